This design comes from an exercise in tuning for small area and a short achievable clock period on the open sky130 flow, not from production work.
In this exercise RTL edits were held to simulation tests only and were not proved equivalent to the original.
Order is by start time. A run may have started before the one above it ended, and the first run may already hold edits.
Not every run is shown, and edits may drop behaviour that the tests do not exercise.
Power is estimated from default activity; no workload was simulated.

### design/flow/constraint.sdc
create_clock -name core_clock -period 5.5 [get_ports {CLK}]
set_input_delay 1.1000 -clock core_clock [delete_from_list [all_inputs] [get_ports {CLK}]]
set_output_delay 1.1000 -clock core_clock [all_outputs]
set_load 0.01 [all_outputs]
### design/flow/design.v
package stump_mem_pkg;
    typedef enum logic [1:0] {
        IDLE = 2'd0,
        WAIT = 2'd1,
        RESP = 2'd2
    } state_t;
    localparam int CNT_W               = 4;
    localparam int DATA_W              = 16;
    localparam int ADDR_W              = 16;
    localparam int DEFAULT_DEPTH_LOG2  = 8;
    localparam int DEFAULT_WAIT_CYCLES = 2;
    function automatic logic addr_out_of_range(input logic [ADDR_W-1:0] addr,
                                               input int depth_log2);
        addr_out_of_range = |(addr >> depth_log2);
    endfunction
endpackage
module stump_mem_array
#(
    parameter int DEPTH_LOG2 = stump_mem_pkg::DEFAULT_DEPTH_LOG2
) (
    input  logic                  clk,
    input  logic [DEPTH_LOG2-1:0] addr,
    input  logic                  we,
    input  logic [stump_mem_pkg::DATA_W-1:0]     wdata,
    output logic [stump_mem_pkg::DATA_W-1:0]     rdata
);
    logic [stump_mem_pkg::DATA_W-1:0] mem [0:(2**DEPTH_LOG2)-1];
    always_ff @(posedge clk) begin
        if (we) begin
            mem[addr] <= wdata;
        end
        rdata <= mem[addr];
    end
endmodule
module stump_mem_responder
#(
    parameter int DEPTH_LOG2  = stump_mem_pkg::DEFAULT_DEPTH_LOG2,
    parameter int WAIT_CYCLES = stump_mem_pkg::DEFAULT_WAIT_CYCLES
) (
    input  logic              CLK,
    input  logic              RST,
    input  logic              REQ,
    input  logic              WEN,
    input  logic [stump_mem_pkg::ADDR_W-1:0] ADDR,
    input  logic [stump_mem_pkg::DATA_W-1:0] DIN,
    output logic              ACK,
    output logic [stump_mem_pkg::DATA_W-1:0] DOUT,
    output logic              ERR,
    output logic              BUSY
);
    localparam logic [stump_mem_pkg::CNT_W-1:0] WAIT_INIT = stump_mem_pkg::CNT_W'(WAIT_CYCLES);
    stump_mem_pkg::state_t state_reg;
    stump_mem_pkg::state_t state_next;
    logic [stump_mem_pkg::CNT_W-1:0]  cnt_reg, cnt_next;
    logic [stump_mem_pkg::ADDR_W-1:0] addr_reg;
    logic              wen_reg;
    logic [stump_mem_pkg::DATA_W-1:0] din_reg;
    logic [stump_mem_pkg::DATA_W-1:0] dout_reg;
    logic              err_reg;
    logic              latch_en;
    logic              resp_entry;
    logic              leave_resp;
    logic              addr_oor;
    logic [DEPTH_LOG2-1:0] ram_addr;
    logic              ram_we;
    logic [stump_mem_pkg::DATA_W-1:0] ram_rdata;
    always_comb begin
        state_next = state_reg;
        cnt_next   = cnt_reg;
        latch_en   = 1'b0;
        resp_entry = 1'b0;
        leave_resp = 1'b0;
        case (state_reg)
            stump_mem_pkg::IDLE: begin
                if (REQ) begin
                    state_next = stump_mem_pkg::WAIT;
                    cnt_next   = WAIT_INIT;
                    latch_en   = 1'b1;
                end
            end
            stump_mem_pkg::WAIT: begin
                if (cnt_reg == '0) begin
                    state_next = stump_mem_pkg::RESP;
                    resp_entry = 1'b1;
                end else begin
                    cnt_next = cnt_reg - stump_mem_pkg::CNT_W'(1);
                end
            end
            stump_mem_pkg::RESP: begin
                if (!REQ) begin
                    state_next = stump_mem_pkg::IDLE;
                    leave_resp = 1'b1;
                end
            end
            default: state_next = stump_mem_pkg::IDLE;
        endcase
    end
    assign addr_oor = stump_mem_pkg::addr_out_of_range(addr_reg, DEPTH_LOG2);
    assign ram_addr = (state_reg == stump_mem_pkg::IDLE) ? ADDR[DEPTH_LOG2-1:0]
                                          : addr_reg[DEPTH_LOG2-1:0];
    assign ram_we   = resp_entry && wen_reg && !addr_oor;
    stump_mem_array #(
        .DEPTH_LOG2(DEPTH_LOG2)
    ) u_array (
        .clk   (CLK),
        .addr  (ram_addr),
        .we    (ram_we),
        .wdata (din_reg),
        .rdata (ram_rdata)
    );
    always_ff @(posedge CLK or posedge RST) begin
        if (RST) begin
            state_reg <= stump_mem_pkg::IDLE;
            cnt_reg   <= '0;
            addr_reg  <= '0;
            wen_reg   <= 1'b0;
            din_reg   <= '0;
            dout_reg  <= '0;
            err_reg   <= 1'b0;
        end else begin
            state_reg <= state_next;
            cnt_reg   <= cnt_next;
            if (latch_en) begin
                addr_reg <= ADDR;
                wen_reg  <= WEN;
                din_reg  <= DIN;
            end
            if (resp_entry) begin
                err_reg <= addr_oor;
                if (addr_oor) begin
                    dout_reg <= '0;
                end else if (wen_reg) begin
                    dout_reg <= din_reg;
                end else begin
                    dout_reg <= ram_rdata;
                end
            end
            if (leave_resp) begin
                err_reg <= 1'b0;
            end
        end
    end
    assign ACK  = (state_reg == stump_mem_pkg::RESP);
    assign BUSY = (state_reg != stump_mem_pkg::IDLE);
    assign DOUT = dout_reg;
    assign ERR  = err_reg;
endmodule
### design/flow/config.mk
export PLATFORM = sky130hd
export DESIGN_NAME = stump_mem_responder
export DESIGN_NICKNAME = stump_mem_responder
export VERILOG_FILES = /design/flow/design.v
export SDC_FILE = /design/flow/constraint.sdc
export NUM_CORES = 4
export LEC_CHECK = 0
export CAP_MARGIN = 20
export CORE_MARGIN = 2
export CORE_UTILIZATION = 50
export SLEW_MARGIN = 20
### design/flow/run.sh
#!/bin/bash
# synth_recipe.tcl (not shown) runs the flow's synth.tcl, then flattens the netlist and writes it again
# the make line also repeats each setting of config.mk as NAME=value (left out here)
make -C /OpenROAD-flow-scripts/flow DESIGN_CONFIG=/design/flow/config.mk WORK_HOME=/design/flow/orfs CLKGATE_MAP_FILE= SYNTH_SCRIPT=/design/flow/synth_recipe.tcl finish
==> results of run 1 <==
==> power groups by stage <==
stage	logic, mW	registers (mW)	clock network, mW
after floorplan	13.7	43.3	0
after detailed placement	29.8	41.3	0
after CTS	29.9	40.6	27.8
after global placement	29.4	41.2	0
after global routing	31.7	40.7	29.0
final	30.3	40.7	27.5
==> worst min path at each step <==
stage                             start                        to  slack [ns]
2_1_floorplan   addr_reg[8]$_DFFE_PP0P_   addr_reg[8]$_DFFE_PP0P_        0.45
3_3_place_gp   addr_reg[14]$_DFFE_PP0P_  addr_reg[14]$_DFFE_PP0P_        0.46
3_5_place_dp    dout_reg[3]$_DFFE_PP0N_   dout_reg[3]$_DFFE_PP0N_        0.47
4_1_cts         dout_reg[3]$_DFFE_PP0N_   dout_reg[3]$_DFFE_PP0N_        0.48
5_1_grt         addr_reg[8]$_DFFE_PP0P_   addr_reg[8]$_DFFE_PP0P_        0.50
6_report        dout_reg[3]$_DFFE_PP0N_   dout_reg[3]$_DFFE_PP0N_        0.48
==> cells in the final DEF (no fill, tap or decap), types with 6 or more instances in the layout <==
master	count
buf_4	713
or4_1	17
nand3_1	8
clkinv_2	84
nand2_1	127
clkinv_1	97
nor2_2	9
inv_1	8
edfxtp_1	4096
buf_12	91
a22oi_1	2048
o41ai_2	14
dfxtp_1	16
bufinv_16	32
mux2i_1	16
clkinv_8	6
dfrtp_4	16
nand3_2	12
clkbuf_16	420
nor2_1	254
clkinvlp_4	25
nand2b_1	8
clkbuf_1	84
dfrtp_1	39
o41ai_1	242
clkdlybuf4s50_1	54
a21oi_1	1025
a41oi_1	61
o21ai_0	23
inv_6	10
diode_2	16
==> metrics by stage <==
stage | setup WS [ns] | TNS (ns) | total power [mW] | cell area [µm²]
floorplan | 1.496 | 0 | 56.95 | 153200
global placement | -0.4600 | -2.147 | 70.64 | 163600
detailed placement | -0.3205 | -1.023 | 71.11 | 163700
CTS | 0.4469 | 0 | 98.29 | 176800
global route | 0.3686 | 0 | 101.4 | 176900
finish | 0.2901 | 0 | 98.50 | 176900
==> per-layer routing <==
| metal | vias up | wire [µm] |
|---|---|---|
| met5 | - | 66 |
| met4 | 8 | 17940 |
| met3 | 716 | 48370 |
| met2 | 5220 | 211000 |
| met1 | 46950 | 181500 |
| li1 | 37770 | - |
==> area by class of cell <==
cell class | instances | share of cell area (%)
multi-input combinational | 3914 | 14.70
clock inverter | 262 | 1.294
sequential | 4168 | 70.53
antenna | 16 | 0.02263
timing repair buffer | 860 | 4.379
tap | 4100 | 2.900
clock buffer | 508 | 6.150
inverter | 10 | 0.02192
==> worst max-delay path, delay by kind of cell, from the launching register on <==
kind,cells,cell delay (ns)
and+or+nand+nor,2,1.09
DFF,1,0.46
AOI/OAI and AO/OA,4,1.96
buffers and inverters,4,1.44
==> synthesized netlist by cell type, drive strengths merged (2+ instances only) <==
| library cell | n |
|---|---|
| edfxtp | 4096 |
| a22oi | 2048 |
| a21oi | 1025 |
| clkbuf | 401 |
| nor2 | 264 |
| o41ai | 256 |
| buf | 252 |
| nand2 | 134 |
| a41oi | 64 |
| dfrtp | 56 |
| o21ai | 27 |
| nand3 | 20 |
| or4 | 17 |
| dfxtp | 16 |
| mux2i | 16 |
| inv | 10 |
| nand2b | 8 |
| a31oi | 5 |
| nand3b | 4 |
| nor3 | 3 |
| nor3b | 3 |
| nor4 | 3 |
| o31ai | 3 |
| nor2b | 2 |
| o211ai | 2 |
| o21a | 2 |
| or4b | 2 |
| xnor2 | 2 |
==> cell families (layout without fill, tap and decap cells) <==
logic type | after synthesis | after routing
buf+inv | 663 | 1640
mux | 16 | 16
flops | 4168 | 4168
fa+ha+maj | 1 | 1
simple gates | 462 | 462
other cells | 0 | 16
xor+xnor | 2 | 2
compound gates | 3433 | 3433
==> impl_metrics.yaml, run 1 <==
run_status:
  status: "complete, no violations"
floorplanning:
  fp.dieW_um: 557.5
  die-area_mm2: 0.3108
  start_util_pct: 50.18
  rows: 203
  die_h_um: 557.5
  fp.coreArea_mm2: 0.3053
  io_pins: 55
setup_path:
  cp_slowest_stage_delay_ns: 0.74
  crit_chain: "nor2_4, inv_2, a31oi_4, buf_12, buf_4, buf_4, a21oi_1, o41ai_1, a41oi_2, or4_1"
  crit_type: "reg -> reg"
  crit_required_ns: 6.32
  reg2reg_slack_ns: 0.29
  start_kind: "flip-flop"
  r2r_cells: 10
  endpoint: "u_array.rdata[1]$_DFF_P_"
  rr_startpoint: "state_reg[0]$_DFFE_PP0P_"
  crit_start: "state_reg[0]$_DFFE_PP0P_"
  path_common_cell: "buf_4"
  worst_path_max_delay_cell: "o41ai_1"
  arrival_ns: 6.03
  end_kind: "flip-flop"
  timing.rr.end: "u_array.rdata[1]$_DFF_P_"
  cp_max_fo: 68
clock_tree:
  cts_buffers: 416
  clock-sinks: 4168
  postCtsHoldBufs: 0
  htree_levels: 5
  insertion_delay_ns: 0.96
  cts_root_buf: "clkbuf_16"
  cts_tree: "built"
  cts_resized: 0
  clk_pin_slew_ns: 0.06
  clk_path_buf_depth: 4
  post_cts_buffers: 0
synth:
  ys_types: 40
  synth_warnings: 2
  synthTopCellsByArea: "edfxtp_1 80%, a22oi_1 10%, a21oi_1 3.3%"
  synth_area_mm2: 0.1532
  synth_comb_area_leader: "compound AO/OA/AOI/OAI gates"
  syn-mean-instance-area_um2: 17.52
  synth_compound_area_share_pct: 15.39
  syn_nets: 8782
  ys_ff_latch: 4168
  ys_seq_area_share_pct: 81.42
  synth_top_area_cell: "edfxtp_1"
  synth-main-ff-cell: "edfxtp_1"
  synth_enable_flop_cells: 4096
  synthAdderAreaFrac_pct: 0.008168
  synthXorXnorAreaFrac_pct: 0.01144
  synth_top_cell_area_share_pct: 80.29
  postSynthCellCount: 8745
  synthMuxAreaShare_pct: 0.1045
  synth-simple-area-share_pct: 1.247
  async_flop_share_pct: 1.344
power:
  p_per_area_mw_per_mm2: 556.7
  comb_power_share_pct: 30.8
  p_clk_share_pct: 27.9
  peakVddDrop_uv: 540.8
  leakage_nw: 54.61
  p_int_mw: 63.45
  pwr-share-seq_pct: 41.3
  power.switching_mw: 35.05
  swShare_pct: 35.59
drt:
  drcViolationCount: 0
  wl_um: 458900
  ant_nets: 0
  vias_per_cell: 6.552
  drt_iter0_markers: 13870
  wl_per_cell_um: 33.16
  vias: 90670
  first_pass_iters: 8
run:
  maxCapViolations: 0
global_routing:
  use_met3_pct: 5.847
  grt-ovfl-total: 0
  grt_max_degree: 174
  antenna_found_initial: 28
  met2_usage_pct: 44.28
  first_global_vias: 87110
  grt_first_pass_wirelength_um: 647000
  grt.met1_usage_pct: 41.55
  top_usage_layer: "met2"
  grt_use_total_pct: 28.96
layout:
  multi_input_comb_area_mm2: 0.02602
  regArea_mm2: 0.1248
  fin_cells: 13840
  final_util_pct: 57.95
  layout-drive-gt1-share_pct: 15.17
  final_nets: 9407
  area_delta_synth_final_pct: 15.50
  top_register: "u_array.mem"
  n_fill_cell: 22850
  largest_register_ffs: 4096
timing:
  min_period_ns: 5.210
  rsz0062_at_grt: "no"
  fin_crit_sh_pct: 94.73
  relSlewSlack_pct: 17.24
  finalSetupViolCount: 0
  hold_viol: 0
  fin_skew_ns: 0.05069
  fmax_mhz: 191.9
  slew_violations: 0
  worstMarginPinSlew_ns: 1.225
  fin_hold_ws_ns: 0.4842
placed_design:
  portBuffers: 54
  dp.cells: 13050
  routabilityCongestion: 0.8734
  dp_hpwl_um: 270700
worst_hold_path:
  hold_path_depth: 2
  hp-class: "reg -> reg"
==> run 2: changes to the inputs <==
==> design/flow/design.v (replaced) <==
package stump_mem_pkg;
    localparam int DATA_W     = 16;
    localparam int ADDR_W     = 16;
    localparam int DEPTH_LOG2 = 8;
    localparam int DEPTH      = 256;
    localparam int RD_STEP    = 3;
    localparam int WR_STEP    = 5;
endpackage
module stump_mem_array (
    input  logic                                    clk,
    input  logic [stump_mem_pkg::DEPTH_LOG2-1:0]    wpos,
    input  logic [stump_mem_pkg::DATA_W-1:0]        wdata,
    input  logic [stump_mem_pkg::DEPTH_LOG2-1:0]    rpos,
    output logic                                    rhit,
    output logic [stump_mem_pkg::DATA_W-1:0]        rdata
);
    localparam int N  = stump_mem_pkg::DEPTH;
    localparam int DW = stump_mem_pkg::DATA_W;
    localparam int RS = stump_mem_pkg::RD_STEP;
    localparam int WS = stump_mem_pkg::WR_STEP;
    localparam int NR = (N + RS - 1) / RS;
    logic [DW-1:0] ring [0:N-1];
    genvar p;
    generate
        for (p = 0; p < N; p++) begin : g_pos
            localparam int PREV = (p + N - 1) % N;
            if ((PREV % WS) == 0) begin : g_wport
                always_ff @(posedge clk) begin
                    ring[p] <= (wpos == PREV[stump_mem_pkg::DEPTH_LOG2-1:0]) ? wdata : ring[PREV];
                end
            end else begin : g_shift
                always_ff @(posedge clk) begin
                    ring[p] <= ring[PREV];
                end
            end
        end
    endgenerate
    logic [NR-1:0] tsel;
    logic [DW-1:0] tdata [0:NR-1];
    genvar j;
    generate
        for (j = 0; j < NR; j++) begin : g_tap
            assign tsel[j]  = (rpos == (j * RS));
            assign tdata[j] = ring[j * RS] & {DW{tsel[j]}};
        end
    endgenerate
    always_comb begin
        rdata = '0;
        for (int k = 0; k < NR; k++) begin
            rdata = rdata | tdata[k];
        end
    end
    assign rhit = |tsel;
endmodule
module stump_mem_responder (
    input  logic              CLK,
    input  logic              RST,
    input  logic              REQ,
    input  logic              WEN,
    input  logic [stump_mem_pkg::ADDR_W-1:0] ADDR,
    input  logic [stump_mem_pkg::DATA_W-1:0] DIN,
    output logic              ACK,
    output logic [stump_mem_pkg::DATA_W-1:0] DOUT,
    output logic              ERR,
    output logic              BUSY
);
    localparam int AW = stump_mem_pkg::DEPTH_LOG2;
    localparam int DW = stump_mem_pkg::DATA_W;
    logic busy_q, ack_q, s1_q, s2_q, s3_q;
    logic accept;
    assign accept = REQ && !busy_q;
    always_ff @(posedge CLK or posedge RST) begin
        if (RST) begin
            busy_q <= 1'b0;
            ack_q  <= 1'b0;
            s1_q   <= 1'b0;
            s2_q   <= 1'b0;
            s3_q   <= 1'b0;
        end else begin
            s1_q   <= accept;
            s2_q   <= s1_q;
            s3_q   <= s2_q;
            ack_q  <= s3_q || (ack_q && REQ);
            busy_q <= accept || s1_q || s2_q || s3_q || (ack_q && REQ);
        end
    end
    logic [AW-1:0] tnext_q;       
    logic [AW-1:0] rpos_q;        
    logic [AW-1:0] wpos_q;        
    logic [DW-1:0] wdata_q;       
    logic          oor_q, wen_q;
    logic [DW-1:0] dout_q;
    logic          err_q;
    logic [AW-1:0] rpos_inc;
    logic          commit;
    logic          rhit;
    logic [DW-1:0] rdata;
    assign rpos_inc = rpos_q + AW'(1);
    assign commit   = s3_q && wen_q && !oor_q;
    always_ff @(posedge CLK) begin
        tnext_q <= tnext_q + AW'(1);
        rpos_q  <= accept ? (ADDR[AW-1:0] + tnext_q) : rpos_inc;
        wpos_q  <= commit ? rpos_inc : (wpos_q + AW'(1));
        if (commit) wdata_q <= DIN;
        if (accept) begin
            oor_q <= |ADDR[stump_mem_pkg::ADDR_W-1:AW];
            wen_q <= WEN;
        end
        if (s3_q) begin
            err_q <= oor_q;
            if (oor_q)                 dout_q <= '0;
            else if (wen_q)            dout_q <= DIN;
            else if (rpos_q == wpos_q) dout_q <= wdata_q;
            else if (rhit)             dout_q <= rdata;
        end else if ((s1_q || s2_q) && rhit) begin
            dout_q <= rdata;
        end
    end
    stump_mem_array u_array (
        .clk   (CLK),
        .wpos  (wpos_q),
        .wdata (wdata_q),
        .rpos  (rpos_q),
        .rhit  (rhit),
        .rdata (rdata)
    );
    assign ACK  = ack_q;
    assign BUSY = busy_q;
    assign DOUT = dout_q;
    assign ERR  = err_q;
endmodule
==> run 2 against run 1 <==
  * Now fails the layout checks on antenna rules, setup timing
  * Cell count fell by 25%
  * Hold slack worse by 0.21 ns
  * Critical path depth did not move
  * Via count decreased by 31%
  * Clock skew increased by 0.024 ns
  * Routed wire length fell by 3.8%
  * Largest power group unchanged
==> impl_metrics.yaml, run 2 <==
drt:
  drt_iter0_markers: 9339
  vias_per_cell: 6.030
  vias: 62510
  drcViolationCount: 0
  ant_nets: 1
  wl_um: 441600
  wl_per_cell_um: 42.60
  first_pass_iters: 9
run:
  maxCapViolations: 0
layout:
  layout-drive-gt1-share_pct: 25.06
  final_nets: 7250
  mostFrequentLayoutCells: "4,116 x dfxtp_1, 833 x mux2_2, 414 x a22oi_1, 412 x clkbuf_16, 232 x buf_4"
  multi_input_comb_area_mm2: 0.02049
  reg_top3: "u_array.ring: 4096 flops, dout_q: 16 flops, wdata_q: 16 flops"
  n_fill_cell: 16320
  final_common_cell: "dfxtp_1"
  regArea_mm2: 0.08366
  top_register: "u_array.ring"
  fin_cells: 10370
  largest_register_ffs: 4096
  area_delta_synth_final_pct: 18.19
setup_path:
  arrival_ns: 6.23
  end_kind: "flip-flop"
  cp_max_fo: 11
  crit_type: "reg -> reg"
  start_kind: "flip-flop"
  crit_required_ns: 6.22
timing:
  hold_viol: 0
  finalWorstSetupSlack_ns: -0.01312
  relSlewSlack_pct: 4.441
  fin_crit_sh_pct: 100.2
  worstMarginPinSlew_ns: 1.432
  fmax_mhz: 181.4
  rsz0062_at_grt: "no"
  slew_violations: 0
  fin_skew_ns: 0.07479
  finalSetupViolCount: 1
  min_period_ns: 5.513
global_routing:
  grt_use_total_pct: 40.66
  grt_first_pass_wirelength_um: 561700
  grt_max_degree: 54
  grt-ovfl-total: 0
  antenna_found_initial: 76
  first_global_vias: 57460
synth:
  syn-mean-instance-area_um2: 15.30
  synth_warnings: 4
  postSynthCellCount: 6851
  ys_ff_latch: 4160
  synth_top_area_cell: "dfxtp_1"
  ys_seq_area_share_pct: 79.81
  synth_common_cells: "4,120 x dfxtp_1, 833 x mux2_2, 414 x a22oi_1, 283 x clkbuf_1, 107 x nor2_1"
  synth_enable_flop_cells: 35
  ys_types: 71
  yosysMostFrequentCell: "dfxtp_1"
  async_flop_share_pct: 0.1202
  synth_top_cell_area_share_pct: 78.69
  synthTopCellsByArea: "dfxtp_1 79%, mux2_2 8.9%, a22oi_1 3.0%"
  syn_nets: 6904
  synth-main-ff-cell: "dfxtp_1"
  synth_area_mm2: 0.1048
clock_tree:
  post_cts_buffers: 0
  cts_buffers: 402
  insertion_delay_ns: 1.00
  htree_levels: 5
  clk_pin_slew_ns: 0.07
  cts_resized: 0
  clk_path_buf_depth: 4
  clock-sinks: 4160
  cts_root_buf: "clkbuf_16"
  postCtsHoldBufs: 0
  cts_tree: "built"
worst_hold_path:
  hp-class: "reg -> reg"
power:
  p_per_area_mw_per_mm2: 564.8
  p_total_mw: 69.97
  leakage_nw: 50.37
  peakVddDrop_uv: 393.0
floorplanning:
  fp.dieW_um: 461.9
  rows: 168
  fp.coreArea_mm2: 0.2089
  start_util_pct: 50.17
  io_pins: 55
  die_h_um: 461.9
  die-area_mm2: 0.2133
placed_design:
  dp.cells: 9597
  routabilityCongestion: 1.004
  dp_hpwl_um: 293600
  portBuffers: 54
run_status:
  status: "finished with violations"
  so_faults: "antenna rules, setup timing"
run 2: cell types whose count changed after synthesis, moves of 101 or more:
cell / previous run / this run
dfxtp_1: 16 / 4120
nor2_1: 263 / 107
clkbuf_1: 401 / 283
a21oi_1: 1025 / 41
and3_1: 1 / 102
o41ai_1: 256 / 0
buf_2: 209 / 48
a22oi_1: 2048 / 414
edfxtp_1: 4096 / 35
mux2_2: 0 / 833
run 2: through the flow:
step	instance area, µm²	TNS [ns]	hold slack, ns	util (%)	setup slack (ns)
final	123900	-0.01312	0.2700	59.29	-0.01312
after global routing	123800	0	0.2725	59.23	0.04505
after CTS	123800	0	0.2734	59.23	0.2735
after detailed placement	110200	0	0.3121	52.72	0.3054
after global placement	110100	0	0.3095	52.68	0.2773
after floorplan	104800	0	0.3096	-	1.907
run 2: kinds of logic (layout without fill, tap and decap cells):
kind of cell               Yosys count  count (layout)  synth area share [%]
DFF                               4160            4160                 79.81
muxes                              835             835                 8.968
AOI/OAI and AO/OA                  804             804                 5.922
and+or+nand+nor                    634             634                 3.405
buffers and inverters              368            1028                 1.412
xor gates and xnor gates            33              33                0.2757
adders and majority gates           17              17                0.2101
other                                0              50                     0
run 2: layer usage:
metal	wire length [µm]	track usage [%]	part of all wire, %
met1	176300	52.93	40
met2	185900	59.03	42
met3	45690	11.97	10
met4	33410	26.17	7.6
met5	276	0.02262	0.063
run 2: critical path, stage by stage, from the launching register on:
cell and delay, ns:
dfxtp_1 0.52, inv_1 0.11, ha_1 0.40, nand3b_1 0.95
nor2_4 0.35, buf_4 0.39, a22oi_1 0.78, o211ai_1 0.66
or4_1 0.66, nor4_1 0.29, o21ai_1 0.09
run 2: area by class of cell:
cell class / instances / area share (%)
antenna: 50 / 0.1010
clock buffer: 572 / 9.494
clock inverter: 146 / 1.477
inverter: 16 / 0.04848
multi-input combinational: 2323 / 16.54
sequential: 4160 / 67.53
tap: 2805 / 2.833
timing repair buffer: 294 / 1.977
run 2: report_power, final:
part / total [mW] / internal (mW) / switching (mW)
Combinational: 5.63 / 1.58 / 4.06
Sequential: 36.2 / 33.8 / 2.38
Clock: 28.2 / 16.6 / 11.5
Total: 70.0 / 52.0 / 18.0
run 2: worst paths after layout:
check	slack [ns]	startpoint	cells after the start	endpoint
max in group asynchronous	5.02	RST	2	s1_q$_DFF_PP0_
worst max register to register	-0.01	rpos_q[0]$_DFF_P_	10	dout_q[8]$_DFFE_PP_
min in group asynchronous	0.31	RST	2	s2_q$_DFF_PP0_
worst min-delay path	0.27	u_array.ring[44][4]$_DFF_P_	0	u_array.ring[45][4]$_DFF_P_
worst max-delay path	-0.01	rpos_q[0]$_DFF_P_	10	dout_q[8]$_DFFE_PP_
worst min register to register	0.27	u_array.ring[44][4]$_DFF_P_	0	u_array.ring[45][4]$_DFF_P_
==> run 3: changes to the inputs <==
==> design/flow/design.v (replaced) <==
package stump_mem_pkg;
    localparam int DATA_W     = 16;
    localparam int ADDR_W     = 16;
    localparam int DEPTH_LOG2 = 8;
    localparam int DEPTH      = 256;
    localparam int TAPS_PER_BLK = 11;
    localparam int NBLK         = 8;
    localparam int WR_STEP  = 5;
    localparam int NWPORT   = (DEPTH + WR_STEP - 1) / WR_STEP;
    function automatic logic [TAPS_PER_BLK-1:0] tap_lo(input logic [4:0] off);
        for (int i = 0; i < TAPS_PER_BLK; i++) tap_lo[i] = (off == 5'(3 * i));
    endfunction
endpackage
module stump_mem_array (
    input  logic                                        clk,
    input  logic [15:0]                                 whi,
    input  logic [15:0]                                 wlo,
    input  logic [stump_mem_pkg::DATA_W-1:0]            wdata,
    input  logic [stump_mem_pkg::NBLK-1:0]              thi,
    input  logic [stump_mem_pkg::TAPS_PER_BLK-1:0]      tlo,
    output logic [stump_mem_pkg::DATA_W-1:0]            rdata
);
    localparam int N  = stump_mem_pkg::DEPTH;
    localparam int DW = stump_mem_pkg::DATA_W;
    localparam int WS = stump_mem_pkg::WR_STEP;
    localparam int NB = stump_mem_pkg::NBLK;
    localparam int NT = stump_mem_pkg::TAPS_PER_BLK;
    logic [DW-1:0] ring [0:N-1];
    genvar p;
    generate
        for (p = 0; p < N; p++) begin : g_pos
            localparam int PREV = (p + N - 1) % N;
            if ((PREV % WS) == 0 || PREV == N - 1) begin : g_wport
                always_ff @(posedge clk) begin
                    ring[p] <= (whi[PREV / 16] && wlo[PREV % 16]) ? wdata : ring[PREV];
                end
            end else begin : g_shift
                always_ff @(posedge clk) begin
                    ring[p] <= ring[PREV];
                end
            end
        end
    endgenerate
    logic [DW-1:0] tdata [0:NB*NT-1];
    genvar g, i;
    generate
        for (g = 0; g < NB; g++) begin : g_blk
            for (i = 0; i < NT; i++) begin : g_tap
                assign tdata[g*NT+i] = ring[32*g + 3*i] & {DW{thi[g] & tlo[i]}};
            end
        end
    endgenerate
    always_comb begin
        rdata = '0;
        for (int k = 0; k < NB * NT; k++) begin
            rdata = rdata | tdata[k];
        end
    end
endmodule
module stump_mem_responder (
    input  logic              CLK,
    input  logic              RST,
    input  logic              REQ,
    input  logic              WEN,
    input  logic [stump_mem_pkg::ADDR_W-1:0] ADDR,
    input  logic [stump_mem_pkg::DATA_W-1:0] DIN,
    output logic              ACK,
    output logic [stump_mem_pkg::DATA_W-1:0] DOUT,
    output logic              ERR,
    output logic              BUSY
);
    localparam int AW = stump_mem_pkg::DEPTH_LOG2;
    localparam int DW = stump_mem_pkg::DATA_W;
    localparam int NB = stump_mem_pkg::NBLK;
    localparam int NT = stump_mem_pkg::TAPS_PER_BLK;
    logic busy_q, ack_q, s1_q, s2_q, s3_q;
    logic accept;
    assign accept = REQ && !busy_q;
    always_ff @(posedge CLK or posedge RST) begin
        if (RST) begin
            busy_q <= 1'b0;
            ack_q  <= 1'b0;
            s1_q   <= 1'b0;
            s2_q   <= 1'b0;
            s3_q   <= 1'b0;
        end else begin
            s1_q   <= accept;
            s2_q   <= s1_q;
            s3_q   <= s2_q;
            ack_q  <= s3_q || (ack_q && REQ);
            busy_q <= accept || s1_q || s2_q || s3_q || (ack_q && REQ);
        end
    end
    logic [AW-1:0] tnext_q;       
    logic [AW-1:0] rpos_q;        
    logic [NB-1:0] thi_q;         
    logic [NT-1:0] tlo_q;         
    logic          rhit_q;        
    logic [AW-1:0] wpos_q;        
    logic [15:0]   whi_q, wlo_q;  
    logic [AW-1:0] wpos_d;
    logic [DW-1:0] wdata_q;       
    logic          oor_q, wen_q, byp_q;
    logic [DW-1:0] dout_q;
    logic          err_q;
    logic [AW-1:0] rpos_inc, rpos_d;
    logic [NT-1:0] tlo_d;
    logic          commit;
    logic [DW-1:0] rdata;
    assign rpos_inc = rpos_q + AW'(1);
    assign rpos_d   = accept ? (ADDR[AW-1:0] + tnext_q) : rpos_inc;
    assign tlo_d    = stump_mem_pkg::tap_lo(rpos_d[4:0]);
    assign commit   = s3_q && wen_q && !oor_q;
    assign wpos_d   = commit ? rpos_inc : (wpos_q + AW'(1));
    always_ff @(posedge CLK) begin
        tnext_q <= tnext_q + AW'(1);
        rpos_q  <= rpos_d;
        thi_q   <= NB'(1) << rpos_d[AW-1:5];
        tlo_q   <= tlo_d;
        rhit_q  <= |tlo_d;
        wpos_q  <= wpos_d;
        whi_q   <= 16'(1) << wpos_d[7:4];
        wlo_q   <= 16'(1) << wpos_d[3:0];
        if (commit) wdata_q <= DIN;
        if (accept) begin
            oor_q <= |ADDR[stump_mem_pkg::ADDR_W-1:AW];
            wen_q <= WEN;
        end
        if (s1_q) byp_q <= (rpos_q == wpos_q);
        if (s3_q) begin
            err_q <= oor_q;
            if (oor_q)       dout_q <= '0;
            else if (wen_q)  dout_q <= DIN;
            else if (byp_q)  dout_q <= wdata_q;
            else if (rhit_q) dout_q <= rdata;
        end else if (rhit_q && !ack_q) begin
            dout_q <= rdata;
        end
    end
    stump_mem_array u_array (
        .clk   (CLK),
        .whi   (whi_q),
        .wlo   (wlo_q),
        .wdata (wdata_q),
        .thi   (thi_q),
        .tlo   (tlo_q),
        .rdata (rdata)
    );
    assign ACK  = ack_q;
    assign BUSY = busy_q;
    assign DOUT = dout_q;
    assign ERR  = err_q;
endmodule
--- a/design/flow/config.mk
+++ b/design/flow/config.mk
@@ -5,7 +5,11 @@
 export SDC_FILE = /design/flow/constraint.sdc
 export NUM_CORES = 4
 export LEC_CHECK = 0
+export ABC_CLOCK_PERIOD_IN_PS = 2800
 export CAP_MARGIN = 20
 export CORE_MARGIN = 2
-export CORE_UTILIZATION = 50
+export CORE_UTILIZATION = 65
+export CTS_CLUSTER_DIAMETER = 60
+export CTS_CLUSTER_SIZE = 30
+export SETUP_SLACK_MARGIN = 2.5
 export SLEW_MARGIN = 20
==> run 3 against run 2 <==
  * The run now finishes clean
  * Combinational power rose by 3%
  * Cell count down 10%
  * Sequential power increased by 3%
  * Highest routed layer unchanged
  * Clock power fell by 41%
  * Routed wire length shrank 31%
  * Largest cell class unchanged
  * Worst setup slack gained 2.4 ns
  * Sequential cell count is 53 higher
  * Largest power group unchanged
==> impl_metrics.yaml, run 3 <==
layout:
  layout-drive-gt1-share_pct: 19.11
  top_register: "u_array.ring"
  final_common_cell: "dfxtp_1"
  largest_register_ffs: 4096
  mostFrequentLayoutCells: "4,153 x dfxtp_1, 834 x mux2_2, 436 x a22oi_1, 183 x nand3_1, 182 x clkbuf_16"
  area_delta_synth_final_pct: 8.623
  final_nets: 7027
synth:
  postSynthCellCount: 6975
  synth_warnings: 4
  syn-mean-instance-area_um2: 15.19
  synth_top_area_cell: "dfxtp_1"
  synth_area_mm2: 0.1060
  ys_ff_latch: 4213
  synthTopCellsByArea: "dfxtp_1 79%, mux2_2 8.9%, a22oi_1 3.1%"
  async_flop_share_pct: 0.1187
  synth-main-ff-cell: "dfxtp_1"
  syn_nets: 7022
  synth_enable_flop_cells: 36
  yosysMostFrequentCell: "dfxtp_1"
  ys_types: 71
  synth_common_cells: "4,172 x dfxtp_1, 834 x mux2_2, 436 x a22oi_1, 271 x clkbuf_1, 183 x nand3_1"
  synth_top_cell_area_share_pct: 78.81
  ys_seq_area_share_pct: 79.94
clock_tree:
  cts_tree: "built"
  clk_pin_slew_ns: 0.11
  htree_levels: 4
  clock-sinks: 4213
  cts_root_buf: "clkbuf_16"
  insertion_delay_ns: 0.89
  cts_buffers: 180
  clk_path_buf_depth: 3
  postCtsHoldBufs: 0
floorplanning:
  fp.dieW_um: 407.8
  io_pins: 55
  die-area_mm2: 0.1663
  die_h_um: 407.8
  start_util_pct: 65.26
  rows: 148
  fp.coreArea_mm2: 0.1624
global_routing:
  first_global_vias: 54420
  grt_first_pass_wirelength_um: 417400
  grt_use_total_pct: 36.09
  grt-ovfl-total: 0
  grt_max_degree: 71
  antenna_found_initial: 18
placed_design:
  dp_hpwl_um: 173700
  routabilityCongestion: 0.8691
  pre_cts_slack_ns: 1.210
  portBuffers: 54
drt:
  first_pass_iters: 6
  wl_um: 306800
  vias: 56400
  drt_iter0_markers: 7234
  wl_per_cell_um: 33.04
  vias_per_cell: 6.075
  ant_nets: 0
  drcViolationCount: 0
timing:
  hold_viol: 0
  fin_crit_sh_pct: 56.53
  finalSetupViolCount: 0
  fmax_mhz: 321.6
  fin_skew_ns: 0.03076
  slew_violations: 0
  totalNegativeSetupSlack_ns: 0
  relSlewSlack_pct: 19.57
  min_period_ns: 3.109
  worstMarginPinSlew_ns: 1.202
  rsz0062_at_grt: "no"
  finalWorstSetupSlack_ns: 2.391
power:
  leakage_nw: 46.05
  peakVddDrop_uv: 442.0
  p_per_area_mw_per_mm2: 518.6
  p_total_mw: 59.70
setup_path:
  start_kind: "flip-flop"
  crit_required_ns: 6.11
  crit_type: "reg -> reg"
  arrival_ns: 3.72
  cp_max_fo: 24
  end_kind: "flip-flop"
worst_hold_path:
  hp-class: "reg -> reg"
run:
  maxCapViolations: 0
run_status:
  status: "complete, no violations"
## run 3: cell type report
type	count	area (µm²)
sequential	4213	84800
fill	10980	47280
multi-input combinational	2368	19930
clock buffer	216	4802
tap	2175	2721
timing repair buffer	184	1634
clock inverter	92	1060
inverter	32	156.4
antenna	4	10.01
timing repair inverter	1	5.005
## run 3: through the flow
stage          util (%)  cell area [µm²]  std cells  hold slack (ns)
5_1_grt           70.88           115100       9281           0.3137
3_3_place_gp      67.21           109100       8969           0.3096
6_report          70.89           115100       9285           0.3139
2_1_floorplan         -           106000       6975           0.3096
4_1_cts           70.85           115100       9279           0.3061
3_5_place_dp      67.22           109200       8970           0.3121
## run 3: final timing paths
path                                              from                           to  slack (ns)  cells past startpoint
min                        u_array.ring[14][6]$_DFF_P_  u_array.ring[15][6]$_DFF_P_        0.31                      0
min reg2reg                u_array.ring[14][6]$_DFF_P_  u_array.ring[15][6]$_DFF_P_        0.31                      0
max reg2reg                        thi_q[6]$_SDFF_PN0_         dout_q[12]$_DFFE_PP_        2.39                      7
max in group asynchronous                          RST             busy_q$_DFF_PP0_        4.89                      2
min in group asynchronous                          RST               s3_q$_DFF_PP0_        0.43                      2
max                                thi_q[6]$_SDFF_PN0_         dout_q[12]$_DFFE_PP_        2.39                      7
## run 3: kinds of logic (layout without fill, tap and decap cells)
family / after synthesis / in the layout / share of synthesized area [%]
flip-flops: 4213 / 4213 / 79.94
AND/OR/NAND/NOR: 552 / 552 / 2.646
other: 0 / 4 / 0
adder cells (fa/ha/maj): 11 / 11 / 0.1369
buffers and inverters: 394 / 525 / 1.450
XOR/XNOR: 31 / 31 / 0.2562
multiplexers: 840 / 840 / 8.918
AO/OA/AOI/OAI: 934 / 934 / 6.649
## run 3: worst max-delay path: stages (launching register included)
cell	delay, ns
dfxtp_4	0.51
inv_2	0.50
buf_4	0.59
o22ai_1	0.23
nor4_1	0.29
nand2_1	0.09
nor3_1	0.43
o21ai_0	0.13
## run 3: timing repair
| item | in CTS | in global routing |
|---|---|---|
| cloned | 0 | 1 |
| gates resized for setup | 19 | 10 |
| setup buffers | 1 | 1 |
| endpoints found under the setup margin | 47 | 22 |
| pin swaps | 0 | 0 |
## run 3: report_power, final
part,internal (mW),switching (mW),leakage [nW]
Sequential,34.9,2.54,34.7
Clock,6.82,9.66,2.86
Combinational,1.70,4.10,8.48
Total,43.4,16.3,46.1
## run 3: per-layer routing
layer,up-vias,GRT usage [%],part of all wire [%]
met1,28700,52.97,44
met5,-,0,0.011
met3,578,6.083,9.0
met2,2868,53.25,43
met4,6,15.15,4.5
li1,24250,-,-
==> run 4: changes to the inputs <==
==> design/flow/design.v (replaced) <==
package stump_mem_pkg;
    localparam int DATA_W     = 16;
    localparam int ADDR_W     = 16;
    localparam int DEPTH_LOG2 = 8;
    localparam int DEPTH      = 256;
    localparam int RD_STEP = 3;
    localparam int NTAP    = (DEPTH + RD_STEP - 1) / RD_STEP;
    localparam int WR_STEP = 5;
    function automatic bit wport_after(input int q);
        wport_after = ((q % WR_STEP) == 0) || (q == DEPTH - 1);
    endfunction
    function automatic bit ring_inv(input int p);
        int c;
        c = 0;
        for (int q = 1; q <= p; q++) begin
            if (wport_after(q - 1)) c = c + 1;
        end
        ring_inv = c[0];
    endfunction
endpackage
module stump_mem_array (
    input  logic                                        clk,
    input  logic [stump_mem_pkg::DEPTH_LOG2-1:0]        wpos,
    input  logic [stump_mem_pkg::DEPTH_LOG2-1:0]        wpos_n,
    input  logic [stump_mem_pkg::DATA_W-1:0]            wdata,
    input  logic [stump_mem_pkg::DATA_W-1:0]            wdata_n,
    input  logic [stump_mem_pkg::NTAP-1:0]              tsel_n,
    input  logic                                        tinv,
    output logic [stump_mem_pkg::DATA_W-1:0]            rdata
);
    localparam int N  = stump_mem_pkg::DEPTH;
    localparam int DW = stump_mem_pkg::DATA_W;
    localparam int RS = stump_mem_pkg::RD_STEP;
    localparam int NT = stump_mem_pkg::NTAP;
    logic [DW-1:0] ring [0:N-1];
    genvar p;
    generate
        for (p = 0; p < N; p++) begin : g_pos
            localparam int PREV = (p + N - 1) % N;
            if (stump_mem_pkg::wport_after(PREV)) begin : g_wport
                localparam bit INV = stump_mem_pkg::ring_inv(p);
                localparam logic [7:0] PQ  = 8'(PREV);
                localparam logic [7:0] PQN = ~PQ;
                logic          sel, sel_n;
                logic [DW-1:0] wd;
                assign sel   = (wpos == PQ);
                assign sel_n = (wpos_n != PQN);
                assign wd    = INV ? wdata : wdata_n;
                always_ff @(posedge clk) begin
                    ring[p] <= ~((wd | {DW{sel_n}}) & (ring[PREV] | {DW{sel}}));
                end
            end else begin : g_shift
                always_ff @(posedge clk) begin
                    ring[p] <= ring[PREV];
                end
            end
        end
    endgenerate
    logic [DW-1:0] r_true, r_inv;
    always_comb begin
        r_true = '1;
        r_inv  = '1;
        for (int j = 0; j < NT; j++) begin
            if (stump_mem_pkg::ring_inv(RS * j))
                r_inv  = r_inv  & (ring[RS * j] | {DW{tsel_n[j]}});
            else
                r_true = r_true & (ring[RS * j] | {DW{tsel_n[j]}});
        end
    end
    assign rdata = tinv ? ~r_inv : r_true;
endmodule
module stump_mem_responder (
    input  logic              CLK,
    input  logic              RST,
    input  logic              REQ,
    input  logic              WEN,
    input  logic [stump_mem_pkg::ADDR_W-1:0] ADDR,
    input  logic [stump_mem_pkg::DATA_W-1:0] DIN,
    output logic              ACK,
    output logic [stump_mem_pkg::DATA_W-1:0] DOUT,
    output logic              ERR,
    output logic              BUSY
);
    localparam int AW = stump_mem_pkg::DEPTH_LOG2;
    localparam int DW = stump_mem_pkg::DATA_W;
    localparam int NT = stump_mem_pkg::NTAP;
    localparam int RS = stump_mem_pkg::RD_STEP;
    logic busy_q, ack_q, s1_q, s2_q, s3_q;
    logic accept;
    assign accept = REQ && !busy_q;
    always_ff @(posedge CLK or posedge RST) begin
        if (RST) begin
            busy_q <= 1'b0;
            ack_q  <= 1'b0;
            s1_q   <= 1'b0;
            s2_q   <= 1'b0;
            s3_q   <= 1'b0;
        end else begin
            s1_q   <= accept;
            s2_q   <= s1_q;
            s3_q   <= s2_q;
            ack_q  <= s3_q || (ack_q && REQ);
            busy_q <= accept || s1_q || s2_q || s3_q || (ack_q && REQ);
        end
    end
    logic [AW-1:0] tnext_q;       
    logic [AW-1:0] rpos_q;        
    logic [NT-1:0] tsel_n_q;      
    logic          rhit;          
    logic          tinv;          
    logic [AW-1:0] wpos_q;        
    logic [AW-1:0] wpos_n_q;      
    logic [AW-1:0] wpos_d;
    logic [DW-1:0] wdata_q;       
    logic [DW-1:0] wdata_n_q;     
    logic          oor_q, wen_q, byp_q;
    logic [DW-1:0] dout_q;
    logic          err_q;
    logic [AW-1:0] rpos_inc, rpos_d;
    logic [NT-1:0] tsel_d;
    logic [4:0]    alo;
    logic [3:0]    ahi;
    logic [15:0]   lo_a, hi_a0, hi_a, lo_r, hi_r0, hi_r, lo_d, hi_d;
    logic          commit;
    logic [DW-1:0] rdata;
    assign rpos_inc = rpos_q + AW'(1);
    assign rpos_d   = accept ? (ADDR[AW-1:0] + tnext_q) : rpos_inc;
    assign commit   = s3_q && wen_q && !oor_q;
    assign wpos_d   = commit ? rpos_inc : (wpos_q + AW'(1));
    assign alo   = {1'b0, ADDR[3:0]} + {1'b0, tnext_q[3:0]};
    assign ahi   = ADDR[7:4] + tnext_q[7:4];
    assign lo_a  = 16'(1) << alo[3:0];
    assign hi_a0 = 16'(1) << ahi;
    assign hi_a  = alo[4] ? {hi_a0[14:0], hi_a0[15]} : hi_a0;
    assign lo_r  = 16'(1) << rpos_inc[3:0];
    assign hi_r0 = 16'(1) << rpos_q[7:4];
    assign hi_r  = (rpos_q[3:0] == 4'hf) ? {hi_r0[14:0], hi_r0[15]} : hi_r0;
    assign lo_d  = accept ? lo_a : lo_r;
    assign hi_d  = accept ? hi_a : hi_r;
    always_comb begin
        for (int j = 0; j < NT; j++) begin
            tsel_d[j] = hi_d[(RS * j) / 16] && lo_d[(RS * j) % 16];
        end
    end
    always_comb begin
        rhit = 1'b0;
        tinv = 1'b0;
        for (int j = 0; j < NT; j++) begin
            rhit = rhit | !tsel_n_q[j];
            if (stump_mem_pkg::ring_inv(RS * j)) tinv = tinv | !tsel_n_q[j];
        end
    end
    always_ff @(posedge CLK) begin
        tnext_q  <= tnext_q + AW'(1);
        rpos_q   <= rpos_d;
        tsel_n_q <= ~tsel_d;
        wpos_q   <= wpos_d;
        wpos_n_q <= ~wpos_d;
        if (commit) begin
            wdata_q   <= DIN;
            wdata_n_q <= ~DIN;
        end
        if (accept) begin
            oor_q <= |ADDR[stump_mem_pkg::ADDR_W-1:AW];
            wen_q <= WEN;
        end
        if (s1_q) byp_q <= (rpos_q == wpos_q);
        if (s3_q) begin
            err_q <= oor_q;
            if (oor_q)       dout_q <= '0;
            else if (wen_q)  dout_q <= DIN;
            else if (byp_q)  dout_q <= wdata_q;
            else if (rhit)   dout_q <= rdata;
        end else if (rhit && !ack_q) begin
            dout_q <= rdata;
        end
    end
    stump_mem_array u_array (
        .clk    (CLK),
        .wpos   (wpos_q),
        .wpos_n (wpos_n_q),
        .wdata  (wdata_q),
        .wdata_n(wdata_n_q),
        .tsel_n (tsel_n_q),
        .tinv   (tinv),
        .rdata  (rdata)
    );
    assign ACK  = ack_q;
    assign BUSY = busy_q;
    assign DOUT = dout_q;
    assign ERR  = err_q;
endmodule
--- a/design/flow/config.mk
+++ b/design/flow/config.mk
@@ -11,5 +11,5 @@
 export CORE_UTILIZATION = 65
 export CTS_CLUSTER_DIAMETER = 60
 export CTS_CLUSTER_SIZE = 30
-export SETUP_SLACK_MARGIN = 2.5
+export SETUP_SLACK_MARGIN = 3.0
 export SLEW_MARGIN = 20
==> run 4 against run 3 <==
  * Routed wire length rose by 41%
  * Combinational power fell by 0.7%
  * Sequential share of layout area rose by 1.4 points
  * Synthesized area fell by 3.3%
  * Via count rose by 22%
  * Critical endpoint is now DOUT[5]
==> impl_metrics.yaml, run 4 <==
run_status:
  status: "complete, no violations"
timing:
  fmax_mhz: 362.1
  slew_violations: 0
  fin_skew_ns: 0.05074
  worstMarginPinSlew_ns: 1.305
  min_period_ns: 2.762
  finalSetupViolCount: 0
  rsz0062_at_grt: "yes"
  totalNegativeSetupSlack_ns: 0
  hold_viol: 0
  relSlewSlack_pct: 13.01
  fin_crit_sh_pct: 50.21
setup_path:
  path_depth: 1
  crit_chain: "buf_2"
  timing.rr.end: "u_array.ring[11][8]$_DFF_P_"
  cp_top_family: "flip-flops"
  arrival_ns: 1.66
  cp.buffers_inverters: 1
  worst_path_max_delay_cell: "edfxtp_1"
  endpoint: "DOUT[5]"
  start_kind: "flip-flop"
  crit_start: "dout_q[5]$_DFFE_PP_"
  end_kind: "output port"
  r2r_cells: 4
  crit_required_ns: 4.40
  reg2reg_slack_ns: 2.75
  rr_startpoint: "wpos_n_q[0]$_DFF_P_"
  cp_max_fo: 2
  crit_type: "reg -> out"
  cp_slowest_stage_delay_ns: 0.56
synth:
  synth_compound_area_share_pct: 10.09
  yosysMostFrequentCell: "dfxtp_1"
  ys_types: 47
  synth-simple-area-share_pct: 3.528
  synth_area_mm2: 0.1025
  async_flop_share_pct: 0.1171
  synth_top_area_cell: "dfxtp_1"
  synth_common_cells: "4,214 x dfxtp_1, 1,477 x o22ai_1, 204 x nand2_1, 185 x clkbuf_1, 183 x buf_2"
  synth_enable_flop_cells: 52
  synthXorXnorAreaFrac_pct: 0.3077
  synthAdderAreaFrac_pct: 0.1978
  synth_warnings: 3
  syn_nets: 7176
  postSynthCellCount: 7125
  ys_ff_latch: 4271
  synthTopCellsByArea: "dfxtp_1 82%, o22ai_1 9.0%, edfxtp_1 1.5%"
  ys_seq_area_share_pct: 83.98
  synth-main-ff-cell: "dfxtp_1"
  synth_comb_area_leader: "compound AO/OA/AOI/OAI gates"
  synthMuxAreaShare_pct: 0.01954
  syn-mean-instance-area_um2: 14.38
  synth_top_cell_area_share_pct: 82.33
floorplanning:
  rows: 145
  io_pins: 55
  start_util_pct: 65.52
  die_h_um: 401.0
  die-area_mm2: 0.1608
  fp.dieW_um: 401.0
  fp.coreArea_mm2: 0.1564
power:
  p_int_mw: 45.85
  swShare_pct: 26.73
  pwr-share-seq_pct: 64.0
  p_clk_share_pct: 26.8
  p_per_area_mw_per_mm2: 543.8
  power.switching_mw: 16.72
  comb_power_share_pct: 9.2
  leakage_nw: 45.58
  peakVddDrop_uv: 423.0
clock_tree:
  clock-sinks: 4271
  htree_levels: 4
  clk_pin_slew_ns: 0.11
  cts_tree: "built"
  cts_buffers: 181
  postCtsHoldBufs: 0
  insertion_delay_ns: 0.88
  cts_root_buf: "clkbuf_16"
  clk_path_buf_depth: 3
layout:
  fin_cells: 9531
  final_common_cell: "dfxtp_1"
  reg_top3: "u_array.ring: 4096 flops, tsel_n_q: 86 flops"
  layout-drive-gt1-share_pct: 12.53
  top_register: "u_array.ring"
  mostFrequentLayoutCells: "4,127 x dfxtp_1, 1,470 x o22ai_1, 231 x buf_4, 186 x clkbuf_16, 152 x nand2_1"
  area_delta_synth_final_pct: 12.30
  largest_register_ffs: 4096
  final_nets: 7359
placed_design:
  dp_hpwl_um: 257200
  portBuffers: 54
  dp.cells: 9014
  routabilityCongestion: 1.024
drt:
  drcViolationCount: 0
  wl_per_cell_um: 45.42
  vias_per_cell: 7.199
  first_pass_iters: 14
  ant_nets: 0
  drt_iter0_markers: 13990
  wl_um: 432900
  vias: 68620
global_routing:
  antenna_found_initial: 65
  grt_use_total_pct: 52.46
  grt_first_pass_wirelength_um: 551000
  first_global_vias: 60590
  grt_max_degree: 32
  grt-ovfl-total: 0
worst_hold_path:
  hp-class: "reg -> reg"
run:
  maxCapViolations: 0
run 4: cell count changes after synthesis, sizes merged, moves of 42 or more:
cell,delta
a21oi,-56
a222oi,-50
a22o,-86
a22oi,-438
buf,+129
clkbuf,-86
dfxtp,+42
mux2,-834
nand2,+79
nand3,-155
nor2,+114
nor4,+114
o22ai,+1425
run 4: power by group through the flow:
stage                     Sequential, mW  Combinational [mW]  Clock, mW
after floorplan                     38.7                2.96          0
after global placement              40.3                4.81          0
after CTS                           39.8                5.24       16.5
after global routing                40.2                5.80       17.6
final                               40.1                5.76       16.7
after detailed placement            40.5                4.91          0
run 4: cell families (layout without fill, tap and decap cells):
group	count (synthesis)	after routing
flops	4271	4271
compound gates	1633	1633
simple gates	725	725
buf+inv	443	727
mux	2	2
other cells	0	64
xor+xnor	36	36
fa+ha+maj	15	15
run 4: cell type report:
cell class	count	area (µm²)
Sequential cell	4271	86320
Fill cell	10180	41330
Multi-Input combinational cell	2411	15820
Clock buffer	214	4880
Timing Repair Buffer	404	4203
Tap cell	2058	2575
Clock inverter	70	948.4
Antenna cell	64	160.2
Inverter	38	151.4
Timing Repair inverter	1	5.005
run 4: worst min-delay path by stage:
stage	start	endpoint	cells past startpoint
floorplan	u_array.ring[101][0]$_DFF_P_	u_array.ring[102][0]$_DFF_P_	0
global placement	u_array.ring[244][3]$_DFF_P_	u_array.ring[245][3]$_DFF_P_	0
detailed placement	u_array.ring[104][2]$_DFF_P_	u_array.ring[105][2]$_DFF_P_	0
CTS	u_array.ring[134][1]$_DFF_P_	u_array.ring[135][1]$_DFF_P_	0
global route	u_array.ring[239][8]$_DFF_P_	u_array.ring[240][8]$_DFF_P_	0
finish	u_array.ring[151][1]$_DFF_P_	u_array.ring[152][1]$_DFF_P_	0
run 4: metrics by stage:
stage                     util, %  power (mW)  area, µm²  hold WS [ns]  setup WS (ns)
final                       73.57       62.58     115100        0.3172          2.738
after global routing        73.48       63.61     114900        0.3267          2.742
after CTS                   72.69       61.52     113700        0.3203          2.760
after detailed placement    67.88       45.37     106200        0.3121          1.836
after global placement      67.75       45.16     106000        0.3096          1.806
after floorplan                 -       41.64     102700        0.3096          2.711
run 4: routing by layer:
metal	wire length, µm	global-route usage [%]	vias up
li1	-	-	25600
met1	146800	65.37	33270
met2	167700	68.83	7415
met3	73130	25.12	2301
met4	44510	42.26	37
met5	707	1.100	-
run 4: what timing repair did:
action,4_1_cts,5_1_grt
gates cloned,1,0
setup endpoints to repair,375,329
gates resized for setup,250,88
setup buffers,106,58
pin swaps,37,22
==> run 5: changes to the inputs <==
--- a/design/flow/design.v
+++ b/design/flow/design.v
@@ -165,16 +165,20 @@
             wen_q <= WEN;
         end
         if (s1_q) byp_q <= (rpos_q == wpos_q);
-        if (s3_q) begin
-            err_q <= oor_q;
-            if (oor_q)       dout_q <= '0;
-            else if (wen_q)  dout_q <= DIN;
-            else if (byp_q)  dout_q <= wdata_q;
-            else if (rhit)   dout_q <= rdata;
-        end else if (rhit && !ack_q) begin
-            dout_q <= rdata;
-        end
+        dout_q <= dout_d;
+        err_q  <= err_d;
     end
+    logic          ld_rd, ld_din, ld_wd, ld_any, err_d;
+    logic [DW-1:0] dout_d;
+    assign ld_rd  = rhit && !ack_q && !(s3_q && (oor_q || wen_q || byp_q));
+    assign ld_din = s3_q && !oor_q && wen_q;
+    assign ld_wd  = s3_q && !oor_q && !wen_q && byp_q;
+    assign ld_any = ld_rd || ld_din || ld_wd || (s3_q && oor_q);
+    assign dout_d = ({DW{ld_rd}}  & rdata)
+                  | ({DW{ld_din}} & DIN)
+                  | ({DW{ld_wd}}  & wdata_q)
+                  | ({DW{!ld_any}} & dout_q);
+    assign err_d  = (s3_q & oor_q) | (!s3_q & err_q);
     stump_mem_array u_array (
         .clk    (CLK),
         .wpos   (wpos_q),
--- a/design/flow/config.mk
+++ b/design/flow/config.mk
@@ -11,5 +11,5 @@
 export CORE_UTILIZATION = 65
 export CTS_CLUSTER_DIAMETER = 60
 export CTS_CLUSTER_SIZE = 30
-export SETUP_SLACK_MARGIN = 3.0
+export SETUP_SLACK_MARGIN = 3.2
 export SLEW_MARGIN = 20
==> run 5 against run 4 <==
  * Routed wire length increased by 1.3%
  * Worst setup slack improved by 0.21 ns
  * Clock skew up 0.0089 ns
  * Non-clock buffer count up 125
  * Critical endpoint unchanged
==> impl_metrics.yaml, run 5 <==
setup_path:
  path_depth: 1
  cp_top_family: "flip-flops"
  end_kind: "output port"
  crit_start: "dout_q[5]$_DFF_P_"
  crit_type: "reg -> out"
  rr_startpoint: "tsel_n_q[72]$_DFF_P_"
  reg2reg_slack_ns: 3.04
  start_kind: "flip-flop"
  crit_required_ns: 4.40
  arrival_ns: 1.46
  r2r_cells: 6
  crit_chain: "buf_6"
  cp.buffers_inverters: 1
  worst_path_max_delay_cell: "dfxtp_4"
  cp_max_fo: 2
  cp_slowest_stage_delay_ns: 0.45
clock_tree:
  clk_pin_slew_ns: 0.11
  insertion_delay_ns: 0.90
  clk_path_buf_depth: 3
  clock-sinks: 4271
  cts_buffers: 177
  cts_tree: "built"
  cts_root_buf: "clkbuf_16"
  htree_levels: 4
layout:
  largest_register_ffs: 4096
  top_register: "u_array.ring"
  fin_cells: 9602
  final_common_cell: "dfxtp_1"
  reg_top3: "u_array.ring: 4096 flops, tsel_n_q: 86 flops"
  final_util_pct: 74.71
  fin_area_mm2: 0.1166
  final_nets: 7402
  area_delta_synth_final_pct: 14.26
  mostFrequentLayoutCells: "4,117 x dfxtp_1, 1,399 x o22ai_1, 327 x buf_4, 183 x clkbuf_16, 131 x nand2_1"
  layout-drive-gt1-share_pct: 15.00
drt:
  vias: 68940
  drcViolationCount: 0
  vias_per_cell: 7.179
  ant_nets: 0
  drt_iter0_markers: 14190
  wl_um: 438700
  first_pass_iters: 15
  wl_per_cell_um: 45.69
synth:
  ys_ff_latch: 4271
  synth_common_cells: "4,230 x dfxtp_1, 1,415 x o22ai_1, 267 x clkbuf_1, 188 x nand2_1, 130 x nor4_1"
  synth-main-ff-cell: "dfxtp_1"
  synth_enable_flop_cells: 36
  synth_warnings: 3
  synth_top_cell_area_share_pct: 83.00
  ys_seq_area_share_pct: 84.18
  syn_nets: 7087
  async_flop_share_pct: 0.1171
  yosysMostFrequentCell: "dfxtp_1"
  ys_types: 59
  synthTopCellsByArea: "dfxtp_1 83%, o22ai_1 8.7%, edfxtp_1 1.1%"
  postSynthCellCount: 7036
  synth_area_mm2: 0.1020
  syn-mean-instance-area_um2: 14.50
  synth_top_area_cell: "dfxtp_1"
placed_design:
  pre_cts_slack_ns: 1.593
  portBuffers: 54
  place_area_mm2: 0.1061
  routabilityCongestion: 0.9951
  dp.cells: 8953
  dp_hpwl_um: 259600
worst_hold_path:
  hold_path_depth: 0
  hp-start: "u_array.ring[19][12]$_DFF_P_"
  hp-class: "reg -> reg"
timing:
  finalSetupViolCount: 0
  fin_crit_sh_pct: 46.47
  totalNegativeSetupSlack_ns: 0
  hold_viol: 0
  min_period_ns: 2.556
  finalWorstSetupSlack_ns: 2.944
  slew_violations: 0
  relSlewSlack_pct: 17.42
  fin_skew_ns: 0.05964
  fin_hold_ws_ns: 0.3007
  rsz0062_at_grt: "yes"
  fmax_mhz: 391.3
  worstMarginPinSlew_ns: 1.239
global_routing:
  grt_max_degree: 33
  first_global_vias: 60160
  grt_first_pass_wirelength_um: 551900
  grt-ovfl-total: 0
  grt_use_total_pct: 53.60
  antenna_found_initial: 65
power:
  peakVddDrop_uv: 457.5
  p_total_mw: 62.68
  p_per_area_mw_per_mm2: 537.7
  leakage_nw: 46.18
floorplanning:
  rows: 145
  fp.dieW_um: 400.2
  die_h_um: 400.2
  die-area_mm2: 0.1601
  io_pins: 55
  start_util_pct: 65.39
  fp.coreArea_mm2: 0.1560
run:
  maxCapViolations: 0
run_status:
  status: "complete, no violations"
## run 5: repair_timing
action / CTS / global route
pin swaps: 78 / 39
setup endpoints to repair: 799 / 490
resized for setup: 383 / 118
gates cloned: 1 / 0
setup buffers: 202 / 71
hold buffers: 0 / 0
## run 5: power breakdown
part	internal, mW	leakage, nW	total [mW]	switching [mW]
Sequential	36.6	35.0	39.8	3.20
Combinational	2.17	8.37	6.21	4.04
Clock	6.88	2.81	16.6	9.76
Total	45.7	46.2	62.7	17.0
## run 5: final timing paths
check                                                to
min in group asynchronous                s2_q$_DFF_PP0_
hold / removal             u_array.ring[20][12]$_DFF_P_
max in group asynchronous               ack_q$_DFF_PP0_
hold reg to reg            u_array.ring[20][12]$_DFF_P_
setup / recovery                                DOUT[5]
setup reg to reg                     dout_q[11]$_DFF_P_
## run 5: cell type report
| cell class | instances | area [µm²] |
|---|---|---|
| well taps | 2058 | 2575 |
| fillers | 9903 | 39450 |
| multi-input cells | 2321 | 16010 |
| flip-flops and latches | 4271 | 86220 |
| clock buffers | 211 | 4805 |
| clock inverters | 76 | 962.2 |
| inverters | 51 | 230.2 |
| diodes | 85 | 212.7 |
| repair buffers | 529 | 5555 |
## run 5: layer usage
metal,vias up,wire length (µm),share of wire [%],track usage [%]
met3,2043,81540,19,31.08
met1,33630,152600,35,67.34
met4,40,40770,9.3,40.80
li1,25610,-,-,-
met5,-,922,0.21,4.086
met2,7611,162900,37,66.25
## run 5: worst reg2reg max path, stage by stage (launching register included)
cell	delay (ns)
dfxtp_2	0.81
buf_6	0.44
o22ai_1	0.30
nor4_1	0.39
and4_1	0.26
nand3_1	0.08
o211ai_1	0.10
## run 5: logic make-up after synthesis
logic type | synth area share (%)
adder cells (fa/ha/maj) | 0.1987
multiplexers | 0.05151
AO/OA/AOI/OAI | 10.39
AND/OR/NAND/NOR | 3.117
XOR/XNOR | 0.3005
buffers and inverters | 1.757
flip-flops | 84.18
==> run 6: changes to the inputs <==
==> design/flow/flow/run.sh (new file) <==
#!/bin/bash
# The standard layout (standard.sh, unchanged synthesis, floorplan,
# power grid and tap cells), with one change at clock tree synthesis: no
# dummy loads are added to balance the tree.  Make's output goes to
# flow.log; each ORFS step keeps its own log under orfs/logs/.
set -euo pipefail
bash standard.sh finish \
  "CTS_ARGS=-sink_clustering_enable -repair_clock_nets -sink_clustering_size 30 -sink_clustering_max_diameter 60 -dont_use_dummy_load" \
  > flow.log 2>&1
==> design/flow/standard.sh (new file) <==
#!/bin/bash
# synth_recipe.tcl (not shown) runs the flow's synth.tcl, then flattens the netlist and writes it again
# the make line also repeats each setting of config.mk as NAME=value (left out here)
make -C /OpenROAD-flow-scripts/flow DESIGN_CONFIG=/design/flow/config.mk WORK_HOME=/design/flow/orfs CLKGATE_MAP_FILE= SYNTH_SCRIPT=/design/flow/synth_recipe.tcl "${@:-finish}"
removed: design/flow/run.sh
==> run 6 against run 5 <==
  * Cell count shrank 0.90%
  * Critical path depth increased by 3
  * Die area stayed put
  * Synthesized cell count unchanged
  * Hold slack worse by 0.064 ns
  * Power shrank 3.1%
==> impl_metrics.yaml, run 6 <==
drt:
  wl_um: 437200
  ant_nets: 0
  drcViolationCount: 0
  wirelength_met1_um: 153400
  drt_iter0_markers: 14760
  first_pass_iters: 9
  vias: 68970
  wl_met3_um: 79830
  top_layer: "met5"
  dr_wl_met2_um: 163300
  vias_per_cell: 7.248
  wl_per_cell_um: 45.94
clock_tree:
  cts_root_buf: "clkbuf_16"
  htree_levels: 4
  cts_tree: "built"
  clock-sinks: 4271
  clk_path_buf_depth: 3
  postCtsHoldBufs: 0
  clk_pin_slew_ns: 0.11
  cts_buffers: 177
  insertion_delay_ns: 0.87
floorplanning:
  die_h_um: 400.2
  die-area_mm2: 0.1601
  fp.coreArea_mm2: 0.1560
  io_pins: 55
  fp.dieW_um: 400.2
  start_util_pct: 65.39
  rows: 145
synth:
  synth-main-ff-cell: "dfxtp_1"
  syn-mean-instance-area_um2: 14.50
  synthTopCellsByArea: "dfxtp_1 83%, o22ai_1 8.7%, edfxtp_1 1.1%"
  synth_area_mm2: 0.1020
  synth_top_cell_area_share_pct: 83.00
  ys_ff_latch: 4271
  synth_top_area_cell: "dfxtp_1"
  syn_nets: 7087
  postSynthCellCount: 7036
  yosysMostFrequentCell: "dfxtp_1"
  synth_enable_flop_cells: 36
  async_flop_share_pct: 0.1171
  synth_warnings: 3
  ys_seq_area_share_pct: 84.18
  synth_common_cells: "4,230 x dfxtp_1, 1,415 x o22ai_1, 267 x clkbuf_1, 188 x nand2_1, 130 x nor4_1"
  ys_types: 59
timing:
  min_period_ns: 2.664
  fmax_mhz: 375.4
  rsz0062_at_grt: "yes"
  finalSetupViolCount: 0
  worstMarginPinSlew_ns: 1.253
  totalNegativeSetupSlack_ns: 0
  finalWorstSetupSlack_ns: 2.836
  fin_crit_sh_pct: 48.44
  slew_violations: 0
  relSlewSlack_pct: 16.47
  hold_viol: 0
  fin_skew_ns: 0.1221
global_routing:
  grt_use_total_pct: 53.24
  grt_first_pass_wirelength_um: 549500
  grt_max_degree: 33
  grt-ovfl-total: 0
  first_global_vias: 60010
  antenna_found_initial: 57
run_status:
  status: "complete, no violations"
power:
  p_per_area_mw_per_mm2: 527.1
  leakage_nw: 45.55
  peakVddDrop_uv: 470.1
layout:
  layout-drive-gt1-share_pct: 13.92
  final_common_cell: "dfxtp_1"
  mostFrequentLayoutCells: "4,119 x dfxtp_1, 1,400 x o22ai_1, 349 x buf_4, 177 x clkbuf_16, 130 x nand2_1"
  n_fill_cell: 10080
  reg_top3: "u_array.ring: 4096 flops, tsel_n_q: 86 flops"
  largest_register_ffs: 4096
  final_nets: 7419
  top_register: "u_array.ring"
  area_delta_synth_final_pct: 12.93
setup_path:
  arrival_ns: 3.37
  start_kind: "flip-flop"
  cp_max_fo: 16
  end_kind: "flip-flop"
  crit_required_ns: 6.21
  crit_type: "reg -> reg"
placed_design:
  routabilityCongestion: 0.9951
  dp_hpwl_um: 259600
  portBuffers: 54
  pre_cts_slack_ns: 1.593
worst_hold_path:
  hp-class: "reg -> reg"
run:
  maxCapViolations: 0
run 6: layout make-up:
class | count | area, µm² | area share, %
inverters | 51 | 232.7 | 0.2020
repair buffers | 546 | 5632 | 4.888
well taps | 2058 | 2575 | 2.235
diodes | 92 | 230.2 | 0.1998
clock buffers | 177 | 4429 | 3.844
multi-input cells | 2321 | 15900 | 13.80
flip-flops and latches | 4271 | 86220 | 74.83
run 6: where the power goes:
group	switching (mW)	total [mW]	internal, mW
combinational	3.97	6.15	2.18
clock	8.97	14.8	5.78
sequential	3.20	39.8	36.6
total	16.1	60.7	44.6
run 6: cell families (layout without fill, tap and decap cells):
| family | Yosys count | count (layout) | synth area share [%] |
|---|---|---|---|
| xor gates and xnor gates | 35 | 35 | 0.3005 |
| AOI/OAI and AO/OA | 1634 | 1634 | 10.39 |
| other | 0 | 92 | 0 |
| adders and majority gates | 15 | 15 | 0.1987 |
| and+or+nand+nor | 633 | 633 | 3.117 |
| muxes | 4 | 4 | 0.05151 |
| DFF | 4271 | 4271 | 84.18 |
| buffers and inverters | 444 | 774 | 1.757 |
run 6: what timing repair did:
item / CTS / global route
resized for setup: 385 / 82
setup buffers: 227 / 63
pin swaps: 76 / 26
endpoints found under the hold margin: 0 / 0
gates cloned: 1 / 0
setup endpoints to repair: 733 / 427
run 6: path summary, 6_finish.rpt:
kind                                                 end  cells after the start  slack (ns)                         start
max                        u_array.ring[161][15]$_DFF_P_                      4        2.84           wpos_n_q[6]$_DFF_P_
min                         u_array.ring[20][12]$_DFF_P_                      0        0.24  u_array.ring[19][12]$_DFF_P_
max reg2reg                u_array.ring[161][15]$_DFF_P_                      4        2.84           wpos_n_q[6]$_DFF_P_
min reg2reg                 u_array.ring[20][12]$_DFF_P_                      0        0.24  u_array.ring[19][12]$_DFF_P_
max in group asynchronous                ack_q$_DFF_PP0_                      2        4.74                           RST
min in group asynchronous                 s2_q$_DFF_PP0_                      2        0.58                           RST
run 6: stage by stage:
step | instances | area [µm²] | util (%) | total power, mW | hold WS, ns
after global placement | 8942 | 105900 | 67.87 | 44.76 | 0.3095
after CTS | 9358 | 113900 | 72.98 | 59.48 | 0.2377
after detailed placement | 8953 | 106100 | 67.97 | 44.95 | 0.3121
after global routing | 9426 | 115000 | 73.70 | 61.67 | 0.2365
final | 9516 | 115200 | 73.85 | 60.73 | 0.2370
after floorplan | 7036 | 102300 | - | 41.31 | 0.3096
run 6: worst max-delay path, stage by stage (launching register included):
cell,delay (ns)
dfxtp_1,0.49
nand2b_1,0.19
nor2_1,0.61
nand2_2,0.86
o22ai_1,0.42
run 6: routing by layer:
| metal | global-route usage [%] | vias up |
|---|---|---|
| li1 | - | 25540 |
| met1 | 67.96 | 33710 |
| met2 | 67.17 | 7652 |
| met3 | 29.49 | 2025 |
| met4 | 37.63 | 35 |
| met5 | 2.512 | - |
==> run 7: changes to the inputs <==
==> design/flow/flow/run.sh (replaced) <==
#!/bin/bash
# The standard layout (standard.sh, unchanged synthesis, floorplan,
# power grid and tap cells), with two changes: clock tree synthesis adds no
# dummy loads to balance the tree, and the resizer may swap a cell for one
# of another footprint.  Make's output goes to flow.log; each ORFS step
# keeps its own log under orfs/logs/.
set -euo pipefail
bash standard.sh finish \
  "CTS_ARGS=-sink_clustering_enable -repair_clock_nets -sink_clustering_size 30 -sink_clustering_max_diameter 60 -dont_use_dummy_load" \
  MATCH_CELL_FOOTPRINT=0 \
  > flow.log 2>&1
==> run 7 against run 6 <==
  * Synthesized area stayed put
  * Utilization is 0.60 points lower
  * Sequential share of layout area is 0.59 points higher
  * Power is 0.28% higher
  * Register-to-register slack better by 0.21 ns
  * Synthesized cell count stayed put
  * Still clean on timing, DRC and antenna
  * Largest power group unchanged
  * Sequential cell count stayed put
==> impl_metrics.yaml, run 7 <==
synth:
  synth_warnings: 3
  yosysMostFrequentCell: "dfxtp_1"
  synth_common_cells: "4,230 x dfxtp_1, 1,415 x o22ai_1, 267 x clkbuf_1, 188 x nand2_1, 130 x nor4_1"
  synthMuxAreaShare_pct: 0.05151
  synthXorXnorAreaFrac_pct: 0.3005
  async_flop_share_pct: 0.1171
  synth_enable_flop_cells: 36
  postSynthCellCount: 7036
  ys_types: 59
  synthTopCellsByArea: "dfxtp_1 83%, o22ai_1 8.7%, edfxtp_1 1.1%"
  synth_compound_area_share_pct: 10.39
  syn-mean-instance-area_um2: 14.50
  synth-main-ff-cell: "dfxtp_1"
  synth_top_area_cell: "dfxtp_1"
  synth_comb_area_leader: "compound AO/OA/AOI/OAI gates"
  synthAdderAreaFrac_pct: 0.1987
  synth_top_cell_area_share_pct: 83.00
  synth_area_mm2: 0.1020
  synth-simple-area-share_pct: 3.117
  ys_seq_area_share_pct: 84.18
  syn_nets: 7087
  ys_ff_latch: 4271
placed_design:
  portBuffers: 54
  routabilityCongestion: 1.033
  dp.cells: 8948
  pre_cts_slack_ns: 1.602
  dp_hpwl_um: 262600
layout:
  top_register: "u_array.ring"
  n_fill_cell: 10120
  mostFrequentLayoutCells: "4,124 x dfxtp_1, 1,402 x o22ai_1, 267 x buf_4, 180 x clkbuf_16, 129 x nand2_1"
  largest_register_ffs: 4096
  final_common_cell: "dfxtp_1"
  layout-drive-gt1-share_pct: 12.84
  final_nets: 7334
  fin_cells: 9414
  reg_top3: "u_array.ring: 4096 flops, tsel_n_q: 86 flops"
  area_delta_synth_final_pct: 12.01
clock_tree:
  postCtsHoldBufs: 0
  cts_buffers: 180
  clock-sinks: 4271
  clk_pin_slew_ns: 0.11
  clk_path_buf_depth: 3
  insertion_delay_ns: 0.86
  cts_root_buf: "clkbuf_16"
  cts_tree: "built"
  htree_levels: 4
global_routing:
  first_global_vias: 59780
  grt_first_pass_wirelength_um: 545700
  grt_use_total_pct: 52.84
  antenna_found_initial: 61
  grt_max_degree: 31
  grt-ovfl-total: 0
setup_path:
  arrival_ns: 1.37
  crit_type: "reg -> out"
  start_kind: "flip-flop"
  crit_required_ns: 4.40
  cp_max_fo: 2
  end_kind: "output port"
  cp.buffers_inverters: 1
  cp_slowest_stage_delay_ns: 0.42
  crit_chain: "buf_6"
  cp_top_family: "flip-flops"
  worst_path_max_delay_cell: "dfxtp_4"
drt:
  vias: 68070
  ant_nets: 0
  drt_iter0_markers: 12510
  vias_per_cell: 7.230
  drcViolationCount: 0
  wl_um: 434300
  wl_per_cell_um: 46.14
  first_pass_iters: 9
power:
  comb_power_share_pct: 9.9
  swShare_pct: 26.65
  p_clk_share_pct: 24.5
  leakage_nw: 45.11
  p_per_area_mw_per_mm2: 532.9
  pwr-share-seq_pct: 65.7
  power.switching_mw: 16.23
  p_total_mw: 60.90
  p_int_mw: 44.67
  peakVddDrop_uv: 423.7
timing:
  hold_viol: 0
  rsz0062_at_grt: "yes"
  fmax_mhz: 404.9
  fin_skew_ns: 0.09001
  fin_crit_sh_pct: 44.90
  totalNegativeSetupSlack_ns: 0
  finalSetupViolCount: 0
  slew_violations: 0
  finalWorstSetupSlack_ns: 3.030
  min_period_ns: 2.470
  relSlewSlack_pct: 27.79
  worstMarginPinSlew_ns: 1.083
floorplanning:
  rows: 145
  die_h_um: 400.2
  start_util_pct: 65.39
  fp.coreArea_mm2: 0.1560
  io_pins: 55
  fp.dieW_um: 400.2
  die-area_mm2: 0.1601
worst_hold_path:
  hp-class: "reg -> reg"
run:
  maxCapViolations: 0
run_status:
  status: "complete, no violations"
[run 7: cell counts after synthesis]
No cell type changed its count.
[run 7: final cells by class]
cell class / count / area, µm² / area share, %
clock buffer: 180 / 4504 / 3.941
multi-input combinational: 2321 / 15930 / 13.94
sequential: 4271 / 86190 / 75.42
tap: 2058 / 2575 / 2.253
inverter: 51 / 217.7 / 0.1905
antenna: 75 / 187.7 / 0.1642
timing repair buffer: 458 / 4672 / 4.088
[run 7: what timing repair did]
action                     in CTS  in global routing
setup buffers                 155                 53
hold endpoints to repair        0                  0
pin swaps                      37                 47
setup endpoints to repair     462                527
resized for setup             334                135
[run 7: final timing paths]
kind                                              start                           end  slack [ns]  cells after the start
max reg2reg                        tsel_n_q[13]$_DFF_P_             dout_q[5]$_DFF_P_        3.05                      6
max in group asynchronous                           RST               ack_q$_DFF_PP0_        4.78                      2
min                        u_array.ring[41][15]$_DFF_P_  u_array.ring[42][15]$_DFF_P_        0.25                      0
min reg2reg                u_array.ring[41][15]$_DFF_P_  u_array.ring[42][15]$_DFF_P_        0.25                      0
min in group asynchronous                           RST                s3_q$_DFF_PP0_        0.51                      2
max                                   dout_q[6]$_DFF_P_                       DOUT[6]        3.03                      1
[run 7: layer usage]
| metal | GRT usage [%] | routed length (µm) |
|---|---|---|
| met5 | 0.6659 | 425 |
| met4 | 42.53 | 43160 |
| met3 | 25.14 | 73810 |
| met2 | 69.16 | 167900 |
| met1 | 66.03 | 149000 |
[run 7: power groups by stage]
stage	Combinational, mW	Sequential [mW]	Clock (mW)
finish	6.00	40.0	14.9
global route	6.00	40.1	15.7
CTS	5.35	39.7	14.6
detailed placement	4.84	40.4	0
global placement	4.61	40.3	0
floorplan	2.84	38.5	0
[run 7: cells by family (layout without fill, tap and decap cells)]
group,Yosys count,count (layout)
AND/OR/NAND/NOR,633,633
adder cells (fa/ha/maj),15,15
other,0,75
AO/OA/AOI/OAI,1634,1634
XOR/XNOR,35,35
flip-flops,4271,4271
multiplexers,4,4
buffers and inverters,444,689
[run 7: metrics by stage]
step                area (µm²)  utilization (%)  hold slack [ns]
finish                  114300            73.24           0.2489
global route            114100            73.13           0.2608
detailed placement      106000            67.97           0.3121
floorplan               102300                -           0.3096
global placement        105900            67.86           0.3095
CTS                     113000            72.42           0.2560
==> run 8: changes to the inputs <==
--- a/design/flow/design.v
+++ b/design/flow/design.v
@@ -20,8 +20,10 @@
 endpackage
 module stump_mem_array (
     input  logic                                        clk,
-    input  logic [stump_mem_pkg::DEPTH_LOG2-1:0]        wpos,
-    input  logic [stump_mem_pkg::DEPTH_LOG2-1:0]        wpos_n,
+    input  logic [15:0]                                 whi,
+    input  logic [15:0]                                 wlo,
+    input  logic [15:0]                                 whi_n,
+    input  logic [15:0]                                 wlo_n,
     input  logic [stump_mem_pkg::DATA_W-1:0]            wdata,
     input  logic [stump_mem_pkg::DATA_W-1:0]            wdata_n,
     input  logic [stump_mem_pkg::NTAP-1:0]              tsel_n,
@@ -39,12 +41,10 @@
             localparam int PREV = (p + N - 1) % N;
             if (stump_mem_pkg::wport_after(PREV)) begin : g_wport
                 localparam bit INV = stump_mem_pkg::ring_inv(p);
-                localparam logic [7:0] PQ  = 8'(PREV);
-                localparam logic [7:0] PQN = ~PQ;
                 logic          sel, sel_n;
                 logic [DW-1:0] wd;
-                assign sel   = (wpos == PQ);
-                assign sel_n = (wpos_n != PQN);
+                assign sel   = whi[PREV / 16] & wlo[PREV % 16];
+                assign sel_n = whi_n[PREV / 16] | wlo_n[PREV % 16];
                 assign wd    = INV ? wdata : wdata_n;
                 always_ff @(posedge clk) begin
                     ring[p] <= ~((wd | {DW{sel_n}}) & (ring[PREV] | {DW{sel}}));
@@ -109,7 +109,8 @@
     logic          rhit;          
     logic          tinv;          
     logic [AW-1:0] wpos_q;        
-    logic [AW-1:0] wpos_n_q;      
+    logic [15:0]   whi_q, wlo_q;      
+    logic [15:0]   whi_n_q, wlo_n_q;  
     logic [AW-1:0] wpos_d;
     logic [DW-1:0] wdata_q;       
     logic [DW-1:0] wdata_n_q;     
@@ -155,7 +156,10 @@
         rpos_q   <= rpos_d;
         tsel_n_q <= ~tsel_d;
         wpos_q   <= wpos_d;
-        wpos_n_q <= ~wpos_d;
+        whi_q    <= 16'(1) << wpos_d[7:4];
+        wlo_q    <= 16'(1) << wpos_d[3:0];
+        whi_n_q  <= ~(16'(1) << wpos_d[7:4]);
+        wlo_n_q  <= ~(16'(1) << wpos_d[3:0]);
         if (commit) begin
             wdata_q   <= DIN;
             wdata_n_q <= ~DIN;
@@ -181,8 +185,10 @@
     assign err_d  = (s3_q & oor_q) | (!s3_q & err_q);
     stump_mem_array u_array (
         .clk    (CLK),
-        .wpos   (wpos_q),
-        .wpos_n (wpos_n_q),
+        .whi    (whi_q),
+        .wlo    (wlo_q),
+        .whi_n  (whi_n_q),
+        .wlo_n  (wlo_n_q),
         .wdata  (wdata_q),
         .wdata_n(wdata_n_q),
         .tsel_n (tsel_n_q),
==> run 8 against run 7 <==
  * Critical path depth unchanged
  * Hold slack better by 0.038 ns
  * Largest power group unchanged
  * Non-clock buffer count up 23
  * Global-route usage down 1.5 points
  * Sequential share of layout area about the same
  * Sequential cell count up 56
  * Fmax down 4.9%
  * Clock power about the same
==> impl_metrics.yaml, run 8 <==
run_status:
  status: "complete, no violations"
timing:
  totalNegativeSetupSlack_ns: 0
  worstMarginPinSlew_ns: 1.366
  relSlewSlack_pct: 8.950
  slew_violations: 0
  finalSetupViolCount: 0
  hold_viol: 0
  fin_hold_ws_ns: 0.2869
  fmax_mhz: 385.2
  rsz0062_at_grt: "yes"
  min_period_ns: 2.596
  fin_crit_sh_pct: 47.20
  fin_skew_ns: 0.06602
clock_tree:
  cts_tree: "built"
  clk_pin_slew_ns: 0.11
  cts_root_buf: "clkbuf_16"
  clk_path_buf_depth: 3
  insertion_delay_ns: 0.88
  cts_buffers: 181
  clock-sinks: 4327
  htree_levels: 4
  postCtsHoldBufs: 0
synth:
  postSynthCellCount: 7212
  yosysMostFrequentCell: "dfxtp_1"
  syn-mean-instance-area_um2: 14.42
  synth_common_cells: "4,286 x dfxtp_1, 1,482 x o22ai_1, 340 x clkbuf_1, 145 x nand2_1, 134 x nor4_1"
  synth_area_mm2: 0.1040
  synth_top_area_cell: "dfxtp_1"
  ys_seq_area_share_pct: 83.69
  async_flop_share_pct: 0.1156
  synth_warnings: 3
  ys_ff_latch: 4327
  synth-main-ff-cell: "dfxtp_1"
  ys_types: 64
  synth_top_cell_area_share_pct: 82.53
  syn_nets: 7260
  synthTopCellsByArea: "dfxtp_1 83%, o22ai_1 8.9%, clkbuf_1 1.2%"
  synth_enable_flop_cells: 36
setup_path:
  end_kind: "output port"
  cp_top_family: "flip-flops"
  cp_slowest_stage_delay_ns: 0.49
  crit_chain: "buf_6"
  cp_max_fo: 2
  cp.buffers_inverters: 1
  crit_required_ns: 4.40
  start_kind: "flip-flop"
  crit_type: "reg -> out"
  worst_path_max_delay_cell: "dfxtp_4"
  arrival_ns: 1.50
drt:
  first_pass_iters: 14
  wl_um: 435600
  drcViolationCount: 0
  drt_iter0_markers: 14100
  ant_nets: 0
  wl_per_cell_um: 45.64
  vias: 69080
  vias_per_cell: 7.238
power:
  leakage_nw: 45.93
  p_per_area_mw_per_mm2: 553.5
  p_total_mw: 64.04
  peakVddDrop_uv: 499.1
placed_design:
  portBuffers: 54
  dp.cells: 8998
  routabilityCongestion: 1.007
  dp_hpwl_um: 249400
layout:
  reg_top3: "u_array.ring: 4096 flops, tsel_n_q: 86 flops"
  area_delta_synth_final_pct: 11.28
  mostFrequentLayoutCells: "4,182 x dfxtp_1, 1,469 x o22ai_1, 286 x buf_4, 187 x clkbuf_16, 137 x nand2_1"
  top_register: "u_array.ring"
  n_fill_cell: 10310
  largest_register_ffs: 4096
  layout-drive-gt1-share_pct: 13.35
  fin_cells: 9544
  final_nets: 7428
  final_util_pct: 72.97
  final_common_cell: "dfxtp_1"
global_routing:
  top_usage_layer: "met2"
  grt.met1_usage_pct: 64.27
  met2_usage_pct: 67.05
  first_global_vias: 59620
  antenna_found_initial: 69
  grt_use_total_pct: 51.29
  use_met3_pct: 25.82
  grt_first_pass_wirelength_um: 542000
  grt_max_degree: 31
  grt-ovfl-total: 0
floorplanning:
  rows: 146
  die-area_mm2: 0.1632
  start_util_pct: 65.57
  die_h_um: 403.9
  io_pins: 55
  fp.dieW_um: 403.9
  fp.coreArea_mm2: 0.1586
run:
  maxCapViolations: 0
worst_hold_path:
  hp-class: "reg -> reg"
[run 8: cell count changes after synthesis, sizes merged, moves of 25 or more]
cell / delta
o22ai: +70
dfxtp: +56
inv: -25
clkbuf: +73
nand2: -43
buf: +32
o22a: -39
or2: +53
o221ai: -28
and2: +54
[run 8: where the power goes]
| group | internal (mW) | switching, mW | total (mW) |
|---|---|---|---|
| Clock | 5.91 | 9.12 | 15.0 |
| Combinational | 2.84 | 4.91 | 7.76 |
| Sequential | 37.7 | 3.53 | 41.3 |
| Total | 46.5 | 17.6 | 64.0 |
[run 8: layer usage]
| layer | vias up | share of wire [%] | routed length [µm] |
|---|---|---|---|
| met5 | - | 0.14 | 599 |
| met4 | 37 | 9.9 | 43280 |
| met3 | 2266 | 17 | 75710 |
| met2 | 7671 | 38 | 166500 |
| met1 | 33500 | 34 | 149500 |
| li1 | 25610 | - | - |
[run 8: cell type report]
type | instances | area, µm² | area share (%)
inverters | 28 | 122.6 | 0.1060
multi-input cells | 2361 | 15540 | 13.43
clock buffers | 181 | 4529 | 3.915
diodes | 94 | 235.2 | 0.2033
repair buffers | 481 | 5409 | 4.675
flip-flops and latches | 4327 | 87260 | 75.43
well taps | 2072 | 2592 | 2.241
[run 8: timing repair]
action | 4_1_cts | 5_1_grt
hold endpoints to repair | 0 | 0
setup endpoints to repair | 215 | 124
setup buffers | 138 | 122
cloned | 1 | 7
resized for setup | 416 | 116
pin swaps | 27 | 53
[run 8: worst paths after layout]
kind                                                   start                      endpoint  slack (ns)  cells past startpoint
worst min register to register  u_array.ring[59][11]$_DFF_P_  u_array.ring[60][11]$_DFF_P_        0.29                      0
worst min-delay path            u_array.ring[59][11]$_DFF_P_  u_array.ring[60][11]$_DFF_P_        0.29                      0
worst max register to register          tsel_n_q[43]$_DFF_P_             dout_q[9]$_DFF_P_        2.94                      8
min in group asynchronous                                RST                s3_q$_DFF_PP0_        0.47                      2
max in group asynchronous                                RST               ack_q$_DFF_PP0_        4.84                      2
worst max-delay path                      dout_q[13]$_DFF_P_                      DOUT[13]        2.90                      1
[run 8: kinds of logic after synthesis]
group	after synthesis	synth area share (%)
flops	4327	83.69
fa+ha+maj	12	0.1589
xor+xnor	37	0.3189
buf+inv	526	2.370
simple gates	680	3.439
compound gates	1623	9.953
mux	7	0.07221
[run 8: through the flow]
step / setup slack [ns] / cell area, µm²
final: 2.904 / 115700
after global routing: 2.908 / 115500
after CTS: 2.904 / 113400
after detailed placement: 1.607 / 106300
after global placement: 1.668 / 106300
after floorplan: 2.736 / 104100
==> run 9: changes to the inputs <==
--- a/design/flow/config.mk
+++ b/design/flow/config.mk
@@ -8,7 +8,7 @@
 export ABC_CLOCK_PERIOD_IN_PS = 2800
 export CAP_MARGIN = 20
 export CORE_MARGIN = 2
-export CORE_UTILIZATION = 65
+export CORE_UTILIZATION = 58
 export CTS_CLUSTER_DIAMETER = 60
 export CTS_CLUSTER_SIZE = 30
 export SETUP_SLACK_MARGIN = 3.2
==> run 9 against run 8 <==
  * The layout now fails its checks (antenna rules)
  * Cell count is 3.1% higher
  * Critical path depth unchanged
  * Clock skew up 0.049 ns
  * Global-route usage shrank 3.5 points
  * Largest power group unchanged
==> impl_metrics.yaml, run 9 <==
drt:
  first_pass_iters: 12
  wl_per_cell_um: 45.48
  wl_um: 447600
  vias: 68590
  ant_nets: 1
  vias_per_cell: 6.969
  drt_iter0_markers: 13240
  drcViolationCount: 0
power:
  peakVddDrop_uv: 348.6
  leakage_nw: 46.03
  p_per_area_mw_per_mm2: 548.9
  p_total_mw: 63.78
floorplanning:
  start_util_pct: 58.33
  io_pins: 55
  die-area_mm2: 0.1827
  rows: 155
  fp.dieW_um: 427.4
  die_h_um: 427.4
  fp.coreArea_mm2: 0.1782
timing:
  totalNegativeSetupSlack_ns: 0
  finalSetupViolCount: 0
  finalWorstSetupSlack_ns: 2.947
  fin_skew_ns: 0.1148
  fin_hold_ws_ns: 0.2616
  worstMarginPinSlew_ns: 1.375
  min_period_ns: 2.553
  slew_violations: 0
  hold_viol: 0
  fmax_mhz: 391.7
  fin_crit_sh_pct: 46.42
  relSlewSlack_pct: 8.330
  rsz0062_at_grt: "yes"
layout:
  top_register: "u_array.ring"
  layout-drive-gt1-share_pct: 13.14
  regArea_mm2: 0.08726
  mostFrequentLayoutCells: "4,182 x dfxtp_1, 1,471 x o22ai_1, 279 x buf_4, 191 x clkbuf_16, 137 x nand2_1"
  multi_input_comb_area_mm2: 0.01534
  final_nets: 7441
  fin_cells: 9842
  reg_top3: "u_array.ring: 4096 flops, tsel_n_q: 86 flops"
  largest_register_ffs: 4096
  n_fill_cell: 13050
  final_common_cell: "dfxtp_1"
  area_delta_synth_final_pct: 11.76
clock_tree:
  cts_buffers: 190
  insertion_delay_ns: 0.90
  htree_levels: 4
  cts_tree: "built"
  clk_pin_slew_ns: 0.11
  clock-sinks: 4327
  clk_path_buf_depth: 3
  cts_root_buf: "clkbuf_16"
global_routing:
  grt_max_degree: 32
  first_global_vias: 59100
  grt_first_pass_wirelength_um: 560700
  grt-ovfl-total: 0
  grt_use_total_pct: 47.80
  antenna_found_initial: 59
run:
  maxCapViolations: 0
setup_path:
  crit_type: "reg -> out"
  arrival_ns: 1.45
  end_kind: "output port"
  cp.buffers_inverters: 1
  reg2reg_slack_ns: 3.07
  start_kind: "flip-flop"
  crit_required_ns: 4.40
  cp_top_family: "flip-flops"
  cp_max_fo: 2
  worst_path_max_delay_cell: "dfxtp_4"
  crit_chain: "buf_6"
  cp_slowest_stage_delay_ns: 0.43
run_status:
  status: "finished with violations"
  so_faults: "antenna rules"
worst_hold_path:
  hp-class: "reg -> reg"
placed_design:
  portBuffers: 54
  routabilityCongestion: 0.9740
  dp.cells: 9324
  pre_cts_slack_ns: 1.686
  dp_hpwl_um: 252900
synth:
  ys_types: 64
  synth_warnings: 3
  synth_top_cell_area_share_pct: 82.53
  synth_common_cells: "4,286 x dfxtp_1, 1,482 x o22ai_1, 340 x clkbuf_1, 145 x nand2_1, 134 x nor4_1"
  synth_top_area_cell: "dfxtp_1"
  synth-main-ff-cell: "dfxtp_1"
  syn_nets: 7260
  ys_seq_area_share_pct: 83.69
  synth_enable_flop_cells: 36
  synthTopCellsByArea: "dfxtp_1 83%, o22ai_1 8.9%, clkbuf_1 1.2%"
  yosysMostFrequentCell: "dfxtp_1"
  postSynthCellCount: 7212
  async_flop_share_pct: 0.1156
  ys_ff_latch: 4327
  syn-mean-instance-area_um2: 14.42
  synth_area_mm2: 0.1040
## run 9: cell types whose count changed in the layout (fill, tap and decap cells not counted), moves of 3 or more
| cell | previous run | this run |
|---|---|---|
| buf_4 | 286 | 279 |
| nor4_2 | 25 | 15 |
| nor2_4 | 8 | 5 |
| clkbuf_16 | 187 | 191 |
| or4_1 | 7 | 15 |
| or4_4 | 9 | 1 |
| a21oi_1 | 6 | 12 |
| nor4_1 | 106 | 117 |
| a21oi_2 | 12 | 5 |
| buf_12 | 110 | 116 |
| buf_6 | 27 | 39 |
| nor2_2 | 9 | 13 |
## run 9: repair_timing
item | CTS | global route
gates resized for setup | 415 | 120
hold endpoints to repair | 0 | 0
setup buffers | 90 | 138
cloned | 0 | 1
setup endpoints to repair | 218 | 118
hold buffers | 0 | 0
pin swaps | 19 | 35
## run 9: cell families (layout without fill, tap and decap cells)
| group | Yosys count | count (layout) | synth area share (%) |
|---|---|---|---|
| flip-flops | 4327 | 4327 | 83.69 |
| AO/OA/AOI/OAI | 1623 | 1623 | 9.953 |
| AND/OR/NAND/NOR | 680 | 680 | 3.439 |
| buffers and inverters | 526 | 705 | 2.370 |
| XOR/XNOR | 37 | 37 | 0.3189 |
| adder cells (fa/ha/maj) | 12 | 12 | 0.1589 |
| multiplexers | 7 | 7 | 0.07221 |
| other | 0 | 96 | 0 |
## run 9: worst paths after layout
kind | depth (start not counted) | from | end
setup / recovery | 1 | dout_q[2]$_DFF_P_ | DOUT[2]
hold / removal | 0 | u_array.ring[188][0]$_DFF_P_ | u_array.ring[189][0]$_DFF_P_
setup reg to reg | 7 | tsel_n_q[43]$_DFF_P_ | dout_q[10]$_DFF_P_
hold reg to reg | 0 | u_array.ring[188][0]$_DFF_P_ | u_array.ring[189][0]$_DFF_P_
max in group asynchronous | 2 | RST | s2_q$_DFF_PP0_
min in group asynchronous | 2 | RST | s3_q$_DFF_PP0_
## run 9: layer usage
layer / vias to the layer above / GRT usage (%) / routed length (µm)
li1: 25670 / - / -
met1: 33480 / 58.63 / 158300
met2: 7114 / 64.10 / 176800
met3: 2294 / 22.97 / 69150
met4: 42 / 36.54 / 42450
met5: - / 2.593 / 819
## run 9: layout make-up
type                            count  area share (%)
Antenna cell                       96          0.2068
Clock buffer                      190           4.092
Inverter                           28          0.1066
Multi-Input combinational cell   2359           13.21
Sequential cell                  4327           75.10
Tap cell                         2355           2.536
Timing Repair Buffer              487           4.752
## run 9: power breakdown
part           leakage, nW  internal, mW  switching, mW
Clock                 2.34          6.18           9.25
Combinational         8.24          2.60           4.62
Sequential            35.5          37.7           3.40
## run 9: per-stage QoR
step                utilization (%)  area (µm²)
floorplan                         -      104100
global placement              60.01      107000
detailed placement            60.03      107000
CTS                           63.87      113800
global route                  65.07      116000
finish                        65.19      116200
==> run 10: changes to the inputs <==
==> design/flow/design.v: back to that of run 5 <==
==> run 10 against run 9 <==
  * Now clean on timing, DRC and antenna
  * Hold slack worse by 0.0015 ns
  * Synthesized area is 1.9% lower
  * Clock power down 3%
  * Global-route usage rose by 1.5 points
  * Via count grew 1.5%
  * Clock skew is 0.0095 ns lower
==> impl_metrics.yaml, run 10 <==
synth:
  yosysMostFrequentCell: "dfxtp_1"
  postSynthCellCount: 7036
  synthTopCellsByArea: "dfxtp_1 83%, o22ai_1 8.7%, edfxtp_1 1.1%"
  synth_top_area_cell: "dfxtp_1"
  synth-simple-area-share_pct: 3.117
  ys_seq_area_share_pct: 84.18
  synthMuxAreaShare_pct: 0.05151
  synth_enable_flop_cells: 36
  synthAdderAreaFrac_pct: 0.1987
  synth_warnings: 3
  synth_area_mm2: 0.1020
  ys_ff_latch: 4271
  synth_comb_area_leader: "compound AO/OA/AOI/OAI gates"
  synth_compound_area_share_pct: 10.39
  synthXorXnorAreaFrac_pct: 0.3005
  synth_top_cell_area_share_pct: 83.00
  syn_nets: 7087
  synth_common_cells: "4,230 x dfxtp_1, 1,415 x o22ai_1, 267 x clkbuf_1, 188 x nand2_1, 130 x nor4_1"
  async_flop_share_pct: 0.1171
  ys_types: 59
  syn-mean-instance-area_um2: 14.50
  synth-main-ff-cell: "dfxtp_1"
drt:
  vias: 69620
  drcViolationCount: 0
  ant_nets: 0
  drt_iter0_markers: 13730
  wl_per_cell_um: 46.63
  wl_um: 456300
  vias_per_cell: 7.114
  first_pass_iters: 13
setup_path:
  cp_slowest_stage_delay_ns: 0.55
  end_kind: "flip-flop"
  arrival_ns: 3.36
  worst_path_max_delay_cell: "dfxtp_2"
  r2r_cells: 5
  crit_chain: "nand2b_1, nor2_2, nand2_4, buf_4, o22ai_1"
  start_kind: "flip-flop"
  crit_required_ns: 6.26
  cp_max_fo: 12
  crit_type: "reg -> reg"
clock_tree:
  clock-sinks: 4271
  clk_path_buf_depth: 3
  htree_levels: 4
  insertion_delay_ns: 0.90
  cts_buffers: 184
  cts_tree: "built"
  clk_pin_slew_ns: 0.10
  cts_root_buf: "clkbuf_16"
floorplanning:
  io_pins: 55
  die-area_mm2: 0.1793
  start_util_pct: 58.50
  fp.dieW_um: 423.4
  fp.coreArea_mm2: 0.1744
  die_h_um: 423.4
  rows: 153
placed_design:
  dp_hpwl_um: 267000
  portBuffers: 54
  dp.cells: 9241
  pre_cts_slack_ns: 1.682
  routabilityCongestion: 1.011
  place_area_mm2: 0.1066
global_routing:
  grt-ovfl-total: 0
  antenna_found_initial: 84
  grt_first_pass_wirelength_um: 569000
  first_global_vias: 59410
  grt_use_total_pct: 49.32
  grt_max_degree: 33
power:
  p_clk_share_pct: 24.7
  p_int_mw: 44.78
  swShare_pct: 26.63
  power.switching_mw: 16.25
  peakVddDrop_uv: 535.6
  leakage_nw: 45.89
  p_per_area_mw_per_mm2: 527.0
  pwr-share-seq_pct: 65.0
  comb_power_share_pct: 10.3
run_status:
  status: "complete, no violations"
timing:
  fin_hold_ws_ns: 0.2601
  slew_violations: 0
  finalSetupViolCount: 0
  fin_crit_sh_pct: 47.34
  totalNegativeSetupSlack_ns: 0
  relSlewSlack_pct: 29.76
  fmax_mhz: 384.1
  rsz0062_at_grt: "yes"
  finalWorstSetupSlack_ns: 2.896
  worstMarginPinSlew_ns: 1.054
  fin_skew_ns: 0.1053
  hold_viol: 0
  min_period_ns: 2.604
layout:
  mostFrequentLayoutCells: "4,117 x dfxtp_1, 1,401 x o22ai_1, 303 x buf_4, 185 x clkbuf_16, 127 x nand2_1"
  final_common_cell: "dfxtp_1"
  fin_area_mm2: 0.1158
  largest_register_ffs: 4096
  layout-drive-gt1-share_pct: 13.97
  final_nets: 7395
  top_register: "u_array.ring"
  fin_cells: 9787
  reg_top3: "u_array.ring: 4096 flops, tsel_n_q: 86 flops"
  area_delta_synth_final_pct: 13.52
worst_hold_path:
  hp-class: "reg -> reg"
  hold_path_depth: 0
run:
  maxCapViolations: 0
run 10: cell types whose count changed in the layout (fill, tap and decap cells not counted), moves of 42 or more:
| cell | before | now |
|---|---|---|
| nor2_1 | 103 | 57 |
| o22ai_1 | 1471 | 1401 |
| and2_2 | 49 | 0 |
| buf_12 | 116 | 74 |
| dfxtp_1 | 4182 | 4117 |
| nor2_4 | 5 | 57 |
| or2_2 | 54 | 2 |
run 10: metal layers:
| metal | up-vias | wire length (µm) | global-route usage, % |
|---|---|---|---|
| met5 | - | 903 | 1.478 |
| met4 | 38 | 40030 | 36.35 |
| met3 | 2104 | 80490 | 25.88 |
| met2 | 7735 | 173700 | 62.28 |
| met1 | 34210 | 161200 | 63.15 |
| li1 | 25530 | - | - |
run 10: worst paths after layout:
path	start	endpoint	slack, ns
setup / recovery	wpos_n_q[1]$_DFF_P_	u_array.ring[146][3]$_DFF_P_	2.90
hold / removal	u_array.ring[34][12]$_DFF_P_	u_array.ring[35][12]$_DFF_P_	0.26
setup reg to reg	wpos_n_q[1]$_DFF_P_	u_array.ring[146][3]$_DFF_P_	2.90
hold reg to reg	u_array.ring[34][12]$_DFF_P_	u_array.ring[35][12]$_DFF_P_	0.26
max in group asynchronous	RST	s3_q$_DFF_PP0_	4.84
min in group asynchronous	RST	s1_q$_DFF_PP0_	0.41
run 10: worst max-delay path, delay by kind of cell (launching register included):
kind | cells | cell delay [ns]
buf+inv | 1 | 0.44
flops | 1 | 0.55
compound gates | 1 | 0.33
simple gates | 3 | 1.15
run 10: kinds of logic (layout without fill, tap and decap cells):
family,after synthesis,after routing
AOI/OAI and AO/OA,1634,1634
xor gates and xnor gates,35,35
adders and majority gates,15,15
buffers and inverters,444,750
DFF,4271,4271
muxes,4,4
other,0,120
and+or+nand+nor,633,633
run 10: area by class of cell:
class                   instances  area (µm²)
inverters                      51       219.0
multi-input cells            2321       16190
flip-flops and latches       4271       86150
well taps                    2325        2909
diodes                        120       300.3
clock buffers                 184        4604
repair buffers                515        5450
fillers                     12600       58570
run 10: through the flow:
stage               total power [mW]  utilization [%]
floorplan                      41.33                -
global placement               44.86            61.05
detailed placement             45.02            61.15
CTS                            59.75            65.35
global route                   62.12            66.25
finish                         61.04            66.41
run 10: timing repair:
action	CTS	global route
hold buffers	0	0
pin swaps	54	51
resized for setup	403	189
endpoints found under the setup margin	630	613
cloned	0	1
setup buffers	160	80
run 10: power by group through the flow:
stage / clock [mW] / sequential (mW) / combinational, mW
final: 15.0 / 39.7 / 6.29
after global placement: 0 / 40.0 / 4.87
after global routing: 16.0 / 39.9 / 6.21
after floorplan: 0 / 38.5 / 2.84
after detailed placement: 0 / 40.1 / 4.94
after CTS: 14.9 / 39.4 / 5.44

re-timing with driven ports:
Ports are ideal in the flow. The routed layouts listed here were re-timed in OpenROAD. Step 1, drivers: a clkbuf_16 drives CLK and a buf_2 each remaining input, both assumed. Step 2 also shifts input and output timing later by t, the mid clock arrival at the registers, as if the neighbouring blocks saw the same clock. Slacks: ideal / step 1 / step 2; pairs: ideal / step 1.
run | shift t [ns] | slack for setup (ns) | worst setup path at the end
run 1 | 1.034 | 0.290 / 0.290 / -0.429 | input to register
run 2 | 1.058 | -0.013 / -0.013 / -0.013 | register to register
run 3 | 0.962 | 2.391 / 2.391 / 1.786 | input to register
run 4 | 0.949 | 2.738 / 2.644 / 2.178 | input to register
run 5 | 0.959 | 2.944 / 2.851 / 2.315 | input to register
run 6 | 0.896 | 2.836 / 2.836 / 2.354 | input to register
run 7 | 0.905 | 3.030 / 2.941 / 2.263 | input to register
run 8 | 0.934 | 2.904 / 2.816 / 2.295 | input to register
run 9 | 0.946 | 2.947 / 2.849 / 2.311 | input to register
run 10 | 0.937 | 2.896 / 2.837 / 2.290 | input to register
Met with ideal ports but missed after step 2: setup timing in run 1. The setup slack of run 7, which loses most, moves by -0.089 ns with the drivers and by -0.767 ns with both steps.
